Background: an optimization exercise with open tools, aiming at a short achievable clock period and few clock cycles per item. Do not read the settings as production practice.
Function was checked by simulation only, so behaviour that the tests miss may differ from the original.
The runs stand in the order in which they began. Some may have run side by side, so a run need not build on the results above it, and the first need not be the original design.
The series may have gaps, and a smaller design here may also do less where the tests do not look.
Power and IR drop assume default switching activity.

### flow/design.v
`timescale 1ns/1ps
`default_nettype none
package rvAluPkg;
    typedef enum logic [6:0] {
        opcOpImm = 7'b0010011,
        opcOp    = 7'b0110011
    } rvOpcode;
    typedef enum logic [3:0] {
        aluAdd = 4'b0000,
        aluSll = 4'b0001,
        aluXor = 4'b0100,
        aluSrl = 4'b0101,
        aluOr  = 4'b0110,
        aluAnd = 4'b0111,
        aluSub = 4'b1000,
        aluSra = 4'b1101
    } aluOp;
    typedef struct packed {
        aluOp                       op;
        logic                       useImm;
        logic [32-1:0]        opA;
        logic [32-1:0]        opB;
        logic [32-1:0]        imm;
        logic [5-1:0]  rd;
        logic                       write;
        logic                       illegal;
    } execPayload;
    typedef struct packed {
        logic [5-1:0]  rd;
        logic                       write;
        logic                       illegal;
        logic [32-1:0]        value;
    } resultPayload;
endpackage
`default_nettype wire
`timescale 1ns/1ps
`default_nettype none
module pipeStage #(
    parameter int Width = 1
) (
    input  logic    clock,
    input  logic    arstN,
    input  logic    inValid,
    output logic    inReady,
    input  logic [Width-1:0] inData,
    output logic    outValid,
    input  logic    outReady,
    output logic [Width-1:0] outData
);
    logic    full;
    logic [Width-1:0] dataQ;
    assign inReady = !full || outReady;
    always_ff @(posedge clock or negedge arstN) begin
        if (!arstN) begin
            full <= 1'b0;
        end else if (inReady) begin
            full <= inValid;
        end
    end
    always_ff @(posedge clock) begin
        if (inValid && inReady) begin
            dataQ <= inData;
        end
    end
    assign outValid = full;
    assign outData  = dataQ;
endmodule
`default_nettype wire
`timescale 1ns/1ps
`default_nettype none
import rvAluPkg::*;
module decodeUnit (
    input  logic                       clock,
    input  logic                       arstN,
    input  logic                       instrValid,
    output logic                       instrReady,
    input  logic [32-1:0]        instr,
    output logic [5-1:0]  rs1Addr,
    output logic [5-1:0]  rs2Addr,
    input  logic [32-1:0]        rs1Data,
    input  logic [32-1:0]        rs2Data,
    input  logic                       exValid,
    input  logic [5-1:0]  exRd,
    input  logic                       exWrite,
    input  logic                       wbValid,
    input  logic [5-1:0]  wbRd,
    input  logic                       wbWrite,
    output logic                       stageValid,
    input  logic                       stageReady,
    output rvAluPkg::execPayload                 stageData
);
    logic [6:0]                opcode;
    logic [2:0]                funct3;
    logic [5-1:0] rd;
    logic                      isOp;
    logic                      isOpImm;
    logic                      legal;
    logic                      rs1Hit;
    logic                      rs2Hit;
    logic                      hazard;
    rvAluPkg::aluOp                      op;
    assign opcode  = instr[6:0];
    assign funct3  = instr[14:12];
    assign rd      = instr[11:7];
    assign rs1Addr = instr[19:15];
    assign rs2Addr = instr[24:20];
    assign isOp    = (opcode == opcOp);
    assign isOpImm = (opcode == opcOpImm);
    assign legal   = isOp || isOpImm;
    always_comb begin
        case (funct3)
            3'b000:  op = (isOp && instr[30]) ? aluSub : aluAdd;  
            3'b001:  op = aluSll;
            3'b100:  op = aluXor;
            3'b101:  op = instr[30] ? aluSra : aluSrl;           
            3'b110:  op = aluOr;
            3'b111:  op = aluAnd;
            default: op = aluAdd;
        endcase
    end
    assign rs1Hit = legal && (rs1Addr != '0) &&
                    ((exValid && exWrite && (exRd == rs1Addr)) ||
                     (wbValid && wbWrite && (wbRd == rs1Addr)));
    assign rs2Hit = isOp && (rs2Addr != '0) &&
                    ((exValid && exWrite && (exRd == rs2Addr)) ||
                     (wbValid && wbWrite && (wbRd == rs2Addr)));
    assign hazard = rs1Hit || rs2Hit;
    assign instrReady = stageReady && !hazard;
    assign stageValid = instrValid && !hazard;
    always_comb begin
        stageData.op      = op;
        stageData.useImm  = isOpImm;
        stageData.opA     = rs1Data;
        stageData.opB     = rs2Data;
        stageData.imm     = {{(32-12){instr[31]}}, instr[31:20]};  
        stageData.rd      = rd;
        stageData.write   = legal && (rd != '0);
        stageData.illegal = !legal;
    end
endmodule
`default_nettype wire
`timescale 1ns/1ps
`default_nettype none
import rvAluPkg::*;
module aluExecute (
    input  logic         clock,
    input  logic         arstN,
    input  logic         inValid,
    output logic         inReady,
    input  rvAluPkg::execPayload   inData,
    output logic         outValid,
    input  logic         outReady,
    output rvAluPkg::resultPayload outData
);
    localparam int ShiftW = $clog2(32);
    logic [32-1:0] opB;
    logic [ShiftW-1:0]   shamt;
    logic [32-1:0] value;
    rvAluPkg::resultPayload        result;
    assign opB   = inData.useImm ? inData.imm : inData.opB;
    assign shamt = opB[ShiftW-1:0];
    always_comb begin
        case (inData.op)
            aluAdd:  value = inData.opA + opB;
            aluSub:  value = inData.opA - opB;
            aluXor:  value = inData.opA ^ opB;
            aluOr:   value = inData.opA | opB;
            aluAnd:  value = inData.opA & opB;
            aluSll:  value = inData.opA << shamt;
            aluSrl:  value = inData.opA >> shamt;
            aluSra:  value = $signed(inData.opA) >>> shamt;  
            default: value = '0;
        endcase
        if (inData.illegal) begin
            value = '0;
        end
    end
    always_comb begin
        result.rd      = inData.rd;
        result.write   = inData.write;
        result.illegal = inData.illegal;
        result.value   = value;
    end
    pipeStage #(.Width($bits(result))) u_resultStage (
        .clock    (clock),
        .arstN    (arstN),
        .inValid  (inValid),
        .inReady  (inReady),
        .inData   (result),
        .outValid (outValid),
        .outReady (outReady),
        .outData  (outData)
    );
endmodule
`default_nettype wire
`timescale 1ns/1ps
`default_nettype none
import rvAluPkg::*;
module writebackStage (
    input  logic                       clock,
    input  logic                       arstN,
    input  logic                       inValid,
    output logic                       inReady,
    input  rvAluPkg::resultPayload               inData,
    input  logic [5-1:0]  rs1Addr,
    input  logic [5-1:0]  rs2Addr,
    output logic [32-1:0]        rs1Data,
    output logic [32-1:0]        rs2Data,
    output logic [5-1:0]  wbRd,
    output logic                       wbWrite,
    output logic                       retireValid,
    input  logic                       retireReady,
    output logic [5-1:0]  retireRd,
    output logic [32-1:0]        retireData,
    output logic                       retireWrite,
    output logic                       retireIllegal
);
    logic [32-1:0] regs [32];
    logic                doWrite;
    assign doWrite = inValid && retireReady && inData.write;  
    always_ff @(posedge clock or negedge arstN) begin
        if (!arstN) begin
            for (int i = 0; i < 32; i++) begin
                regs[i] <= '0;
            end
        end else if (doWrite) begin
            regs[inData.rd] <= inData.value;
        end
    end
    assign rs1Data = (rs1Addr == '0) ? '0 : regs[rs1Addr];
    assign rs2Data = (rs2Addr == '0) ? '0 : regs[rs2Addr];
    assign wbRd    = inData.rd;
    assign wbWrite = inData.write;
    assign retireValid   = inValid;
    assign inReady       = retireReady;
    assign retireRd      = inData.rd;
    assign retireData    = inData.value;
    assign retireWrite   = inData.write;
    assign retireIllegal = inData.illegal;
endmodule
`default_nettype wire
`timescale 1ns/1ps
`default_nettype none
import rvAluPkg::*;
module rvAluCore (
    input  logic                       clock,
    input  logic                       arstN,
    input  logic                       instrValid,
    output logic                       instrReady,
    input  logic [32-1:0]        instr,
    input  logic                       retireReady,
    output logic                       retireValid,
    output logic [5-1:0]  retireRd,
    output logic [32-1:0]        retireData,
    output logic                       retireWrite,
    output logic                       retireIllegal
);
    logic                      decValid;
    logic                      decReady;
    rvAluPkg::execPayload                decData;
    logic                      exValid;
    logic                      exReady;
    rvAluPkg::execPayload                exData;
    logic                      resValid;
    logic                      resReady;
    rvAluPkg::resultPayload              resData;
    logic [5-1:0] rs1Addr;
    logic [5-1:0] rs2Addr;
    logic [32-1:0]       rs1Data;
    logic [32-1:0]       rs2Data;
    logic [5-1:0] wbRd;
    logic                      wbWrite;
    decodeUnit u_decode (
        .clock (clock), .arstN (arstN),
        .instrValid (instrValid), .instrReady (instrReady), .instr (instr),
        .rs1Addr (rs1Addr), .rs2Addr (rs2Addr),
        .rs1Data (rs1Data), .rs2Data (rs2Data),
        .exValid (exValid), .exRd (exData.rd), .exWrite (exData.write),
        .wbValid (resValid), .wbRd (wbRd), .wbWrite (wbWrite),
        .stageValid (decValid), .stageReady (decReady), .stageData (decData)
    );
    pipeStage #(.Width($bits(decData))) u_execStage (
        .clock (clock), .arstN (arstN),
        .inValid (decValid), .inReady (decReady), .inData (decData),
        .outValid (exValid), .outReady (exReady), .outData (exData)
    );
    aluExecute u_execute (
        .clock (clock), .arstN (arstN),
        .inValid (exValid), .inReady (exReady), .inData (exData),
        .outValid (resValid), .outReady (resReady), .outData (resData)
    );
    writebackStage u_writeback (
        .clock (clock), .arstN (arstN),
        .inValid (resValid), .inReady (resReady), .inData (resData),
        .rs1Addr (rs1Addr), .rs2Addr (rs2Addr),
        .rs1Data (rs1Data), .rs2Data (rs2Data),
        .wbRd (wbRd), .wbWrite (wbWrite),
        .retireValid (retireValid), .retireReady (retireReady),
        .retireRd (retireRd), .retireData (retireData),
        .retireWrite (retireWrite), .retireIllegal (retireIllegal)
    );
endmodule
`default_nettype wire
### flow/run.sh
#!/bin/bash
# synth_recipe.tcl (not shown) runs the flow's synth.tcl, then flattens the netlist and writes it again
# the make line also repeats each setting of config.mk as NAME=value (left out here)
make -C /OpenROAD-flow-scripts/flow DESIGN_CONFIG=/design/flow/config.mk WORK_HOME=/design/flow/orfs CLKGATE_MAP_FILE= SYNTH_SCRIPT=/design/flow/synth_recipe.tcl finish
### flow/config.mk
export PLATFORM = sky130hd
export DESIGN_NAME = rvAluCore
export DESIGN_NICKNAME = rvAluCore
export VERILOG_FILES = /design/flow/design.v
export SDC_FILE = /design/flow/constraint.sdc
export NUM_CORES = 4
export LEC_CHECK = 0
export CAP_MARGIN = 20
export CORE_MARGIN = 2
export CORE_UTILIZATION = 40
export SLEW_MARGIN = 20
### flow/constraint.sdc
create_clock -name core_clock -period 6.0 [get_ports {clock}]
set_input_delay 1.2000 -clock core_clock [delete_from_list [all_inputs] [get_ports {clock}]]
set_output_delay 1.2000 -clock core_clock [all_outputs]
set_load 0.01 [all_outputs]
==> results of run 1 <==
[flip-flops by register name, summed over array words and instances, names as in the netlist]
register / flops
u_writeback.regs: 992
u_execStage.dataQ: 88
u_execute.u_resultStage.dataQ: 39
u_execStage.full: 1
u_execute.u_resultStage.full: 1
[layer usage]
layer	vias to the layer above	global-route usage, %	part of all wire, %
met2	5230	52.3	40
met1	27600	49.4	37
met4	24	22.1	7.7
li1	20700	-	-
met5	-	0.431	0.055
met3	1619	16.8	15
[power groups by stage]
stage          clock [uW]  combinational (uW)  sequential, uW
2_1_floorplan           0                2240            9450
3_3_place_gp            0                3370            9940
3_5_place_dp            0                3410            9950
4_1_cts              8250                3430            9830
5_1_grt              8550                3740            9960
6_report             8220                3550            9900
[cell type report]
type,count,area (um2)
multi-input combinational,3618,30700
tap,2030,2540
clock buffer,195,3820
sequential,1121,28700
fill,14000,81500
clock inverter,39,539
inverter,79,309
antenna,9,22.5
timing repair buffer,380,3610
[critical path: stages, from the launching register on]
cell,delay (ns)
edfxtp_1,0.71
buf_12,0.23
mux2i_4,0.30
ha_1,0.24
o211ai_1,0.24
nor4_4,0.50
nand3_1,0.24
nor3_2,0.24
a31oi_1,0.14
xnor2_1,0.17
ha_1,0.42
nand3_1,0.20
or3_1,0.41
a211oi_1,0.34
o21ai_0,0.25
o21a_1,0.25
o32a_1,0.34
nand2_1,0.07
[layout by cell type (no fill, tap or decap), types with 20 or more instances in the layout]
master and n:
ha_1 98, a221oi_1 251, a222oi_1 67, nor2_4 80, xnor2_1 49, buf_4 261, nor3_1 71, a21oi_1 233
clkdlybuf4s50_1 73, clkbuf_8 24, a211oi_1 25, clkbuf_16 134, a22o_1 231, a31oi_1 33, inv_1 72, nand4_1 125
edfxtp_1 127, a22oi_1 391, nand2_1 205, mux2_2 998, nor2_1 149, xor2_1 26, nand3_1 120, clkbuf_1 37
buf_12 34, o21ai_0 76, mux2i_1 60, mux4_2 35, dfrtp_1 994, nor4_1 20
[how the worst max path moves through the flow]
stage,slack [ns],cells after the start,from,endpoint
global route,0.12,18,u_execStage.dataQ[103],u_execute.u_resultStage.dataQ[31]
floorplan,1.20,19,u_execStage.dataQ[103],u_execute.u_resultStage.dataQ[28]
global placement,0.69,17,u_execStage.dataQ[103],u_execute.u_resultStage.dataQ[31]
finish,0.56,17,u_execStage.dataQ[103],u_execute.u_resultStage.dataQ[31]
CTS,0.62,17,u_execStage.dataQ[103],u_execute.u_resultStage.dataQ[31]
detailed placement,0.65,17,u_execStage.dataQ[103],u_execute.u_resultStage.dataQ[31]
[through the flow]
| step | instance area [um2] | hold WS, ns | worst slack, ns | instances |
|---|---|---|---|---|
| final | 70300 | 0.465 | 0.556 | 7471 |
| after global routing | 70200 | 0.494 | 0.122 | 7462 |
| after CTS | 70000 | 0.476 | 0.625 | 7454 |
| after detailed placement | 65700 | 0.463 | 0.652 | 7220 |
| after global placement | 65600 | 0.466 | 0.690 | 7217 |
| after floorplan | 61000 | 0.417 | 1.20 | 5320 |
[logic make-up (layout without fill, tap and decap cells)]
kind of cell | Yosys count | count (layout)
AOI/OAI and AO/OA | 1457 | 1457
DFF | 1121 | 1121
muxes | 1109 | 1109
and+or+nand+nor | 878 | 878
buffers and inverters | 581 | 693
adders and majority gates | 99 | 99
xor gates and xnor gates | 75 | 75
other | 0 | 9
==> metrics.md, run 1 <==
| Metric | Value |
|---|---|
| Setup TNS | `0 ns` |
| Simple-gate portion of the synthesized area | `6.93%` |
| R2r setup slk | `0.56 ns` |
| First-pass GRT wire length | `roughly 420 mm` |
| Proportion of layout cells with a drive suffix above 1 | `between 30% and 40%` |
| CP endpoint kind | `flip-flop` |
| Vias per cell | `7.38` |
| GRT Total Usage | `between 30% and 40%` |
| Largest net degree at the start of global routing | `158` |
| Top cells by count, synth | `mux2_2 (998), dfrtp_1 (994), clkbuf_1 (408), a22oi_1 (391), a221oi_1 (251)` |
| Count leader, synth | `mux2_2` |
| Power density over cell area | `309 mW/mm2` |
| Clock buffer count from CTS | `130` |
| Syn Nets | `~5500` |
| Clock skew after layout | `between 0.05 and 0.06 ns` |
| Clock latency on the worst-skew pair | `~0.83 ns` |
| CP startpoint kind | `flip-flop` |
| Largest family of logic cells by synthesized area | `multiplexers` |
| Post-Syn Instances | `between 5000 and 6000` |
| Input/output buffers | `76` |
| # Post-CTS Setup Buffers | `0` |
| Boundary Pins | `between 70 and 80` |
| Max Cap Viol | `0` |
| Yosys cell types | `88` |
| Biggest area consumer among synthesized cells | `dfrtp_1` |
| Hold path startpoint | `u_execStage.dataQ[0]` |
| Crit path max fanout | `16` |
| Part of the power in registers | `a little under half` |
| Adder-Cell Fraction of Synth Area | `under 10%` |
| Number of synthesized flops with an enable pin | `approximately 130` |
| Multiplexer area fraction after synthesis | `between 20% and 30%` |
| Netlist Area Pre-Place | `~0.061 mm2` |
| Num rows | `143` |
| Async SR Flop Fraction | `just under 90%` |
| DIE AREA | `0.156 mm2` |
| Seq/Total Area, Yosys | `between 40% and 50%` |
| WP data required | `around 6.7 ns` |
| CP arrival | `approximately 6.1 ns` |
| Internal power component | `14900 uW` |
| Measured slew at the worst slew-check pin | `1.33 ns` |
| #FFs+latches synth | `1121` |
| Gpl congestion | `a little under 1` |
| Worst-path clk slew | `0.07 ns` |
| Clk buf depth | `3` |
| DR pass1 iterations | `17` |
| Peak supply drop | `roughly 0.00033 V` |
| Core Area | `between 0.15 and 0.2 mm2` |
| Initial DRC count | `around 12000` |
| Compound-cell area share of the yosys netlist | `about 18%` |
| Worst hold endpoint | `u_execute.u_resultStage.dataQ[32]` |
| Clock network power share | `between 30% and 40%` |
| Final setup viols | `0` |
| Synth Area per Inst | `~11 um2` |
| Total chip power | `between 20000 and 25000 uW` |
| Slew headroom | `between 10 and 15%` |
| Final WL | `around 300 mm` |
| Resize count post-CTS | `0` |
| Ys flop type | `dfrtp_1` |
| CTS tree | `built` |
| CTS Root Cell | `clkbuf_16` |
| DP HPWL | `193 mm` |
| Top cells by area, synth | `dfrtp_1 (41%), mux2_2 (18%), edfxtp_1 (6.3%), a22oi_1 (4.8%), a221oi_1 (3.6%)` |
| Static Leak | `about 0.031 uW` |
| Final worst path period need | `between 5 and 6 ns` |
| Max-slew violations | `0` |
| Vias in the first global route | `52000` |
| Clock sink count | `around 1100` |
| # hold bufs at CTS | `0` |
| NetSw | `just under 7000 uW` |
| Initial antenna violation count | `15` |
| Peak Freq | `between 150 and 200 MHz` |
| RSZ-0062 raised after global routing | `false` |
| Crit Path Class | `reg2reg` |
| Status | `complete, no violations` |
| Residual DRC | `0` |
| Final net count | `between 5000 and 6000` |
| DR vias | `55200` |
| Final Cycle Share | `between 90% and 100%` |
| Reg-to-Reg End | `u_execute.u_resultStage.dataQ[31]` |
| Drt wl/cell | `slightly above 40 um` |
| Area grow syn2layout | `15.2%` |
| FF-to-FF path depth | `17` |
| Yosys top cell area share | `~40%` |
| Logic pwr share | `16.4%` |
| Die W | `slightly below 400 um` |
| DIE HEIGHT | `395 um` |
| Initial core utilization | `between 40% and 50%` |
| XOR/XNOR share of the synthesized area | `under 10%` |
| Hold-critical path depth | `0` |
| Antenna Violating Nets Remaining | `0` |
| CTS H-tree lvls | `4` |
| Switching share of power | `a little under a third` |
| Hold WC Path Type | `reg2reg` |
| Worst r2r src | `u_execStage.dataQ[103]` |
| Core Util, Final | `between 40% and 50%` |
| Synth warn | `6` |
| Final Hold Vio Count | `0` |
| Grt ovf | `0` |
Testbench counts, summed over its fixed seeds: cycles 38,930, items 16,000.
==> run 2, diff against run 1 <==
==> flow/design.v (replaced) <==
`timescale 1ns/1ps
`default_nettype none
package rvAluPkg;
    typedef enum logic [6:0] {
        opcOpImm = 7'b0010011,
        opcOp    = 7'b0110011
    } rvOpcode;
    typedef enum logic [3:0] {
        aluAdd = 4'b0000,
        aluSll = 4'b0001,
        aluXor = 4'b0100,
        aluSrl = 4'b0101,
        aluOr  = 4'b0110,
        aluAnd = 4'b0111,
        aluSub = 4'b1000,
        aluSra = 4'b1101
    } aluOp;
    typedef struct packed {
        aluOp                       op;
        logic                       useImm;
        logic [32-1:0]        opA;
        logic [32-1:0]        opB;
        logic [32-1:0]        imm;
        logic [5-1:0]  rd;
        logic                       write;
        logic                       illegal;
    } execPayload;
    typedef struct packed {
        logic [5-1:0]  rd;
        logic                       write;
        logic                       illegal;
        logic [32-1:0]        value;
    } resultPayload;
endpackage
`default_nettype wire
`timescale 1ns/1ps
`default_nettype none
module rvAluCore (
    input  logic                       clock,
    input  logic                       arstN,
    input  logic                       instrValid,
    output logic                       instrReady,
    input  logic [32-1:0]        instr,
    input  logic                       retireReady,
    output logic                       retireValid,
    output logic [5-1:0]  retireRd,
    output logic [32-1:0]        retireData,
    output logic                       retireWrite,
    output logic                       retireIllegal
);
    localparam int QDepth = 8;
    localparam int Cap    = QDepth + 1;    
    logic        acc;
    logic        fV, fWr, fOp, fImm, fLegal;
    logic [31:0] fI;
    logic [31:0] fSel1, fSel2;      
    logic        fBypX1, fBypX2;    
    logic        fBypD1, fBypD2;    
    logic        fFwd1, fFwd2;      
    logic        xV, xWr, xOp, xLegal;
    logic [4:0]  xRd;
    logic [2:0]  xF3;
    logic        xAlt;
    logic [31:0] xA, xB;
    logic        xBypD1, xBypD2, xFwd1, xFwd2;
    logic        dV, dWr, dIll;
    logic [4:0]  dRd;
    logic        dSub;
    logic        dSelArith, dSelSll, dSelSr, dSra;
    logic [31:0] dA0, dA1;
    logic [4:0]  dS0, dS1;
    logic [31:0] dG0, dG1, dP0, dP1, dL0, dL1;
    logic        rV, rWr, rIll;
    logic [4:0]  rRd;
    logic [31:0] rVal;    
    logic [31:0] rFwd;    
    logic [31:0] rf [32];
    logic        inOp, inImm;
    logic [4:0]  inRs1, inRs2;
    assign acc   = instrValid && instrReady;
    assign inOp  = (instr[6:0] == 7'b0110011);
    assign inImm = (instr[6:0] == 7'b0010011);
    assign inRs1 = instr[19:15];
    assign inRs2 = instr[24:20];
    always_ff @(posedge clock or negedge arstN) begin
        if (!arstN) begin
            fV  <= 1'b0;
            fWr <= 1'b0;
        end else begin
            fV  <= acc;
            fWr <= acc && (inOp || inImm) && (instr[11:7] != 5'd0);
        end
    end
    always_ff @(posedge clock) begin
        fI     <= instr;
        fOp    <= inOp;
        fImm   <= inImm;
        fLegal <= inOp || inImm;
        for (int i = 0; i < 32; i++) begin
            fSel1[i] <= (i != 0) && (inRs1 == 5'(i));
            fSel2[i] <= (i != 0) && inOp && (inRs2 == 5'(i));
        end
        fBypX1 <= dWr && (dRd == inRs1);
        fBypX2 <= inOp && dWr && (dRd == inRs2);
        fBypD1 <= xWr && (xRd == inRs1);
        fBypD2 <= inOp && xWr && (xRd == inRs2);
        fFwd1  <= fWr && (fI[11:7] == inRs1);
        fFwd2  <= inOp && fWr && (fI[11:7] == inRs2);
    end
    logic [31:0] rfA, rfB;
    always_comb begin
        rfA = '0;
        rfB = '0;
        for (int i = 1; i < 32; i++) begin
            rfA = rfA | ({32{fSel1[i]}} & rf[i]);
            rfB = rfB | ({32{fSel2[i]}} & rf[i]);
        end
    end
    always_ff @(posedge clock or negedge arstN) begin
        if (!arstN) begin
            xV  <= 1'b0;
            xWr <= 1'b0;
        end else begin
            xV  <= fV;
            xWr <= fWr;
        end
    end
    always_ff @(posedge clock) begin
        xOp    <= fOp;
        xLegal <= fLegal;
        xRd    <= fI[11:7];
        xF3    <= fI[14:12];
        xAlt   <= fI[30];
        xA     <= fBypX1 ? rVal : rfA;
        xB     <= fImm ? {{20{fI[31]}}, fI[31:20]} : fBypX2 ? rVal : rfB;
        xBypD1 <= fBypD1;
        xBypD2 <= fBypD2;
        xFwd1  <= fFwd1;
        xFwd2  <= fFwd2;
    end
    logic        fwdA, fwdB, sub, selXor, selOr, selAnd;
    logic [31:0] opA, opB, a0, a1, b0, b1, bx0, bx1;
    assign opA    = xBypD1 ? rVal : xA;
    assign opB    = xBypD2 ? rVal : xB;
    assign fwdA   = xFwd1;
    assign fwdB   = xFwd2;
    assign sub    = xLegal && (xF3 == 3'b000) && xOp && xAlt;
    assign selXor = xLegal && (xF3 == 3'b100);
    assign selOr  = xLegal && (xF3 == 3'b110);
    assign selAnd = xLegal && (xF3 == 3'b111);
    assign a0  = fwdA ? 32'h0000_0000 : opA;
    assign a1  = fwdA ? 32'hffff_ffff : opA;
    assign b0  = fwdB ? 32'h0000_0000 : opB;
    assign b1  = fwdB ? 32'hffff_ffff : opB;
    assign bx0 = b0 ^ {32{sub}};
    assign bx1 = b1 ^ {32{sub}};
    always_ff @(posedge clock or negedge arstN) begin
        if (!arstN) begin
            dV  <= 1'b0;
            dWr <= 1'b0;
        end else begin
            dV  <= xV;
            dWr <= xWr;
        end
    end
    always_ff @(posedge clock) begin
        dRd       <= xRd;
        dIll      <= !xLegal;
        dSub      <= sub;
        dSelArith <= xLegal && (xF3 == 3'b000 || xF3 == 3'b010 || xF3 == 3'b011);
        dSelSll   <= xLegal && (xF3 == 3'b001);
        dSelSr    <= xLegal && (xF3 == 3'b101);
        dSra      <= xAlt;
        dA0       <= a0;
        dA1       <= a1;
        dS0       <= b0[4:0];
        dS1       <= b1[4:0];
        dG0       <= a0 & bx0;
        dG1       <= a1 & bx1;
        dP0       <= a0 ^ bx0;
        dP1       <= a1 ^ bx1;
        dL0       <= ({32{selXor}} & (a0 ^ b0)) | ({32{selOr}} & (a0 | b0)) | ({32{selAnd}} & (a0 & b0));
        dL1       <= ({32{selXor}} & (a1 ^ b1)) | ({32{selOr}} & (a1 | b1)) | ({32{selAnd}} & (a1 & b1));
    end
    logic [31:0] r, g, p, lg, a, sll, sr, other, res;
    logic [31:0] gk [6];
    logic [31:0] pk [6];
    logic [32:0] c;
    logic [4:0]  sh;
    logic        fill;
    assign r  = rFwd;
    assign g  = (r & dG1) | (~r & dG0);
    assign p  = (r & dP1) | (~r & dP0);
    assign lg = (r & dL1) | (~r & dL0);
    assign gk[0] = {g[31:1], g[0] | (p[0] & dSub)};
    assign pk[0] = p;
    for (genvar k = 0; k < 5; k++) begin : g_ks
        localparam int D = 1 << k;
        assign gk[k+1] = gk[k] | (pk[k] & {gk[k][31-D:0], {D{1'b0}}});
        assign pk[k+1] = pk[k] & {pk[k][31-D:0], {D{1'b1}}};
    end
    assign c = {gk[5], dSub};
    assign a    = (r & dA1) | (~r & dA0);
    assign sh   = (r[4:0] & dS1) | (~r[4:0] & dS0);
    assign sll  = a << sh;
    assign fill = dSra && a[31];
    assign sr   = 32'($signed({fill, a}) >>> sh);
    assign other = ({32{dSelSll}} & sll) | ({32{dSelSr}} & sr) | lg;
    for (genvar i = 0; i < 32; i++) begin : g_res
        assign res[i] = c[i] ? ((dSelArith & ~p[i]) | other[i])
                             : ((dSelArith &  p[i]) | other[i]);
    end
    always_ff @(posedge clock or negedge arstN) begin
        if (!arstN) begin
            rV  <= 1'b0;
            rWr <= 1'b0;
        end else begin
            rV  <= dV;
            rWr <= dWr;
        end
    end
    always_ff @(posedge clock) begin
        rRd  <= dRd;
        rIll <= dIll;
        rFwd <= res;
    end
    always_ff @(posedge clock or negedge arstN) begin
        if (!arstN) rVal <= 32'd0;
        else        rVal <= res;
    end
    logic [31:0] rWe;
    always_ff @(posedge clock or negedge arstN) begin
        if (!arstN) begin
            rWe <= '0;
        end else begin
            for (int i = 0; i < 32; i++) rWe[i] <= dWr && (dRd == 5'(i));
        end
    end
    always_ff @(posedge clock or negedge arstN) begin
        if (!arstN) begin
            for (int i = 0; i < 32; i++) rf[i] <= 32'd0;
        end else begin
            for (int i = 1; i < 32; i++) if (rWe[i]) rf[i] <= rVal;
        end
    end
    localparam int EW = 5 + 1 + 1 + 32;
    logic [EW-1:0] rEntry;
    logic [EW-1:0] q [QDepth];
    logic [2:0]    qHead, qTail;
    logic [3:0]    qCount;
    logic          qEmpty, oFree, pop, push;
    logic          oV;
    logic [EW-1:0] oEntry;
    assign rEntry = {rRd, rWr, rIll, rVal};
    assign qEmpty = (qCount == 4'd0);
    assign oFree  = !oV || retireReady;
    assign pop    = oFree && !qEmpty;
    assign push   = rV && !(oFree && qEmpty);
    always_ff @(posedge clock or negedge arstN) begin
        if (!arstN) begin
            qHead  <= '0;
            qTail  <= '0;
            qCount <= '0;
            oV     <= 1'b0;
        end else begin
            if (pop)  qHead <= qHead + 3'd1;
            if (push) qTail <= qTail + 3'd1;
            qCount <= qCount + {3'b0, push} - {3'b0, pop};
            if (oFree) oV <= !qEmpty || rV;
        end
    end
    always_ff @(posedge clock) begin
        if (push) q[qTail] <= rEntry;
    end
    always_ff @(posedge clock or negedge arstN) begin
        if (!arstN)     oEntry <= '0;
        else if (oFree) oEntry <= qEmpty ? rEntry : q[qHead];
    end
    assign retireValid   = oV;
    assign retireRd      = oEntry[EW-1 -: 5];
    assign retireWrite   = oEntry[33];
    assign retireIllegal = oEntry[32];
    assign retireData    = oEntry[31:0];
    logic [3:0] inFlight, inFlightNext;
    assign inFlightNext = inFlight + {3'b0, acc} - {3'b0, oV && retireReady};
    always_ff @(posedge clock or negedge arstN) begin
        if (!arstN) begin
            inFlight   <= '0;
            instrReady <= 1'b1;
        end else begin
            inFlight   <= inFlightNext;
            instrReady <= (inFlightNext < 4'(Cap));
        end
    end
endmodule
`default_nettype wire
--- a/flow/config.mk
+++ b/flow/config.mk
@@ -5,7 +5,9 @@
 export SDC_FILE = /design/flow/constraint.sdc
 export NUM_CORES = 4
 export LEC_CHECK = 0
+export ABC_CLOCK_PERIOD_IN_PS = 1500
 export CAP_MARGIN = 20
 export CORE_MARGIN = 2
-export CORE_UTILIZATION = 40
+export CORE_UTILIZATION = 55
+export SETUP_SLACK_MARGIN = 3.3
 export SLEW_MARGIN = 20
==> metrics.md, run 2 <==
| Metric | Value |
|---|---|
| Hold-critical path depth | `0 (unchanged)` |
| Power density over cell area | `304 mW/mm2 (was 309 mW/mm2)` |
| #FFs+latches synth | `1913 (was 1121)` |
| Largest registers | `rf x992, q x312, oEntry x39 (was u_writeback.regs x992, u_execStage.dataQ x88, u_execute.u_resultStage.dataQ x39)` |
| Core Util, Final | `62.5% (was 46.3%)` |
| Crit-path leading delay family | `compound AO/OA/AOI/OAI gates (was simple AND/OR/NAND/NOR gates)` |
| Clock sink count | `1913 (was 1121)` |
| Slowest stage delay, CP | `0.37 ns (was 0.71 ns)` |
| Num rows | `145 (was 143)` |
| CP endpoint kind | `flip-flop (unchanged)` |
| Seq/Total Area, Yosys | `54.0% (was 47.0%)` |
| Async SR Flop Fraction | `58.4% (was 88.7%)` |
| Area of the multi-input gates | `0.0378 mm2 (was 0.0307 mm2)` |
| CP arrival | `3.91 ns (was 6.09 ns)` |
| Commonest non-fill, non-tap cell in the layout | `dfrtp_1 (was mux2_2)` |
| Syn Nets | `7334 (was 5455)` |
| First-pass GRT wire length | `493 mm (was 421 mm)` |
| Max Cap Viol | `0 (unchanged)` |
| Yosys top cell area share | `32.1% (was 40.8%)` |
| Final setup viols | `0 (unchanged)` |
| Setup TNS | `0 ns (unchanged)` |
| Top cells by count, synth | `dfrtp_1 (1117), mux2_2 (1032), dfxtp_1 (483), clkbuf_1 (460), a22oi_1 (386) (was mux2_2 (998), dfrtp_1 (994), clkbuf_1 (408), a22oi_1 (391), a221oi_1 (251))` |
| Biggest area consumer among synthesized cells | `dfrtp_1 (unchanged)` |
| Post-Syn Instances | `7093 (was 5320)` |
| Reg-to-Reg End | `rVal[28] (was u_execute.u_resultStage.dataQ[31])` |
| Area grow syn2layout | `12.6% (was 15.2%)` |
| # fillers | `12500 (was 14000)` |
| Die W | `402 um (was 395 um)` |
| Final net count | `7210 (was 5465)` |
| GRT Max-Usage Layer | `met2 (unchanged)` |
| DR pass1 iterations | `10 (was 17)` |
| Slowest-stage cell, CP | `a221o_1 (was edfxtp_1)` |
| Synth warn | `4 (was 6)` |
| Largest net degree at the start of global routing | `147 (was 158)` |
| Worst Path Buf+Inv | `1 (unchanged)` |
| Crit Path Class | `reg2reg (unchanged)` |
| Grt ovf | `0 (unchanged)` |
| FF+latch area | `0.0473 mm2 (was 0.0287 mm2)` |
| Initial DRC count | `11000 (was 12200)` |
| Input/output buffers | `76 (unchanged)` |
| CP startpoint kind | `flip-flop (unchanged)` |
| Static Leak | `0.0422 uW (was 0.0306 uW)` |
| Proportion of layout cells with a drive suffix above 1 | `28.2% (was 30.8%)` |
| Count leader, synth | `dfrtp_1 (was mux2_2)` |
| Number of synthesized flops with an enable pin | `312 (was 127)` |
| Synth Area per Inst | `12.3 um2 (was 11.5 um2)` |
| Boundary Pins | `77 (unchanged)` |
| Grt met3 use | `16.9% (was 16.8%)` |
| Ys flop type | `dfrtp_1 (unchanged)` |
| Met1 Usage GRT | `57.0% (was 49.4%)` |
| Max FFs per register | `992 (unchanged)` |
| Top cells by area, synth | `dfrtp_1 (32%), mux2_2 (13%), dfxtp_1 (11%), edfxtp_1 (11%), a22oi_1 (3.3%) (was dfrtp_1 (41%), mux2_2 (18%), edfxtp_1 (6.3%), a22oi_1 (4.8%), a221oi_1 (3.6%))` |
| Measured slew at the worst slew-check pin | `1.27 ns (was 1.33 ns)` |
| DR vias | `67100 (was 55200)` |
| Hold path startpoint | `fLegal (was u_execStage.dataQ[0])` |
| DIE AREA | `0.161 mm2 (was 0.156 mm2)` |
| DIE HEIGHT | `402 um (was 395 um)` |
| Residual DRC | `0 (unchanged)` |
| DP Area | `0.0897 mm2 (was 0.0657 mm2)` |
| Final instance area | `0.0980 mm2 (was 0.0703 mm2)` |
| Worst path most repeated cell | `ha_4` |
| Initial core utilization | `55.5% (was 40.2%)` |
| GRT Total Usage | `43.1% (was 38.1%)` |
| Peak supply drop | `0.000736 V (was 0.000333 V)` |
| CTS H-tree lvls | `4 (unchanged)` |
| Clock latency on the worst-skew pair | `0.87 ns (was 0.83 ns)` |
| Final WL | `355 mm (was 307 mm)` |
| Vias per cell | `7.28 (was 7.38)` |
| Core Area | `0.157 mm2 (was 0.152 mm2)` |
| Clk buf depth | `3 (unchanged)` |
| CP Cell Sequence | `mux2_4 -> ha_4 -> or3_4 -> ha_4 -> o211ai_2 -> a211oi_2 -> o21ai_2 -> o311ai_4 -> a21oi_2 -> buf_6 -> o21ai_4 -> o31ai_4 -> mux2i_1 -> a221o_1 (was buf_12 -> mux2i_4 -> ha_1 -> o211ai_1 -> nor4_4 -> nand3_1 -> nor3_2 -> a31oi_1 -> xnor2_1 -> ha_1 -> nand3_1 -> or3_1 -> a211oi_1 -> o21ai_0 -> o21a_1 -> o32a_1 -> nand2_1)` |
| Most frequent cells in the layout | `dfrtp_1 (1079), mux2_2 (1030), dfxtp_1 (402) (was mux2_2 (998), dfrtp_1 (994), a22oi_1 (391))` |
| Final Cycle Share | `53.3% (was 90.7%)` |
| WP data required | `6.71 ns (was 6.65 ns)` |
| Netlist Area Pre-Place | `0.0870 mm2 (was 0.0610 mm2)` |
| DP HPWL | `195 mm (was 193 mm)` |
| Total chip power | `29800 uW (was 21700 uW)` |
| Slew headroom | `15.4% (was 11.1%)` |
| Crit path max fanout | `2 (was 16)` |
| CTS Root Cell | `clkbuf_16 (unchanged)` |
| Critical path origin | `rFwd[0] (was u_execStage.dataQ[103])` |
| Gpl congestion | `0.961 (was 0.986)` |
| Max-slew violations | `0 (unchanged)` |
| Worst hold endpoint | `xLegal (was u_execute.u_resultStage.dataQ[32])` |
| FF-to-FF path depth | `14 (was 17)` |
| M2 GR Usage | `60.1% (was 52.3%)` |
| Yosys cell types | `82 (was 88)` |
| R2r setup slk | `2.80 ns (was 0.56 ns)` |
| Final Hold Vio Count | `0 (unchanged)` |
| Status | `complete, no violations (unchanged)` |
| Peak Freq | `313 MHz (was 184 MHz)` |
| Final worst path period need | `3.20 ns (was 5.44 ns)` |
| Worst r2r src | `rFwd[0] (was u_execStage.dataQ[103])` |
| Initial antenna violation count | `26 (was 15)` |
| Clock skew after layout | `0.0745 ns (was 0.0571 ns)` |
| RSZ-0062 raised after global routing | `true (was false)` |
| Vias in the first global route | `64600 (was 52000)` |
| Clock buffer count from CTS | `201 (was 130)` |
| Antenna Violating Nets Remaining | `0 (unchanged)` |
| Register bank with the most flops | `rf (was u_writeback.regs)` |
| Drt wl/cell | `38.5 um (was 41.1 um)` |
| Worst-path clk slew | `0.06 ns (was 0.07 ns)` |
| CTS tree | `built (unchanged)` |
| Hold WC Path Type | `reg2reg (unchanged)` |
run 2: worst register-to-register path: cells and delay by family (launching register included):
family / cells / cell delay, ns
compound gates: 8 / 1.52
mux: 2 / 0.42
flops: 1 / 0.36
simple gates: 1 / 0.34
fa+ha+maj: 2 / 0.33
buf+inv: 1 / 0.14
run 2: per-layer routing:
metal	wire length, um	share of wire, %	vias to the layer above
met3	49400	14	1482
met4	24400	6.9	32
met1	135000	38	33900
met5	465	0.13	-
met2	146000	41	5201
li1	-	-	26400
run 2: cell families (layout without fill, tap and decap cells):
kind of cell,count (synthesis),count (layout),synth area share (%)
flops,1913,1913,54.0
compound gates,1679,1679,14.4
mux,1363,1367,18.3
simple gates,987,989,5.43
buf+inv,819,868,3.61
fa+ha+maj,205,205,2.96
xor+xnor,127,127,1.28
other cells,0,9,0
run 2: per-stage QoR:
| stage | instances | worst slack, ns | hold slack (ns) |
|---|---|---|---|
| floorplan | 7093 | 2.71 | 0.310 |
| global placement | 8763 | 1.98 | 0.318 |
| detailed placement | 8763 | 1.94 | 0.312 |
| CTS | 9186 | 2.83 | 0.326 |
| global route | 9206 | 2.73 | 0.332 |
| finish | 9215 | 2.80 | 0.327 |
run 2: layout make-up:
cell class              count  share of cell area (%)
flip-flops and latches   1913                    48.2
multi-input cells        4367                    38.5
clock buffers             287                    5.84
repair buffers            304                    2.70
well taps                2058                    2.63
clock inverters            95                    1.35
inverters                 182                   0.697
diodes                      9                  0.0230
run 2: how the worst max path moves through the flow:
stage | to | slack [ns] | cells past startpoint
6_report | rVal[28] | 2.80 | 14
3_3_place_gp | qCount[1] | 1.98 | 10
2_1_floorplan | q[0][0] | 2.71 | 4
3_5_place_dp | q[1][26] | 1.94 | 7
5_1_grt | rVal[28] | 2.73 | 14
4_1_cts | rVal[28] | 2.83 | 14
run 2: power by group:
group | total, uW | internal, uW | switching (uW)
sequential | 13900 | 13600 | 359
clock | 13200 | 7610 | 5560
combinational | 2660 | 1150 | 1510
run 2: timing repair:
action | CTS | global route
hold buffers | 0 | 0
resized for setup | 258 | 62
gates cloned | 6 | 2
endpoints found under the setup margin | 297 | 193
setup buffers | 35 | 18
pin swaps | 24 | 29
Testbench counts for the RTL of run 2, summed over its fixed seeds: cycles 16,040, items 16,000.
==> run 3, diff against run 2 <==
--- a/flow/design.v
+++ b/flow/design.v
@@ -175,8 +175,8 @@
         dA1       <= a1;
         dS0       <= b0[4:0];
         dS1       <= b1[4:0];
-        dG0       <= a0 & bx0;
-        dG1       <= a1 & bx1;
+        dG0       <= (a0 & bx0) | {31'd0, (a0[0] ^ bx0[0]) & sub};
+        dG1       <= (a1 & bx1) | {31'd0, (a1[0] ^ bx1[0]) & sub};
         dP0       <= a0 ^ bx0;
         dP1       <= a1 ^ bx1;
         dL0       <= ({32{selXor}} & (a0 ^ b0)) | ({32{selOr}} & (a0 | b0)) | ({32{selAnd}} & (a0 & b0));
@@ -192,7 +192,7 @@
     assign g  = (r & dG1) | (~r & dG0);
     assign p  = (r & dP1) | (~r & dP0);
     assign lg = (r & dL1) | (~r & dL0);
-    assign gk[0] = {g[31:1], g[0] | (p[0] & dSub)};
+    assign gk[0] = g;    
     assign pk[0] = p;
     for (genvar k = 0; k < 5; k++) begin : g_ks
         localparam int D = 1 << k;
@@ -206,10 +206,7 @@
     assign fill = dSra && a[31];
     assign sr   = 32'($signed({fill, a}) >>> sh);
     assign other = ({32{dSelSll}} & sll) | ({32{dSelSr}} & sr) | lg;
-    for (genvar i = 0; i < 32; i++) begin : g_res
-        assign res[i] = c[i] ? ((dSelArith & ~p[i]) | other[i])
-                             : ((dSelArith &  p[i]) | other[i]);
-    end
+    assign res = ({32{dSelArith}} & (p ^ c[31:0])) | other;
     always_ff @(posedge clock or negedge arstN) begin
         if (!arstN) begin
             rV  <= 1'b0;
==> metrics.md, run 3 <==
| Metric | Value |
|---|---|
| Status | `complete, no violations (unchanged)` |
| RSZ-0062 raised after global routing | `true (unchanged)` |
| Gpl congestion | `0.930 (was 0.961)` |
| Measured slew at the worst slew-check pin | `1.31 ns (was 1.27 ns)` |
| Clk buf depth | `3 (unchanged)` |
| Largest net degree at the start of global routing | `144 (was 147)` |
| Proportion of layout cells with a drive suffix above 1 | `30.0% (was 28.2%)` |
| Post-Syn Instances | `7060 (was 7093)` |
| Most frequent cells in the layout | `dfrtp_1 (1078), mux2_2 (1068), dfxtp_1 (391) (was dfrtp_1 (1079), mux2_2 (1030), dfxtp_1 (402))` |
| Async SR Flop Fraction | `58.4% (unchanged)` |
| Vias per cell | `7.30 (was 7.28)` |
| Netlist Area Pre-Place | `0.0879 mm2 (was 0.0870 mm2)` |
| Final WL | `355 mm (about the same)` |
| Internal power component | `22200 uW (was 22300 uW)` |
| Max FFs per register | `992 (unchanged)` |
| Grt ovf | `0 (unchanged)` |
| Ys flop type | `dfrtp_1 (unchanged)` |
| Commonest non-fill, non-tap cell in the layout | `dfrtp_1 (unchanged)` |
| Count leader, synth | `dfrtp_1 (unchanged)` |
| Syn Nets | `7298 (was 7334)` |
| Max-slew violations | `0 (unchanged)` |
| Part of the power in registers | `47.4% (was 46.8%)` |
| Clock buffer count from CTS | `195 (was 201)` |
| Number of synthesized flops with an enable pin | `312 (unchanged)` |
| Final worst path period need | `2.85 ns (was 3.20 ns)` |
| Switching share of power | `24.7% (was 25.0%)` |
| NetSw | `7270 uW (was 7430 uW)` |
| Total chip power | `29500 uW (was 29800 uW)` |
| Core Util, Final | `62.7% (was 62.5%)` |
| FF-to-FF path depth | `8 (was 14)` |
| CP startpoint kind | `flip-flop (unchanged)` |
| Logic pwr share | `9.2% (was 8.9%)` |
| Initial DRC count | `11200 (was 11000)` |
| Slew headroom | `12.5% (was 15.4%)` |
| Antenna Violating Nets Remaining | `0 (unchanged)` |
| DP Area | `0.0905 mm2 (was 0.0897 mm2)` |
| Synth warn | `4 (unchanged)` |
| Worst r2r src | `rFwd[0] (unchanged)` |
| Critical Path End | `rVal[26] (was rVal[28])` |
| Final net count | `7211 (was 7210)` |
| Crit path max fanout | `5 (was 2)` |
| Max Cap Viol | `0 (unchanged)` |
| First-pass GRT wire length | `494 mm (was 493 mm)` |
| Static Leak | `0.0427 uW (was 0.0422 uW)` |
| Clock latency on the worst-skew pair | `0.85 ns (was 0.87 ns)` |
| Yosys top cell area share | `31.8% (was 32.1%)` |
| DIE HEIGHT | `404 um (was 402 um)` |
| Clock sink count | `1913 (unchanged)` |
| Clock skew after layout | `0.0342 ns (was 0.0745 ns)` |
| Yosys cell types | `87 (was 82)` |
| CTS Root Cell | `clkbuf_16 (unchanged)` |
| R2r setup slk | `3.15 ns (was 2.80 ns)` |
| CP endpoint kind | `flip-flop (unchanged)` |
| Largest registers | `rf x992, q x312, oEntry x39 (unchanged)` |
| Core Area | `0.159 mm2 (was 0.157 mm2)` |
| Biggest area consumer among synthesized cells | `dfrtp_1 (unchanged)` |
| CTS H-tree lvls | `4 (unchanged)` |
| #FFs+latches synth | `1913 (unchanged)` |
| Drt wl/cell | `38.5 um (about the same)` |
| Final setup viols | `0 (unchanged)` |
| Register bank with the most flops | `rf (unchanged)` |
| CTS tree | `built (unchanged)` |
| Power density over cell area | `296 mW/mm2 (was 304 mW/mm2)` |
| # fillers | `12600 (was 12500)` |
| Seq/Total Area, Yosys | `53.5% (was 54.0%)` |
| Final Hold Vio Count | `0 (unchanged)` |
| Slowest stage delay, CP | `0.40 ns (was 0.37 ns)` |
| Top cells by area, synth | `dfrtp_1 (32%), mux2_2 (14%), dfxtp_1 (11%), edfxtp_1 (11%), mux2i_1 (3.7%) (was dfrtp_1 (32%), mux2_2 (13%), dfxtp_1 (11%), edfxtp_1 (11%), a22oi_1 (3.3%))` |
| CP arrival | `3.54 ns (was 3.91 ns)` |
| Reg-to-Reg End | `rVal[26] (was rVal[28])` |
| Setup TNS | `0 ns (unchanged)` |
| DR vias | `67400 (was 67100)` |
| Clock network power share | `43.4% (was 44.2%)` |
| DR pass1 iterations | `9 (was 10)` |
| Worst path most repeated cell | `mux2_4 (was ha_4)` |
| Hold WC Path Type | `reg2reg (unchanged)` |
| Top cells by count, synth | `dfrtp_1 (1117), mux2_2 (1076), dfxtp_1 (483), clkbuf_1 (435), mux2i_1 (328) (was dfrtp_1 (1117), mux2_2 (1032), dfxtp_1 (483), clkbuf_1 (460), a22oi_1 (386))` |
| Final Cycle Share | `47.5% (was 53.3%)` |
| DP HPWL | `196 mm (was 195 mm)` |
| Peak Freq | `351 MHz (was 313 MHz)` |
| Peak supply drop | `0.000320 V (was 0.000736 V)` |
| GRT Total Usage | `42.8% (was 43.1%)` |
| DIE AREA | `0.163 mm2 (was 0.161 mm2)` |
| CP Cell Sequence | `mux2_8 -> mux2_4 -> mux2_4 -> mux2_4 -> a211oi_4 -> a31oi_1 -> a221oi_2 -> o211ai_1 (was mux2_4 -> ha_4 -> or3_4 -> ha_4 -> o211ai_2 -> a211oi_2 -> o21ai_2 -> o311ai_4 -> a21oi_2 -> buf_6 -> o21ai_4 -> o31ai_4 -> mux2i_1 -> a221o_1)` |
| Die W | `404 um (was 402 um)` |
| Crit Path Class | `reg2reg (unchanged)` |
| Initial core utilization | `55.4% (was 55.5%)` |
| Vias in the first global route | `65200 (was 64600)` |
| Synth Area per Inst | `12.4 um2 (was 12.3 um2)` |
| Worst-path clk slew | `0.06 ns (about the same)` |
| Initial antenna violation count | `25 (was 26)` |
| Slowest-stage cell, CP | `mux2_8 (was a221o_1)` |
| Boundary Pins | `77 (unchanged)` |
| Final instance area | `0.0995 mm2 (was 0.0980 mm2)` |
| Residual DRC | `0 (unchanged)` |
| WP data required | `6.69 ns (was 6.71 ns)` |
| Input/output buffers | `76 (unchanged)` |
| Area grow syn2layout | `13.2% (was 12.6%)` |
| Num rows | `146 (was 145)` |
| Critical path origin | `rFwd[0] (unchanged)` |
## run 3: power by group through the flow
stage          clock network (uW)  logic [uW]  registers [uW]
2_1_floorplan                   0        1690           14100
6_report                    12800        2710           14000
4_1_cts                     12900        2670           14000
3_3_place_gp                    0        2580           14300
3_5_place_dp                    0        2590           14300
5_1_grt                     13400        2960           14000
## run 3: logic make-up (layout without fill, tap and decap cells)
family / Yosys count / in the layout / share of synthesized area, %
flops: 1913 / 1913 / 53.5
simple gates: 945 / 948 / 5.17
compound gates: 1550 / 1550 / 13.5
xor+xnor: 127 / 127 / 1.27
buf+inv: 824 / 899 / 3.71
fa+ha+maj: 202 / 202 / 2.89
mux: 1499 / 1506 / 19.9
other cells: 0 / 12 / 0
## run 3: metal layers
metal  global-route usage [%]  vias up  share of wire [%]
met1                     57.1    34100                 38
met3                     15.3     1472                 14
met4                     22.6       30                6.7
met2                     61.3     5309                 41
met5                        0        -              0.086
li1                         -    26500                  -
## run 3: area by class of cell
class / count / area, um2 / share of cell area [%]
inverter: 191 / 717 / 0.721
tap: 2072 / 2590 / 2.61
antenna: 12 / 30.0 / 0.0302
clock inverter: 69 / 897 / 0.902
timing repair buffer: 339 / 3080 / 3.09
sequential: 1913 / 47300 / 47.6
clock buffer: 300 / 5900 / 5.93
multi-input combinational: 4333 / 39000 / 39.2
## run 3: through the flow
| step | worst slack [ns] | hold slack, ns | std cells |
|---|---|---|---|
| floorplan | 2.71 | 0.310 | 7060 |
| global placement | 1.83 | 0.321 | 8753 |
| finish | 3.15 | 0.326 | 9229 |
| global route | 3.09 | 0.328 | 9217 |
| detailed placement | 1.78 | 0.313 | 8753 |
| CTS | 3.26 | 0.326 | 9171 |
## run 3: worst max-delay path, delay by kind of cell, from the launching register on
kind | cells | cell delay [ns]
DFF | 1 | 0.39
muxes | 4 | 1.32
AOI/OAI and AO/OA | 4 | 0.99
## run 3: worst min-delay path by stage
stage | start | cells after the start | end
global route | fI[12] | 0 | xF3[0]
global placement | fI[14] | 0 | xF3[2]
finish | fI[12] | 0 | xF3[0]
detailed placement | fI[13] | 0 | xF3[1]
CTS | fI[12] | 0 | xF3[0]
floorplan | dIll | 0 | rIll
## run 3: what timing repair did
action / 4_1_cts / 5_1_grt
setup buffers: 36 / 41
gates cloned: 13 / 5
resized for setup: 300 / 142
endpoints found under the hold margin: 0 / 0
pin swaps: 19 / 22
setup endpoints to repair: 327 / 177
hold buffers: 0 / 0
Testbench counts for the RTL of run 3, summed over its fixed seeds: cycles 16,040, items 16,000.
==> run 4, diff against run 3 <==
--- a/flow/config.mk
+++ b/flow/config.mk
@@ -8,6 +8,6 @@
 export ABC_CLOCK_PERIOD_IN_PS = 1500
 export CAP_MARGIN = 20
 export CORE_MARGIN = 2
-export CORE_UTILIZATION = 55
-export SETUP_SLACK_MARGIN = 3.3
+export CORE_UTILIZATION = 65
+export SETUP_SLACK_MARGIN = 3.6
 export SLEW_MARGIN = 20
==> metrics.md, run 4 <==
| Metric | Value |
|---|---|
| # hold bufs at CTS | `0 (unchanged)` |
| Final net count | `7253 (was 7211)` |
| Yosys cell types | `87 (unchanged)` |
| R2r setup slk | `3.20 ns (was 3.15 ns)` |
| CP Cell Sequence | `buf_6 -> buf_6 -> mux2_4 -> buf_4 -> buf_6 -> a211o_1 -> a21oi_1 -> o21ai_0 -> a21oi_1 -> o21ai_0 -> xnor2_1 -> a221o_1 (was mux2_8 -> mux2_4 -> mux2_4 -> mux2_4 -> a211oi_4 -> a31oi_1 -> a221oi_2 -> o211ai_1)` |
| Yosys top cell area share | `31.8% (unchanged)` |
| Max Cap Viol | `0 (unchanged)` |
| Final setup viols | `0 (unchanged)` |
| Hold WC Path Type | `reg2reg (unchanged)` |
| Most frequent cells in the layout | `dfrtp_1 (1079), mux2_2 (1055), dfxtp_1 (391) (was dfrtp_1 (1078), mux2_2 (1068), dfxtp_1 (391))` |
| Antenna Violating Nets Remaining | `0 (unchanged)` |
| Worst hold slack | `0.329 ns (was 0.326 ns)` |
| Final WL | `343 mm (was 355 mm)` |
| RSZ-0062 raised after global routing | `true (unchanged)` |
| Worst r2r src | `rFwd[1] (was rFwd[0])` |
| Total chip power | `29500 uW (about the same)` |
| Core Area | `0.134 mm2 (was 0.159 mm2)` |
| Input/output buffers | `76 (unchanged)` |
| Reg-to-Reg End | `rVal[7] (was rVal[26])` |
| CP arrival | `3.49 ns (was 3.54 ns)` |
| Area of the multi-input gates | `0.0398 mm2 (was 0.0390 mm2)` |
| Slowest-stage cell, CP | `dfxtp_4 (was mux2_8)` |
| #FFs+latches synth | `1913 (unchanged)` |
| Worst path most repeated cell | `buf_6 (was mux2_4)` |
| Synth warn | `4 (unchanged)` |
| GRT Total Usage | `48.9% (was 42.8%)` |
| Final worst path period need | `2.80 ns (was 2.85 ns)` |
| Async SR Flop Fraction | `58.4% (unchanged)` |
| Boundary Pins | `77 (unchanged)` |
| Die W | `372 um (was 404 um)` |
| Top cells by area, synth | `dfrtp_1 (32%), mux2_2 (14%), dfxtp_1 (11%), edfxtp_1 (11%), mux2i_1 (3.7%) (unchanged)` |
| Commonest non-fill, non-tap cell in the layout | `dfrtp_1 (unchanged)` |
| Grt ovf | `0 (unchanged)` |
| DP HPWL | `180 mm (was 196 mm)` |
| Crit Path Class | `reg2reg (unchanged)` |
| WP data required | `6.69 ns (about the same)` |
| Slew headroom | `20.4% (was 12.5%)` |
| DIE AREA | `0.138 mm2 (was 0.163 mm2)` |
| Netlist Area Pre-Place | `0.0879 mm2 (unchanged)` |
| Peak Freq | `357 MHz (was 351 MHz)` |
| CP endpoint kind | `flip-flop (unchanged)` |
| Initial core utilization | `65.7% (was 55.4%)` |
| CTS Root Cell | `clkbuf_16 (unchanged)` |
| Final Hold Vio Count | `0 (unchanged)` |
| Met1 Usage GRT | `60.5% (was 57.1%)` |
| Power density over cell area | `293 mW/mm2 (was 296 mW/mm2)` |
| # fillers | `8719 (was 12600)` |
| Number of synthesized flops with an enable pin | `312 (unchanged)` |
| FF+latch area | `0.0473 mm2 (about the same)` |
| Status | `complete, no violations (unchanged)` |
| Vias per cell | `7.74 (was 7.30)` |
| DR vias | `69400 (was 67400)` |
| Measured slew at the worst slew-check pin | `1.19 ns (was 1.31 ns)` |
| Initial antenna violation count | `22 (was 25)` |
| Top cells by count, synth | `dfrtp_1 (1117), mux2_2 (1076), dfxtp_1 (483), clkbuf_1 (435), mux2i_1 (328) (unchanged)` |
| Max FFs per register | `992 (unchanged)` |
| Worst-path clk slew | `0.07 ns (was 0.06 ns)` |
| GRT Max-Usage Layer | `met2 (unchanged)` |
| Largest registers | `rf x992, q x312, oEntry x39 (unchanged)` |
| DP Area | `0.0900 mm2 (was 0.0905 mm2)` |
| Synth Area per Inst | `12.4 um2 (unchanged)` |
| DIE HEIGHT | `372 um (was 404 um)` |
| Slowest stage delay, CP | `0.37 ns (was 0.40 ns)` |
| Syn Nets | `7298 (unchanged)` |
| CP startpoint kind | `flip-flop (unchanged)` |
| Critical path origin | `rFwd[1] (was rFwd[0])` |
| Initial DRC count | `12600 (was 11200)` |
| Proportion of layout cells with a drive suffix above 1 | `32.1% (was 30.0%)` |
| DR pass1 iterations | `14 (was 9)` |
| Area grow syn2layout | `14.4% (was 13.2%)` |
| Core Util, Final | `75.1% (was 62.7%)` |
| Clk buf depth | `3 (unchanged)` |
| Vias in the first global route | `67500 (was 65200)` |
| Largest net degree at the start of global routing | `171 (was 144)` |
| Biggest area consumer among synthesized cells | `dfrtp_1 (unchanged)` |
| Peak supply drop | `0.000374 V (was 0.000320 V)` |
| Count leader, synth | `dfrtp_1 (unchanged)` |
| Clock skew after layout | `0.0602 ns (was 0.0342 ns)` |
| Setup TNS | `0 ns (unchanged)` |
| CTS H-tree lvls | `4 (unchanged)` |
| Ys flop type | `dfrtp_1 (unchanged)` |
| Max-slew violations | `0 (unchanged)` |
| Post-Syn Instances | `7060 (unchanged)` |
| CTS tree | `built (unchanged)` |
| Register bank with the most flops | `rf (unchanged)` |
| Grt met3 use | `23.1% (was 15.3%)` |
| Final instance area | `0.101 mm2 (was 0.0995 mm2)` |
| Hold-critical path depth | `0 (unchanged)` |
| Clock sink count | `1913 (unchanged)` |
| Static Leak | `0.0431 uW (was 0.0427 uW)` |
| Final Cycle Share | `46.7% (was 47.5%)` |
| M2 GR Usage | `68.9% (was 61.3%)` |
| Drt wl/cell | `38.2 um (was 38.5 um)` |
| Clock latency on the worst-skew pair | `0.86 ns (was 0.85 ns)` |
| Clock buffer count from CTS | `190 (was 195)` |
| Num rows | `134 (was 146)` |
| Crit path max fanout | `4 (was 5)` |
| FF-to-FF path depth | `12 (was 8)` |
| Gpl congestion | `0.951 (was 0.930)` |
| Residual DRC | `0 (unchanged)` |
| Seq/Total Area, Yosys | `53.5% (unchanged)` |
| First-pass GRT wire length | `480 mm (was 494 mm)` |
| Critical Path End | `rVal[7] (was rVal[26])` |
==> run 4: cell counts after synthesis <==
No cell type changed its count.
==> run 4: repair_timing <==
action | in CTS | in global routing
gates resized for setup | 559 | 166
endpoints found under the setup margin | 343 | 207
setup buffers | 109 | 36
cloned | 17 | 0
pin swaps | 59 | 52
==> run 4: power by group <==
part	internal, uW	switching, uW
clock	7130	5390
sequential	13600	444
combinational	1360	1590
total	22100	7420
==> run 4: worst min-delay path by stage <==
stage / startpoint / end / slack [ns]
after floorplan: dIll / rIll / 0.31
after global placement: fBypD1 / xBypD1 / 0.31
after detailed placement: fFwd1 / xFwd1 / 0.31
after CTS: fBypD1 / xBypD1 / 0.33
after global routing: fBypD1 / xBypD1 / 0.33
final: fBypD1 / xBypD1 / 0.33
==> run 4: area by class of cell <==
cell class | count | share of cell area [%]
tap | 1768 | 2.20
timing repair buffer | 392 | 3.80
clock inverter | 92 | 1.13
sequential | 1913 | 47.1
antenna | 16 | 0.0398
multi-input combinational | 4327 | 39.6
inverter | 191 | 0.713
clock buffer | 267 | 5.44
==> run 4: layer usage <==
layer	vias up	routed length [um]
li1	26500	-
met1	34400	118000
met2	6332	141000
met3	2089	54300
met4	28	28800
met5	-	254
==> run 4: cells by family (layout without fill, tap and decap cells) <==
family | count (synthesis) | in the layout | share of synthesized area, %
flip-flops | 1913 | 1913 | 53.5
AO/OA/AOI/OAI | 1550 | 1550 | 13.5
multiplexers | 1499 | 1503 | 19.9
AND/OR/NAND/NOR | 945 | 945 | 5.17
buffers and inverters | 824 | 942 | 3.71
adder cells (fa/ha/maj) | 202 | 202 | 2.89
XOR/XNOR | 127 | 127 | 1.27
other | 0 | 16 | 0
==> run 4: metrics by stage <==
| step | instances | worst slack, ns |
|---|---|---|
| 2_1_floorplan | 7060 | 2.71 |
| 3_3_place_gp | 8429 | 2.02 |
| 3_5_place_dp | 8429 | 2.00 |
| 4_1_cts | 8914 | 3.23 |
| 5_1_grt | 8951 | 3.15 |
| 6_report | 8966 | 3.20 |
==> run 4: critical path, delay by kind of cell (launching register included) <==
kind	cells	cell delay (ns)
XOR/XNOR	1	0.17
multiplexers	1	0.31
buffers and inverters	4	0.48
flip-flops	1	0.37
AO/OA/AOI/OAI	6	1.35
==> run 5, diff against run 4 <==
--- a/flow/design.v
+++ b/flow/design.v
@@ -202,9 +202,30 @@
     assign c = {gk[5], dSub};
     assign a    = (r & dA1) | (~r & dA0);
     assign sh   = (r[4:0] & dS1) | (~r[4:0] & dS0);
-    assign sll  = a << sh;
+    logic [31:0] sl1, sl2, sr1, sr2;
+    logic [63:0] fx0, fx1, fx2;
     assign fill = dSra && a[31];
-    assign sr   = 32'($signed({fill, a}) >>> sh);
+    assign fx0  = {{32{fill}}, a};
+    always_comb begin
+        case (sh[1:0])
+            2'd0:    begin sl1 = a;      sr1 = fx0[31:0]; end
+            2'd1:    begin sl1 = a << 1; sr1 = fx0[32:1]; end
+            2'd2:    begin sl1 = a << 2; sr1 = fx0[33:2]; end
+            default: begin sl1 = a << 3; sr1 = fx0[34:3]; end
+        endcase
+    end
+    assign fx1 = {{32{fill}}, sr1};
+    always_comb begin
+        case (sh[3:2])
+            2'd0:    begin sl2 = sl1;       sr2 = fx1[31:0];  end
+            2'd1:    begin sl2 = sl1 << 4;  sr2 = fx1[35:4];  end
+            2'd2:    begin sl2 = sl1 << 8;  sr2 = fx1[39:8];  end
+            default: begin sl2 = sl1 << 12; sr2 = fx1[43:12]; end
+        endcase
+    end
+    assign fx2 = {{32{fill}}, sr2};
+    assign sll = sh[4] ? (sl2 << 16) : sl2;
+    assign sr  = sh[4] ? fx2[47:16] : sr2;
     assign other = ({32{dSelSll}} & sll) | ({32{dSelSr}} & sr) | lg;
     assign res = ({32{dSelArith}} & (p ^ c[31:0])) | other;
     always_ff @(posedge clock or negedge arstN) begin
==> metrics.md, run 5 <==
| Metric | Value |
|---|---|
| Gpl congestion | `0.953 (was 0.951)` |
| Max Cap Viol | `0 (unchanged)` |
| Slowest stage delay, CP | `0.38 ns (was 0.37 ns)` |
| Final net count | `7292 (was 7253)` |
| CTS tree | `built (unchanged)` |
| Crit-path leading delay family | `compound AO/OA/AOI/OAI gates (unchanged)` |
| Area of the multi-input gates | `0.0392 mm2 (was 0.0398 mm2)` |
| Measured slew at the worst slew-check pin | `1.17 ns (was 1.19 ns)` |
| Met1 wire length | `120 mm (was 118 mm)` |
| Status | `complete, no violations (unchanged)` |
| Num rows | `134 (unchanged)` |
| Number of synthesized flops with an enable pin | `312 (unchanged)` |
| Max FFs per register | `992 (unchanged)` |
| Most frequent cells in the layout | `dfrtp_1 (1079), mux2_2 (1044), dfxtp_1 (390) (was dfrtp_1 (1079), mux2_2 (1055), dfxtp_1 (391))` |
| Slowest-stage cell, CP | `dfxtp_4 (unchanged)` |
| Register bank with the most flops | `rf (unchanged)` |
| Top cells by area, synth | `dfrtp_1 (32%), mux2_2 (14%), dfxtp_1 (11%), edfxtp_1 (11%), a221oi_1 (3.3%) (was dfrtp_1 (32%), mux2_2 (14%), dfxtp_1 (11%), edfxtp_1 (11%), mux2i_1 (3.7%))` |
| CTS Root Cell | `clkbuf_16 (unchanged)` |
| DIE AREA | `0.137 mm2 (was 0.138 mm2)` |
| Max-slew violations | `0 (unchanged)` |
| Hold WC Path Type | `reg2reg (unchanged)` |
| CP arrival | `3.64 ns (was 3.49 ns)` |
| Slew headroom | `22.2% (was 20.4%)` |
| Crit Path Class | `reg2reg (unchanged)` |
| FF+latch area | `0.0473 mm2 (about the same)` |
| Input/output buffers | `76 (unchanged)` |
| Netlist Area Pre-Place | `0.0872 mm2 (was 0.0879 mm2)` |
| Yosys top cell area share | `32.1% (was 31.8%)` |
| Biggest area consumer among synthesized cells | `dfrtp_1 (unchanged)` |
| Ys flop type | `dfrtp_1 (unchanged)` |
| # hold bufs at CTS | `0 (unchanged)` |
| CP endpoint kind | `flip-flop (unchanged)` |
| Top cells by count, synth | `dfrtp_1 (1117), mux2_2 (1061), dfxtp_1 (483), clkbuf_1 (455), nor2_1 (330) (was dfrtp_1 (1117), mux2_2 (1076), dfxtp_1 (483), clkbuf_1 (435), mux2i_1 (328))` |
| First-pass GRT wire length | `483 mm (was 480 mm)` |
| CP startpoint kind | `flip-flop (unchanged)` |
| Top layer in use | `met5 (unchanged)` |
| Area grow syn2layout | `14.6% (was 14.4%)` |
| Largest registers | `rf x992, q x312, oEntry x39 (unchanged)` |
| Final worst path period need | `2.94 ns (was 2.80 ns)` |
| Antenna Violating Nets Remaining | `0 (unchanged)` |
| Static Leak | `0.0431 uW (about the same)` |
| Worst Path Buf+Inv | `3 (was 4)` |
| Initial DRC count | `12900 (was 12600)` |
| Final instance area | `0.0999 mm2 (was 0.101 mm2)` |
| Peak supply drop | `0.000308 V (was 0.000374 V)` |
| Met2 routed wirelength | `142 mm (was 141 mm)` |
| DIE HEIGHT | `370 um (was 372 um)` |
| Clock latency on the worst-skew pair | `0.85 ns (was 0.86 ns)` |
| Core Area | `0.133 mm2 (was 0.134 mm2)` |
| Seq/Total Area, Yosys | `53.9% (was 53.5%)` |
| Drt wl/cell | `38.6 um (was 38.2 um)` |
| Commonest non-fill, non-tap cell in the layout | `dfrtp_1 (unchanged)` |
| Yosys cell types | `74 (was 87)` |
| Worst path most repeated cell | `a211oi_4 (was buf_6)` |
| DP HPWL | `183 mm (was 180 mm)` |
| Clk buf depth | `3 (unchanged)` |
| Count leader, synth | `dfrtp_1 (unchanged)` |
| Die W | `370 um (was 372 um)` |
| Peak Freq | `340 MHz (was 357 MHz)` |
| CTS H-tree lvls | `4 (unchanged)` |
| Final WL | `347 mm (was 343 mm)` |
| Power density over cell area | `292 mW/mm2 (was 293 mW/mm2)` |
| Post-Syn Instances | `7065 (was 7060)` |
| Clock sink count | `1913 (unchanged)` |
| Initial core utilization | `65.4% (was 65.7%)` |
| Clock skew after layout | `0.0372 ns (was 0.0602 ns)` |
| RSZ-0062 raised after global routing | `true (unchanged)` |
| GRT Total Usage | `49.7% (was 48.9%)` |
| Async SR Flop Fraction | `58.4% (unchanged)` |
| Crit path max fanout | `5 (was 4)` |
| CP Cell Sequence | `mux2_4 -> ha_4 -> inv_2 -> a211oi_4 -> o21ai_4 -> o31ai_4 -> a211oi_4 -> buf_4 -> buf_6 -> nor3_4 -> nor2_2 -> xor2_1 -> a211o_1 (was buf_6 -> buf_6 -> mux2_4 -> buf_4 -> buf_6 -> a211o_1 -> a21oi_1 -> o21ai_0 -> a21oi_1 -> o21ai_0 -> xnor2_1 -> a221o_1)` |
| # fillers | `8705 (was 8719)` |
| Met3 wire len | `54.4 mm (was 54.3 mm)` |
| DP Area | `0.0896 mm2 (was 0.0900 mm2)` |
| Final setup viols | `0 (unchanged)` |
| Proportion of layout cells with a drive suffix above 1 | `31.8% (was 32.1%)` |
| Largest net degree at the start of global routing | `137 (was 171)` |
| Final Cycle Share | `49.0% (was 46.7%)` |
| Grt ovf | `0 (unchanged)` |
| Boundary Pins | `77 (unchanged)` |
| Vias in the first global route | `66700 (was 67500)` |
| Synth Area per Inst | `12.3 um2 (was 12.4 um2)` |
| WP data required | `6.70 ns (was 6.69 ns)` |
| Vias per cell | `7.70 (was 7.74)` |
| Worst-path clk slew | `0.06 ns (was 0.07 ns)` |
| DR vias | `69400 (about the same)` |
| Final Hold Vio Count | `0 (unchanged)` |
| Syn Nets | `7303 (was 7298)` |
| #FFs+latches synth | `1913 (unchanged)` |
| Clock buffer count from CTS | `189 (was 190)` |
| Residual DRC | `0 (unchanged)` |
| Synth warn | `4 (unchanged)` |
| Setup TNS | `0 ns (unchanged)` |
| Initial antenna violation count | `13 (was 22)` |
| DR pass1 iterations | `10 (was 14)` |
==> run 5: timing repair <==
| item | in CTS | in global routing |
|---|---|---|
| setup endpoints to repair | 536 | 190 |
| pin swaps | 83 | 66 |
| cloned | 18 | 2 |
| gates resized for setup | 531 | 166 |
| setup buffers | 98 | 75 |
==> run 5: cell families (layout without fill, tap and decap cells) <==
group                      Yosys count  count (layout)  share of synthesized area [%]
AOI/OAI and AO/OA                 1601            1601                           14.0
xor gates and xnor gates           130             130                           1.31
adders and majority gates          202             202                           2.92
buffers and inverters              819             965                           3.59
DFF                               1913            1913                           53.9
muxes                             1416            1422                           18.9
other                                0              20                              0
and+or+nand+nor                    984             986                           5.40
==> run 5: report_power, final <==
group	switching [uW]	internal (uW)	leakage, uW	total [uW]
sequential	345	13600	0.0222	13900
combinational	1680	1380	0.0178	3060
clock	5330	6920	0.00313	12200
total	7360	21900	0.0431	29200
==> run 5: final timing paths <==
path                          from   endpoint  slack, ns  cells past startpoint
setup / recovery           rFwd[1]   rVal[22]       3.06                     13
hold / removal              fLegal     xLegal       0.33                      0
setup reg to reg           rFwd[1]   rVal[22]       3.06                     13
hold reg to reg             fLegal     xLegal       0.33                      0
max in group asynchronous    arstN  rf[18][8]       4.22                      2
min in group asynchronous    arstN  rf[8][29]       0.40                      1
==> run 5: cell type report <==
class / instances / share of cell area, %
Sequential cell: 1913 / 47.4
Multi-Input combinational cell: 4341 / 39.2
Clock buffer: 271 / 5.40
Timing Repair Buffer: 422 / 4.01
Tap cell: 1768 / 2.21
Clock inverter: 85 / 1.01
Inverter: 187 / 0.706
Antenna cell: 20 / 0.0501
==> run 5: worst register-to-register path: cells and delay by family (launching register included) <==
| kind | cells | cell delay [ns] |
|---|---|---|
| and+or+nand+nor | 2 | 0.35 |
| AOI/OAI and AO/OA | 5 | 1.20 |
| muxes | 1 | 0.24 |
| DFF | 1 | 0.38 |
| buffers and inverters | 3 | 0.34 |
| xor gates and xnor gates | 1 | 0.16 |
| adders and majority gates | 1 | 0.15 |
==> run 5: per-stage QoR <==
stage	hold WS [ns]	instances	setup slack [ns]	power (uW)	util (%)
2_1_floorplan	0.310	7065	2.71	15800	-
3_3_place_gp	0.310	8438	1.92	16800	67.2
3_5_place_dp	0.319	8438	1.85	16900	67.2
4_1_cts	0.326	8910	3.15	29000	73.9
5_1_grt	0.343	8997	3.04	30000	75.0
6_report	0.327	9007	3.06	29200	75.0
==> run 5: routing by layer <==
metal | vias to the layer above | global-route usage [%]
met2 | 6369 | 69.3
met1 | 34200 | 61.9
met4 | 18 | 33.1
li1 | 26600 | -
met5 | - | 2.59
met3 | 2138 | 22.5
Testbench counts for the RTL of run 5, summed over its fixed seeds: cycles 16,040, items 16,000.

re-timing with driven ports:
How much do the figures lean on ideal ports? The routed layouts below were timed once more, with nothing changed but the port constraints.
Step 1 assumes that a clkbuf_16 drives the clock port and a buf_2 every other input.
Step 2 times the ports against the registers' clock, not the clock port: input delays grow and output delays shrink by t, the midpoint of the rising clock arrivals with the driver on.
Slacks: no drivers / after step 1 / after step 2; pairs: no drivers / after step 1.
run	t, ns	setup slack, ns	worst data-port slew with drivers (ns)
run 1	0.901	0.556 / 0.556 / 0.556	0.06
run 2	0.919	2.800 / 2.800 / 2.436	0.09
run 3	0.927	3.150 / 3.150 / 2.722	0.05
run 4	0.916	3.200 / 3.200 / 2.870	0.05
run 5	0.917	3.063 / 3.063 / 2.750	0.07
After both steps every run listed still meets setup and hold. For run 3, which loses most, drivers alone change the setup slack by 0.000 ns; drivers and shift together by -0.428 ns.
